Context: an optimization exercise on an open-source flow, tuned for small area, a short achievable clock period and few clock cycles per item. The choices shown serve that exercise and are no tape-out recipe. RTL that was checked went through simulation tests only; none was proved equivalent to the original. Order is by start time. A run may have started before the one above it ended, and the first run may already hold edits. Some runs may be left out. An edit can pass the tests and still lose a function that they never use. Only the layout flow was run in runs 1, 3 and 4; the RTL was not checked for function there. Power and IR drop assume default switching activity.

[design.v]
`default_nettype none
package tss_pkg;
    localparam int S_TDATA_W = 184;
    localparam int S_TUSER_W = 2;
    localparam int M_TDATA_W = 72;
endpackage
`default_nettype wire
`default_nettype none
module tss_cmp #(
    parameter int W = 16,
    parameter int LG = 4
) (
    input  wire logic [W-1:0] a,
    input  wire logic [W-1:0] b,
    output logic              lt,
    output logic              gt
);
    logic [(LG+1)*W-1:0] l, g;
    assign l[W-1:0] = ~a & b;
    assign g[W-1:0] = a & ~b;
    for (genvar v = 0; v < LG; v++) begin : g_lv
        for (genvar n = 0; n < W; n++) begin : g_n
            if (n < (W >> (v + 1))) begin : g_node
                assign g[(v+1)*W+n] = g[v*W+2*n+1] | (~l[v*W+2*n+1] & g[v*W+2*n]);
                assign l[(v+1)*W+n] = l[v*W+2*n+1] | (~g[v*W+2*n+1] & l[v*W+2*n]);
            end else begin : g_pad
                assign g[(v+1)*W+n] = 1'b0;
                assign l[(v+1)*W+n] = 1'b0;
            end
        end
    end
    assign lt = l[LG*W];
    assign gt = g[LG*W];
endmodule
`default_nettype wire
`default_nettype none
module tss_add #(
    parameter int W = 32,
    parameter int LG = 5
) (
    input  wire logic [W-1:0] a,
    input  wire logic [W-1:0] b,
    input  wire logic         cin,
    output logic      [W-1:0] sum
);
    logic [W-1:0]        p;
    logic [(LG+1)*W-1:0] gg, pp;
    assign p = a ^ b;
    for (genvar i = 0; i < W; i++) begin : g_l0
        if (i == 0) begin : g_b0
            assign gg[0] = (a[0] & b[0]) | (p[0] & cin);
        end else begin : g_bi
            assign gg[i] = a[i] & b[i];
        end
        assign pp[i] = p[i];
    end
    for (genvar v = 0; v < LG; v++) begin : g_lv
        for (genvar i = 0; i < W; i++) begin : g_n
            if (i >= (1 << v)) begin : g_c
                assign gg[(v+1)*W+i] = gg[v*W+i] | (pp[v*W+i] & gg[v*W+i-(1<<v)]);
                assign pp[(v+1)*W+i] = pp[v*W+i] & pp[v*W+i-(1<<v)];
            end else begin : g_p
                assign gg[(v+1)*W+i] = gg[v*W+i];
                assign pp[(v+1)*W+i] = pp[v*W+i];
            end
        end
    end
    assign sum[0] = p[0] ^ cin;
    for (genvar i = 1; i < W; i++) begin : g_s
        assign sum[i] = p[i] ^ gg[LG*W+i-1];
    end
endmodule
`default_nettype wire
`default_nettype none
module threshold_stage_sequencer
#(
    parameter int STAGES = 8
) (
    input  wire logic         aclk,
    input  wire logic         aresetn,
    input  wire logic [183:0] s_tdata,
    input  wire logic [1:0]   s_tuser,
    input  wire logic         s_tvalid,
    output logic              s_tready,
    output logic      [71:0]  m_tdata,
    output logic              m_tvalid,
    input  wire logic         m_tready,
    input  wire logic         cfg_we,
    input  wire logic [3:0]   cfg_wdata
);
    logic rst_q;    
    logic sv;       
    logic adv;
    always_ff @(posedge aclk) begin
        rst_q <= !aresetn;
    end
    assign adv = !sv;
    logic [7:0] en;
    always_ff @(posedge aclk) begin
        if (!aresetn) begin
            en <= 8'd0;
        end else if (cfg_we) begin
            for (int i = 0; i < 8; i++) begin
                en[i] <= ({1'b0, cfg_wdata} > 5'(i));
            end
        end
    end
    logic         s0v;
    logic [1:0]   s0op;
    logic [182:0] s0d;
    always_ff @(posedge aclk) begin
        if (!aresetn) begin
            s0v <= 1'b0;
        end else if (adv) begin
            s0v <= s_tvalid;
        end
        if (adv) begin
            s0op <= s_tuser;
            s0d  <= s_tdata[182:0];
        end
    end
    logic [2:0]  s0_idx;
    logic [3:0]  s0_fld;
    logic [31:0] s0_val;
    logic [31:0] s0_now;
    logic        wr1;
    assign s0_idx = s0d[2:0];
    assign s0_fld = s0d[6:3];
    assign s0_val = s0d[38:7];
    assign s0_now = s0d[70:39];
    assign wr1    = s0v && (s0op == 2'd0) && adv;
    logic [895:0] thr;      
    logic [255:0] lim;      
    logic [7:0]   lovf;
    logic [41:0] prod, pa, pb, pc, cs_s, cs_c;
    assign pa   = {s0_val, 10'd0};
    assign pb   = ~{6'd0, s0_val, 4'd0};
    assign pc   = ~{7'd0, s0_val, 3'd0};
    assign cs_s = pa ^ pb ^ pc;
    assign cs_c = {(pa[40:0] & pb[40:0]) | (pa[40:0] & pc[40:0]) | (pb[40:0] & pc[40:0]), 1'b1};
    tss_add #(.W(42), .LG(6)) u_prod (
        .a   (cs_s),
        .b   (cs_c),
        .cin (1'b1),
        .sum (prod)
    );
    logic [15:0] thr_bus;
    logic [31:0] lim_bus;
    logic        lovf_bus;
    assign thr_bus  = rst_q ? 16'd0 : s0_val[15:0];
    assign lim_bus  = rst_q ? 32'd0 : prod[31:0];
    assign lovf_bus = !rst_q && (prod[41:32] != 10'd0);
    always_ff @(posedge aclk) begin
        for (int i = 0; i < 8; i++) begin
            for (int k = 0; k < 7; k++) begin
                if (rst_q || (wr1 && s0_idx == 3'(i) && s0_fld == 4'(k + 2))) begin
                    thr[(i*7+k)*16 +: 16] <= thr_bus;
                end
            end
            if (rst_q || (wr1 && s0_idx == 3'(i) && s0_fld == 4'd1)) begin
                lim[i*32 +: 32] <= lim_bus;
                lovf[i]         <= lovf_bus;
            end
        end
    end
    logic [31:0] start_r;     
    logic [31:0] s1_now;
    logic [55:0] a_lt, a_gt;
    logic [7:0]  c_a, c_b;
    logic [31:0] d_a, d_b;
    for (genvar i = 0; i < 8; i++) begin : g_ac
        for (genvar k = 0; k < 7; k++) begin : g_k
            tss_cmp #(.W(16), .LG(4)) u_cmp (
                .a  (s0d[71+16*k +: 16]),
                .b  (thr[(i*7+k)*16 +: 16]),
                .lt (a_lt[i*7+k]),
                .gt (a_gt[i*7+k])
            );
        end
    end
    tss_add #(.W(32), .LG(5)) u_da (
        .a   (s0_now),
        .b   (~s1_now),
        .cin (1'b1),
        .sum (d_a)
    );
    tss_add #(.W(32), .LG(5)) u_db (
        .a   (s0_now),
        .b   (~start_r),
        .cin (1'b1),
        .sum (d_b)
    );
    logic [7:0] gt_a, gt_b;
    for (genvar i = 0; i < 8; i++) begin : g_tc
        tss_cmp #(.W(32), .LG(5)) u_ca (
            .a  (d_a),
            .b  (lim[i*32 +: 32]),
            .lt (),
            .gt (gt_a[i])
        );
        tss_cmp #(.W(32), .LG(5)) u_cb (
            .a  (d_b),
            .b  (lim[i*32 +: 32]),
            .lt (),
            .gt (gt_b[i])
        );
    end
    assign c_a = ~lovf & gt_a;
    assign c_b = ~lovf & gt_b;
    logic         s1v;
    logic [1:0]   s1op;
    logic [111:0] s1_rd;
    logic [2:0]   s1_idx;
    logic [3:0]   s1_fld;
    logic [15:0]  s1_val;
    logic [55:0]  s1_alt, s1_agt;
    logic [7:0]   s1_ca, s1_cb;
    always_ff @(posedge aclk) begin
        if (!aresetn) begin
            s1v <= 1'b0;
        end else if (adv) begin
            s1v <= s0v;
        end
        if (adv) begin
            s1op   <= s0op;
            s1_now <= s0_now;
            s1_rd  <= s0d[182:71];
            s1_idx <= s0_idx;
            s1_fld <= s0_fld;
            s1_val <= s0_val[15:0];
            s1_alt <= a_lt;
            s1_agt <= a_gt;
            s1_ca  <= c_a;
            s1_cb  <= c_b;
        end
    end
    logic [7:0]   act_oh;     
    logic [2:0]   act;        
    logic [111:0] lrd;        
    logic [55:0]  blt, bgt;   
    logic [63:0]  mm;         
    logic         lq;         
    logic [63:0]  num;        
    logic [511:0] outw;       
    logic s1_smp, s1_st, s1_ld;
    assign s1_smp = s1v && (s1op == 2'd2);
    assign s1_st  = s1v && (s1op == 2'd1);
    assign s1_ld  = s1v && (s1op == 2'd0);
    logic [7:0] fire, first;
    logic [2:0] first_idx;
    logic       anyf, latch;
    always_comb begin
        for (int i = 0; i < 8; i++) begin
            logic m, x, t;
            m = 1'b0;
            for (int j = 0; j < 8; j++) begin
                m = m | (act_oh[j] & mm[j*8+i]);
            end
            x = 1'b0;
            for (int k = 0; k < 7; k++) begin
                x = x | (s1_alt[i*7+k] & bgt[i*7+k]) | (s1_agt[i*7+k] & blt[i*7+k]);
            end
            t = lq ? s1_ca[i] : s1_cb[i];
            fire[i] = s1_smp && en[i] && m && (t || x);
        end
    end
    always_comb begin
        first     = 8'd0;
        first_idx = 3'd0;
        for (int i = 7; i >= 0; i--) begin
            if (fire[i]) begin
                first     = 8'd1 << i;
                first_idx = 3'(i);
            end
        end
    end
    assign anyf  = |fire;
    assign latch = s1_st || anyf;
    logic [15:0] ld_lrd;
    logic        ld_lt, ld_gt;
    always_comb begin
        ld_lrd = 16'd0;
        for (int k = 0; k < 7; k++) begin
            if (s1_fld == 4'(k + 2)) begin
                ld_lrd = lrd[k*16 +: 16];
            end
        end
    end
    tss_cmp #(.W(16), .LG(4)) u_ldcmp (
        .a  (ld_lrd),
        .b  (s1_val),
        .lt (ld_lt),
        .gt (ld_gt)
    );
    always_ff @(posedge aclk) begin
        if (rst_q) begin
            act_oh  <= 8'd1;
            act     <= 3'd0;
            start_r <= 32'd0;
            lrd     <= '0;
            blt     <= '0;
            bgt     <= '0;
            mm      <= '1;
            lq      <= 1'b0;
        end else if (adv) begin
            lq <= latch;
            if (anyf) begin
                act_oh <= first;
                act    <= first_idx;
            end
            if (latch) begin
                start_r <= s1_now;
                lrd     <= s1_rd;
                blt     <= s1_alt;
                bgt     <= s1_agt;
            end
            if (s1_ld) begin
                for (int i = 0; i < 8; i++) begin
                    for (int k = 0; k < 7; k++) begin
                        if (s1_idx == 3'(i) && s1_fld == 4'(k + 2)) begin
                            blt[i*7+k] <= ld_lt;
                            bgt[i*7+k] <= ld_gt;
                        end
                    end
                    if (s1_fld == 4'd0 && s1_idx == 3'(i)) begin
                        for (int j = 0; j < 8; j++) begin
                            mm[j*8+i] <= (s1_val[7:0] == outw[j*64+56 +: 8]);
                        end
                    end
                    if (s1_fld == 4'd13 && s1_idx == 3'(i)) begin
                        for (int j = 0; j < 8; j++) begin
                            mm[i*8+j] <= (s1_val[7:0] == num[j*8 +: 8]);
                        end
                    end
                end
            end
        end
    end
    logic [15:0] val_bus;
    logic        wr2;
    assign val_bus = rst_q ? 16'd0 : s1_val;
    assign wr2     = s1_ld && adv;
    always_ff @(posedge aclk) begin
        for (int i = 0; i < 8; i++) begin
            if (rst_q || (wr2 && s1_idx == 3'(i) && s1_fld == 4'd0)) begin
                num[i*8 +: 8] <= val_bus[7:0];
            end
            if (rst_q || (wr2 && s1_idx == 3'(i) && s1_fld == 4'd9)) begin
                outw[i*64 +: 16] <= val_bus;
            end
            if (rst_q || (wr2 && s1_idx == 3'(i) && s1_fld == 4'd10)) begin
                outw[i*64+16 +: 8] <= val_bus[7:0];
            end
            if (rst_q || (wr2 && s1_idx == 3'(i) && s1_fld == 4'd11)) begin
                outw[i*64+24 +: 16] <= val_bus;
            end
            if (rst_q || (wr2 && s1_idx == 3'(i) && s1_fld == 4'd12)) begin
                outw[i*64+40 +: 16] <= val_bus;
            end
            if (rst_q || (wr2 && s1_idx == 3'(i) && s1_fld == 4'd13)) begin
                outw[i*64+56 +: 8] <= val_bus[7:0];
            end
        end
    end
    logic v2, ch2;
    always_ff @(posedge aclk) begin
        if (!aresetn) begin
            v2 <= 1'b0;
        end else if (adv) begin
            v2 <= s1v;
        end
        if (adv) begin
            ch2 <= anyf;
        end
    end
    logic [63:0] word2;
    logic [67:0] res2;
    always_comb begin
        word2 = 64'd0;
        for (int j = 0; j < 8; j++) begin
            word2 = word2 | ({64{act_oh[j]}} & outw[j*64 +: 64]);
        end
    end
    assign res2 = {word2, act, ch2};
    logic        mv;
    logic [67:0] md, sd;
    always_ff @(posedge aclk) begin
        if (!aresetn) begin
            mv <= 1'b0;
            sv <= 1'b0;
        end else begin
            if (sv) begin
                if (m_tready) begin
                    sv <= 1'b0;
                end
            end else begin
                sv <= mv && !m_tready && v2;
            end
            if (!mv || m_tready) begin
                mv <= sv || v2;
            end
        end
        if (!sv) begin
            sd <= res2;
        end
        if (!mv || m_tready) begin
            md <= sv ? sd : res2;
        end
    end
    logic rdy;
    always_ff @(posedge aclk) begin
        if (!aresetn) begin
            rdy <= 1'b1;
        end else if (sv) begin
            rdy <= m_tready;
        end else begin
            rdy <= !(mv && !m_tready && v2);
        end
    end
    assign s_tready = rdy;
    assign m_tvalid = mv;
    assign m_tdata  = {4'd0, md};
endmodule
`default_nettype wire
[run.sh]
#!/bin/bash
# synth_recipe.tcl (not shown) runs the flow's synth.tcl, then flattens the netlist and writes it again
# the make line also repeats each setting of config.mk as NAME=value (left out here)
make -C /OpenROAD-flow-scripts/flow DESIGN_CONFIG=/design/flow/config.mk WORK_HOME=/design/flow/orfs CLKGATE_MAP_FILE= SYNTH_SCRIPT=/design/flow/synth_recipe.tcl finish
[config.mk]
export PLATFORM = sky130hd
export DESIGN_NAME = threshold_stage_sequencer
export DESIGN_NICKNAME = threshold_stage_sequencer
export VERILOG_FILES = /design/flow/design.v
export SDC_FILE = /design/flow/constraint.sdc
export NUM_CORES = 4
export LEC_CHECK = 0
export ABC_CLOCK_PERIOD_IN_PS = 2500
export CAP_MARGIN = 20
export CORE_MARGIN = 2
export CORE_UTILIZATION = 40
export SETUP_SLACK_MARGIN = 5
export SLEW_MARGIN = 20
[constraint.sdc]
create_clock -name core_clock -period 10.0 [get_ports {aclk}]
set_input_delay 2.0000 -clock core_clock [delete_from_list [all_inputs] [get_ports {aclk}]]
set_output_delay 2.0000 -clock core_clock [all_outputs]
set_load 0.01 [all_outputs]
==> results of run 1 <==
[state kept, by name, indices dropped and copies added, names as in the netlist, 32 cells and up]
signal,cells
s1_agt,56
lrd,112
thr,896
sd,68
blt,56
num,64
s1_now,32
s0d,183
s1_alt,56
outw,512
start_r,32
bgt,56
md,68
s1_rd,112
mm,64
lim,232
[cell type report]
class / instances / area share [%]
flip-flops and latches: 2678 / 52.1
inverters: 345 / 0.896
clock buffers: 405 / 5.82
repair buffers: 560 / 3.56
diodes: 7 / 0.0120
multi-input cells: 6957 / 33.0
clock inverters: 157 / 1.09
well taps: 4140 / 3.54
[cell usage in the layout (no fill, tap or decap), types with 88 or more instances in the layout]
master / Yosys / routed
nor2_1: 485 / 445
a22oi_1: 337 / 335
buf_4: 6 / 254
a21oi_1: 829 / 811
inv_1: 342 / 331
nor2b_1: 480 / 468
clkdlybuf4s50_1: 0 / 263
nand4_1: 117 / 117
nand2b_1: 490 / 489
maj3_1: 1002 / 977
nand2_1: 742 / 737
a21o_1: 109 / 108
xnor2_1: 123 / 116
ha_1: 104 / 88
o221ai_1: 126 / 124
dfxtp_1: 415 / 404
edfxtp_1: 2263 / 2263
o21ai_0: 709 / 644
clkbuf_16: 0 / 319
a31oi_1: 137 / 124
[final timing paths]
check	to	startpoint	cells past startpoint	slack, ns
setup / recovery	s1_cb[7]	s0d[42]	18	4.90
hold / removal	start_r[13]	start_r[13]	2	0.45
setup reg to reg	s1_cb[7]	s0d[42]	18	4.90
hold reg to reg	start_r[13]	start_r[13]	2	0.45
[kinds of logic (layout without fill, tap and decap cells)]
group / count (synthesis) / in the layout / share of synthesized area [%]
AO/OA/AOI/OAI: 2837 / 2837 / 14.3
XOR/XNOR: 201 / 201 / 1.40
adder cells (fa/ha/maj): 1149 / 1149 / 9.58
buffers and inverters: 850 / 1467 / 2.57
flip-flops: 2678 / 2678 / 60.6
multiplexers: 95 / 95 / 0.832
other: 1 / 11 / 0.00298
AND/OR/NAND/NOR: 2669 / 2671 / 10.8
[through the flow]
| stage | power (mW) | instances | hold slack [ns] |
|---|---|---|---|
| global route | 30.8 | 15200 | 0.472 |
| global placement | 18.0 | 14600 | 0.441 |
| finish | 29.8 | 15200 | 0.453 |
| floorplan | 16.4 | 10500 | 0.422 |
| CTS | 29.7 | 15200 | 0.456 |
| detailed placement | 18.1 | 14600 | 0.440 |
[report_power, final]
part           internal, mW  total [mW]  switching (mW)
Combinational          1.81        4.64            2.82
Clock                  6.66        11.4            4.70
Sequential             13.1        13.8           0.693
Total                  21.6        29.8            8.21
[metal layers]
layer	vias up	GRT usage, %	routed length (um)
met4	8	10.1	18600
met5	-	0	60
met2	3512	39.5	185000
met1	44500	31.2	161000
li1	40300	-	-
met3	833	3.79	28100
[worst min-delay path, stage by stage (launching register included)]
cell and delay [ns]:
dfxtp_1 0.31, nand2_1 0.05, a21oi_1 0.05
[repair_timing]
action / 4_1_cts / 5_1_grt
setup buffers: 62 / 40
gates resized for setup: 246 / 136
cloned: 9 / 2
pin swaps: 116 / 116
endpoints found under the setup margin: 290 / 272
hold endpoints to repair: 0 / 0
==> flow_metrics.tcl, run 1 <==
set metrics [dict create \
    drc 0 \
    synth_flop_cell "edfxtp_1" \
    syn_to_final_growth_pct 16.4 \
    grt_usage_pct 23.9 \
    syn_inst 10500 \
    yosysSeqAreaShare_pct 60.6 \
    yosysWarnings 1 \
    wl_per_cell_um 25.8 \
    cp_common_cell "maj3_2" \
    peakVddDrop_mv 0.149 \
    cpPeakStageDelay_ns 0.47 \
    hp-class "register to register" \
    synth.distinct_cells 107 \
    totalWireLength_um 394000 \
    portBuffers 263 \
    maxCapViolations 0 \
    crit_path_end_kind "register" \
    synth_top_area_cell "edfxtp_1" \
    p_leak_nw 50.2 \
    drt_iter0_drc 8955 \
    cts.sinks 2678 \
    grt_pass1_wl_um 571000 \
    yosysMostFrequentCell "edfxtp_1" \
    final_area_mm2 0.146 \
    ant_nets 0 \
    place.gp.congestion 0.913 \
    utilization_pct 46.9 \
    n_fill_cell 27800 \
    vias_per_cell 5.84 \
    die_w_um 565 \
    core.rowCount 205 \
    grt_overflow 0 \
    fp.dieH_um 565 \
    cts_tree "built" \
    avgSynthCellArea_um2 12.0 \
    cp_cell_sequence "buf_4 > ha_4 > o21ai_1 > a21o_1 > a31o_2 > a211oi_4 > nor3_4 > nor3_1 > o21ai_0 > and3_4 > o21a_1 > o22a_1 > maj3_2 > maj3_2 > maj3_2 > maj3_2 > a221o_1 > a31oi_2" \
    start_util_pct 40.3 \
    antenna_found_initial 24 \
    grt_pass1_vias 87200 \
    min_period_over_period_pct 51.0 \
    max_freq_mhz 196 \
    skew_ns 0.0610 \
    setup_viol 0 \
    cts_root_buf "clkbuf_16" \
    grt_start_max_net_pins 136 \
    dr.pass1.iters 8 \
    setup.worst_path.start_class "register" \
    synth.area.top_cells "edfxtp_1 54%, maj3_1 8.0%, dfxtp_1 6.6%" \
    netlist_area_mm2 0.126 \
    synth_edf_count 2263 \
    outcome "complete, no violations" \
    drive_gt1_share_pct 11.3 \
    routed-via-count 89100 \
    core_mm2 0.312 \
    worstPathRequired_ns 10.72 \
    layout_setup_ws_ns 4.90 \
    path_class "register to register" \
    seqCellArea_mm2 0.0763 \
    synth-async-reset-ratio_pct 0 \
    clk_pin_slew_ns 0.06 \
    place_ws_ns 3.60 \
    rsz0062_at_grt "true" \
    die_area_mm2 0.319 \
    placed_area_mm2 0.134 \
    cellPowerDensity_mw_per_mm2 203 \
    final.min_clock_period_ns 5.10 \
    cts_hold_buf 0 \
    synth_top_area_share_pct 54.0 \
    drv_slew 0 \
    worstMarginPinSlew_ns 1.24 \
    htree_levels 5 \
    cts_inserted_buffers 307 \
    cp_max_fo 17 \
    relSlewSlack_pct 17.2 \
    finalHoldViolations 0 \
    cp_top_family "compound AO/OA/AOI/OAI gates" \
    io_pins 269 \
    clkLatencyLatePin_ns 0.92 \
    cpMaxStageDelayCell "edfxtp_1" \
    cp.arrival_ns 5.82 \
    dp.final_hpwl_um 254000 \
    cp_num_buf_inv 1 \
    setup_tns_ns 0 \
    multiInputGateArea_mm2 0.0483 \
    cts_buffer_depth 4 \
    synth_common_cells "2263 x edfxtp_1, 1002 x maj3_1, 829 x a21oi_1" \
    synth-seq-cells 2678 \
    nNetsFinal 11200 \
]
==> run 2, diff against run 1 <==
--- a/design.v
+++ b/design.v
@@ -6,72 +6,6 @@
 endpackage
 `default_nettype wire
 `default_nettype none
-module tss_cmp #(
-    parameter int W = 16,
-    parameter int LG = 4
-) (
-    input  wire logic [W-1:0] a,
-    input  wire logic [W-1:0] b,
-    output logic              lt,
-    output logic              gt
-);
-    logic [(LG+1)*W-1:0] l, g;
-    assign l[W-1:0] = ~a & b;
-    assign g[W-1:0] = a & ~b;
-    for (genvar v = 0; v < LG; v++) begin : g_lv
-        for (genvar n = 0; n < W; n++) begin : g_n
-            if (n < (W >> (v + 1))) begin : g_node
-                assign g[(v+1)*W+n] = g[v*W+2*n+1] | (~l[v*W+2*n+1] & g[v*W+2*n]);
-                assign l[(v+1)*W+n] = l[v*W+2*n+1] | (~g[v*W+2*n+1] & l[v*W+2*n]);
-            end else begin : g_pad
-                assign g[(v+1)*W+n] = 1'b0;
-                assign l[(v+1)*W+n] = 1'b0;
-            end
-        end
-    end
-    assign lt = l[LG*W];
-    assign gt = g[LG*W];
-endmodule
-`default_nettype wire
-`default_nettype none
-module tss_add #(
-    parameter int W = 32,
-    parameter int LG = 5
-) (
-    input  wire logic [W-1:0] a,
-    input  wire logic [W-1:0] b,
-    input  wire logic         cin,
-    output logic      [W-1:0] sum
-);
-    logic [W-1:0]        p;
-    logic [(LG+1)*W-1:0] gg, pp;
-    assign p = a ^ b;
-    for (genvar i = 0; i < W; i++) begin : g_l0
-        if (i == 0) begin : g_b0
-            assign gg[0] = (a[0] & b[0]) | (p[0] & cin);
-        end else begin : g_bi
-            assign gg[i] = a[i] & b[i];
-        end
-        assign pp[i] = p[i];
-    end
-    for (genvar v = 0; v < LG; v++) begin : g_lv
-        for (genvar i = 0; i < W; i++) begin : g_n
-            if (i >= (1 << v)) begin : g_c
-                assign gg[(v+1)*W+i] = gg[v*W+i] | (pp[v*W+i] & gg[v*W+i-(1<<v)]);
-                assign pp[(v+1)*W+i] = pp[v*W+i] & pp[v*W+i-(1<<v)];
-            end else begin : g_p
-                assign gg[(v+1)*W+i] = gg[v*W+i];
-                assign pp[(v+1)*W+i] = pp[v*W+i];
-            end
-        end
-    end
-    assign sum[0] = p[0] ^ cin;
-    for (genvar i = 1; i < W; i++) begin : g_s
-        assign sum[i] = p[i] ^ gg[LG*W+i-1];
-    end
-endmodule
-`default_nettype wire
-`default_nettype none
 module threshold_stage_sequencer
 #(
     parameter int STAGES = 8
@@ -94,7 +28,8 @@
     always_ff @(posedge aclk) begin
         rst_q <= !aresetn;
     end
-    assign adv = !sv;
+    assign adv      = !sv;
+    assign s_tready = !sv;
     logic [7:0] en;
     always_ff @(posedge aclk) begin
         if (!aresetn) begin
@@ -132,18 +67,8 @@
     logic [895:0] thr;      
     logic [255:0] lim;      
     logic [7:0]   lovf;
-    logic [41:0] prod, pa, pb, pc, cs_s, cs_c;
-    assign pa   = {s0_val, 10'd0};
-    assign pb   = ~{6'd0, s0_val, 4'd0};
-    assign pc   = ~{7'd0, s0_val, 3'd0};
-    assign cs_s = pa ^ pb ^ pc;
-    assign cs_c = {(pa[40:0] & pb[40:0]) | (pa[40:0] & pc[40:0]) | (pb[40:0] & pc[40:0]), 1'b1};
-    tss_add #(.W(42), .LG(6)) u_prod (
-        .a   (cs_s),
-        .b   (cs_c),
-        .cin (1'b1),
-        .sum (prod)
-    );
+    logic [41:0] prod;
+    assign prod = ({10'd0, s0_val} << 10) - ({10'd0, s0_val} << 5) + ({10'd0, s0_val} << 3);
     logic [15:0] thr_bus;
     logic [31:0] lim_bus;
     logic        lovf_bus;
@@ -168,45 +93,22 @@
     logic [55:0] a_lt, a_gt;
     logic [7:0]  c_a, c_b;
     logic [31:0] d_a, d_b;
-    for (genvar i = 0; i < 8; i++) begin : g_ac
-        for (genvar k = 0; k < 7; k++) begin : g_k
-            tss_cmp #(.W(16), .LG(4)) u_cmp (
-                .a  (s0d[71+16*k +: 16]),
-                .b  (thr[(i*7+k)*16 +: 16]),
-                .lt (a_lt[i*7+k]),
-                .gt (a_gt[i*7+k])
-            );
-        end
-    end
-    tss_add #(.W(32), .LG(5)) u_da (
-        .a   (s0_now),
-        .b   (~s1_now),
-        .cin (1'b1),
-        .sum (d_a)
-    );
-    tss_add #(.W(32), .LG(5)) u_db (
-        .a   (s0_now),
-        .b   (~start_r),
-        .cin (1'b1),
-        .sum (d_b)
-    );
-    logic [7:0] gt_a, gt_b;
-    for (genvar i = 0; i < 8; i++) begin : g_tc
-        tss_cmp #(.W(32), .LG(5)) u_ca (
-            .a  (d_a),
-            .b  (lim[i*32 +: 32]),
-            .lt (),
-            .gt (gt_a[i])
-        );
-        tss_cmp #(.W(32), .LG(5)) u_cb (
-            .a  (d_b),
-            .b  (lim[i*32 +: 32]),
-            .lt (),
-            .gt (gt_b[i])
-        );
+    always_comb begin
+        for (int i = 0; i < 8; i++) begin
+            for (int k = 0; k < 7; k++) begin
+                a_lt[i*7+k] = s0d[71+16*k +: 16] < thr[(i*7+k)*16 +: 16];
+                a_gt[i*7+k] = s0d[71+16*k +: 16] > thr[(i*7+k)*16 +: 16];
+            end
+        end
+    end
+    assign d_a = s0_now - s1_now;
+    assign d_b = s0_now - start_r;
+    always_comb begin
+        for (int i = 0; i < 8; i++) begin
+            c_a[i] = !lovf[i] && (d_a > lim[i*32 +: 32]);
+            c_b[i] = !lovf[i] && (d_b > lim[i*32 +: 32]);
+        end
     end
-    assign c_a = ~lovf & gt_a;
-    assign c_b = ~lovf & gt_b;
     logic         s1v;
     logic [1:0]   s1op;
     logic [111:0] s1_rd;
@@ -286,12 +188,8 @@
             end
         end
     end
-    tss_cmp #(.W(16), .LG(4)) u_ldcmp (
-        .a  (ld_lrd),
-        .b  (s1_val),
-        .lt (ld_lt),
-        .gt (ld_gt)
-    );
+    assign ld_lt = ld_lrd < s1_val;
+    assign ld_gt = ld_lrd > s1_val;
     always_ff @(posedge aclk) begin
         if (rst_q) begin
             act_oh  <= 8'd1;
@@ -407,17 +305,6 @@
             md <= sv ? sd : res2;
         end
     end
-    logic rdy;
-    always_ff @(posedge aclk) begin
-        if (!aresetn) begin
-            rdy <= 1'b1;
-        end else if (sv) begin
-            rdy <= m_tready;
-        end else begin
-            rdy <= !(mv && !m_tready && v2);
-        end
-    end
-    assign s_tready = rdy;
     assign m_tvalid = mv;
     assign m_tdata  = {4'd0, md};
 endmodule
--- a/config.mk
+++ b/config.mk
@@ -5,9 +5,7 @@
 export SDC_FILE = /design/flow/constraint.sdc
 export NUM_CORES = 4
 export LEC_CHECK = 0
-export ABC_CLOCK_PERIOD_IN_PS = 2500
 export CAP_MARGIN = 20
 export CORE_MARGIN = 2
 export CORE_UTILIZATION = 40
-export SETUP_SLACK_MARGIN = 5
 export SLEW_MARGIN = 20
==> run 2 against run 1 <==
Against the previous run: register-to-register slack got worse by 1.5 ns; power is 1.6% lower; area after synthesis increased by 4.4%; global-route usage increased by 0.38 points; still clean on timing, DRC and antenna; sequential share of layout area down 1.3 points; clock skew increased by 0.015 ns; non-clock buffer count shrank 96; clock power shrank 4%; worst setup slack lost 1.5 ns; critical path depth increased by 3; cell area increased by 2.6%.
==> flow_metrics.tcl, run 2 <==
set metrics [dict create \
    ant_nets 0 \
    core_mm2 0.327 \
    synth_top_area_cell "edfxtp_1" \
    cts_root_buf "clkbuf_16" \
    rsz0062_at_grt "false" \
    routed-via-count 90100 \
    largest_register "thr" \
    final_area_mm2 0.150 \
    place.gp.congestion 0.933 \
    worstPathRequired_ns 10.61 \
    p_leak_nw 60.3 \
    drt_iter0_drc 8650 \
    place_ws_ns 3.69 \
    cts.sinks 2677 \
    synth_edf_count 2263 \
    startpoint "s0d[39]" \
    syn_inst 10800 \
    yosysSeqAreaShare_pct 58.0 \
    layout_setup_ws_ns 3.43 \
    setup_viol 0 \
    n_fill_cell 29200 \
    portBuffers 263 \
    avgSynthCellArea_um2 12.1 \
    setup_tns_ns 0 \
    cpMaxStageDelayCell "xnor2_2" \
    largest_reg_flops 896 \
    die_w_um 577 \
    yosysWarnings 1 \
    dr.pass1.iters 6 \
    grt_pass1_vias 87500 \
    totalWireLength_um 415000 \
    start_util_pct 40.2 \
    cellPowerDensity_mw_per_mm2 195 \
    finalHoldViolations 0 \
    path_class "register to register" \
    cp_max_fo 8 \
    placed_area_mm2 0.140 \
    drc 0 \
    layout.cells.non_filler 15900 \
    crit_path_end_kind "register" \
    die_area_mm2 0.333 \
    worstMarginPinSlew_ns 1.26 \
    skew_ns 0.0757 \
    setup.worst_path.start_class "register" \
    cts_inserted_buffers 302 \
    dp.final_hpwl_um 275000 \
    cp.arrival_ns 7.18 \
    cp_top_family "compound AO/OA/AOI/OAI gates" \
    cpPeakStageDelay_ns 0.76 \
    relSlewSlack_pct 15.4 \
    vias_per_cell 5.65 \
    drive_gt1_share_pct 7.26 \
    htree_levels 5 \
    synth_flop_cell "edfxtp_1" \
    post_cts_buffers 0 \
    cp_num_buf_inv 2 \
    cts_tree "built" \
    synth_common_cells "2263 x edfxtp_1, 1483 x ha_1, 1287 x inv_1" \
    synth-async-reset-ratio_pct 0 \
    cp_cell_sequence "inv_1 > ha_1 > fa_1 > nor2b_1 > o21ai_0 > a21oi_1 > o21bai_1 > o311ai_0 > a311oi_1 > o21ai_0 > a21oi_1 > nand3_1 > nand2_1 > xnor2_2 > ha_1 > nand4_1 > nor4_1 > buf_4 > nand3_1 > nor3_1 > a211oi_1" \
    syn_to_final_growth_pct 14.4 \
    core.rowCount 210 \
    min_period_over_period_pct 65.7 \
    hold_start "lrd[92]" \
    final_common_cell "edfxtp_1" \
    grt_usage_pct 24.3 \
    yosysMostFrequentCell "edfxtp_1" \
    synth_top_area_share_pct 51.7 \
    wl_per_cell_um 26.0 \
    grt_overflow 0 \
    peakVddDrop_mv 0.154 \
    outcome "complete, no violations" \
    grt_start_max_net_pins 145 \
    synth.area.top_cells "edfxtp_1 52%, ha_1 14%, dfxtp_1 6.3%" \
    timing.rr.start "s0d[39]" \
    drv_slew 0 \
    clk_pin_slew_ns 0.06 \
    synth-seq-cells 2677 \
    utilization_pct 45.9 \
    dp_cells 15400 \
    total_power_mw 29.3 \
    grt_pass1_wl_um 593000 \
    whs_ns 0.454 \
    largestRegisters "thr (896), outw (512), lim (232)" \
    fp.dieH_um 577 \
    maxCapViolations 0 \
    cts_hold_buf 0 \
    hp-class "register to register" \
    antenna_found_initial 30 \
    cts_resized 0 \
    clkLatencyLatePin_ns 0.95 \
    synth.distinct_cells 82 \
    final.min_clock_period_ns 6.57 \
    max_freq_mhz 152 \
    nNetsFinal 13000 \
    netlist_area_mm2 0.131 \
    timing.reg2reg.setup_slack_ns 3.43 \
    cts_buffer_depth 4 \
    final_cell_mix "2263 x edfxtp_1, 1483 x ha_1, 1286 x inv_1, 744 x a21oi_1, 681 x nand2_1" \
    io_pins 269 \
]
==> run 2: final timing paths <==
path | endpoint | depth (start not counted)
min reg2reg | lrd[92] | 2
min | lrd[92] | 2
max | s1_cb[1] | 21
max reg2reg | s1_cb[1] | 21
==> run 2: worst min-delay path: stages (launching register included) <==
cell and delay [ns]:
dfxtp_1 0.31, nand2_1 0.05, a21oi_1 0.05
==> run 2: metal layers <==
metal	track usage (%)	wire length, um
met4	11.6	21500
met3	3.37	27700
met5	0	0
met1	32.3	174000
met2	39.3	191000
==> run 2: layout make-up <==
class | instances | area [um^2] | share of cell area (%)
Sequential cell | 2677 | 76300 | 50.7
Multi-Input combinational cell | 6585 | 49800 | 33.1
Clock buffer | 412 | 8340 | 5.55
Tap cell | 4346 | 5440 | 3.62
Inverter | 1289 | 4850 | 3.23
Timing Repair Buffer | 464 | 4270 | 2.84
Clock inverter | 143 | 1340 | 0.894
Antenna cell | 13 | 32.5 | 0.0216
==> run 2: kinds of logic after synthesis <==
| logic type | Yosys count | share of synthesized area, % |
|---|---|---|
| other | 1 | 0.00285 |
| and+or+nand+nor | 2309 | 8.74 |
| DFF | 2677 | 58.0 |
| buffers and inverters | 1579 | 4.62 |
| muxes | 98 | 0.825 |
| xor gates and xnor gates | 211 | 1.41 |
| adders and majority gates | 1510 | 14.5 |
| AOI/OAI and AO/OA | 2453 | 11.8 |
==> run 2: power by group <==
group	leakage, nW	total (mW)	switching [mW]	internal (mW)
sequential	26.7	13.6	0.520	13.0
combinational	28.8	4.77	3.00	1.78
clock	4.74	11.0	4.68	6.28
Testbench counts for the RTL of run 2, summed over its fixed seeds: cycles 10,536, items 10,504.
==> run 3, diff against run 2 <==
--- a/design.v
+++ b/design.v
@@ -6,6 +6,72 @@
 endpackage
 `default_nettype wire
 `default_nettype none
+module tss_cmp #(
+    parameter int W = 16,
+    parameter int LG = 4
+) (
+    input  wire logic [W-1:0] a,
+    input  wire logic [W-1:0] b,
+    output logic              lt,
+    output logic              gt
+);
+    logic [(LG+1)*W-1:0] l, g;
+    assign l[W-1:0] = ~a & b;
+    assign g[W-1:0] = a & ~b;
+    for (genvar v = 0; v < LG; v++) begin : g_lv
+        for (genvar n = 0; n < W; n++) begin : g_n
+            if (n < (W >> (v + 1))) begin : g_node
+                assign g[(v+1)*W+n] = g[v*W+2*n+1] | (~l[v*W+2*n+1] & g[v*W+2*n]);
+                assign l[(v+1)*W+n] = l[v*W+2*n+1] | (~g[v*W+2*n+1] & l[v*W+2*n]);
+            end else begin : g_pad
+                assign g[(v+1)*W+n] = 1'b0;
+                assign l[(v+1)*W+n] = 1'b0;
+            end
+        end
+    end
+    assign lt = l[LG*W];
+    assign gt = g[LG*W];
+endmodule
+`default_nettype wire
+`default_nettype none
+module tss_add #(
+    parameter int W = 32,
+    parameter int LG = 5
+) (
+    input  wire logic [W-1:0] a,
+    input  wire logic [W-1:0] b,
+    input  wire logic         cin,
+    output logic      [W-1:0] sum
+);
+    logic [W-1:0]        p;
+    logic [(LG+1)*W-1:0] gg, pp;
+    assign p = a ^ b;
+    for (genvar i = 0; i < W; i++) begin : g_l0
+        if (i == 0) begin : g_b0
+            assign gg[0] = (a[0] & b[0]) | (p[0] & cin);
+        end else begin : g_bi
+            assign gg[i] = a[i] & b[i];
+        end
+        assign pp[i] = p[i];
+    end
+    for (genvar v = 0; v < LG; v++) begin : g_lv
+        for (genvar i = 0; i < W; i++) begin : g_n
+            if (i >= (1 << v)) begin : g_c
+                assign gg[(v+1)*W+i] = gg[v*W+i] | (pp[v*W+i] & gg[v*W+i-(1<<v)]);
+                assign pp[(v+1)*W+i] = pp[v*W+i] & pp[v*W+i-(1<<v)];
+            end else begin : g_p
+                assign gg[(v+1)*W+i] = gg[v*W+i];
+                assign pp[(v+1)*W+i] = pp[v*W+i];
+            end
+        end
+    end
+    assign sum[0] = p[0] ^ cin;
+    for (genvar i = 1; i < W; i++) begin : g_s
+        assign sum[i] = p[i] ^ gg[LG*W+i-1];
+    end
+endmodule
+`default_nettype wire
+`default_nettype none
 module threshold_stage_sequencer
 #(
     parameter int STAGES = 8
@@ -24,12 +90,12 @@
 );
     logic rst_q;    
     logic sv;       
+    logic rdy;      
     logic adv;
     always_ff @(posedge aclk) begin
         rst_q <= !aresetn;
     end
-    assign adv      = !sv;
-    assign s_tready = !sv;
+    assign adv = !sv;
     logic [7:0] en;
     always_ff @(posedge aclk) begin
         if (!aresetn) begin
@@ -46,10 +112,10 @@
     always_ff @(posedge aclk) begin
         if (!aresetn) begin
             s0v <= 1'b0;
-        end else if (adv) begin
+        end else if (rdy) begin
             s0v <= s_tvalid;
         end
-        if (adv) begin
+        if (rdy) begin
             s0op <= s_tuser;
             s0d  <= s_tdata[182:0];
         end
@@ -58,23 +124,17 @@
     logic [3:0]  s0_fld;
     logic [31:0] s0_val;
     logic [31:0] s0_now;
-    logic        wr1;
+    logic        s0_ld;
     assign s0_idx = s0d[2:0];
     assign s0_fld = s0d[6:3];
     assign s0_val = s0d[38:7];
     assign s0_now = s0d[70:39];
-    assign wr1    = s0v && (s0op == 2'd0) && adv;
+    assign s0_ld  = s0v && (s0op == 2'd0);
     logic [895:0] thr;      
-    logic [255:0] lim;      
-    logic [7:0]   lovf;
-    logic [41:0] prod;
-    assign prod = ({10'd0, s0_val} << 10) - ({10'd0, s0_val} << 5) + ({10'd0, s0_val} << 3);
-    logic [15:0] thr_bus;
-    logic [31:0] lim_bus;
-    logic        lovf_bus;
-    assign thr_bus  = rst_q ? 16'd0 : s0_val[15:0];
-    assign lim_bus  = rst_q ? 32'd0 : prod[31:0];
-    assign lovf_bus = !rst_q && (prod[41:32] != 10'd0);
+    logic [15:0]  thr_bus;
+    logic         wr1;
+    assign thr_bus = rst_q ? 16'd0 : s0_val[15:0];
+    assign wr1     = s0_ld && adv;
     always_ff @(posedge aclk) begin
         for (int i = 0; i < 8; i++) begin
             for (int k = 0; k < 7; k++) begin
@@ -82,41 +142,76 @@
                     thr[(i*7+k)*16 +: 16] <= thr_bus;
                 end
             end
-            if (rst_q || (wr1 && s0_idx == 3'(i) && s0_fld == 4'd1)) begin
-                lim[i*32 +: 32] <= lim_bus;
-                lovf[i]         <= lovf_bus;
-            end
         end
     end
-    logic [31:0] start_r;     
-    logic [31:0] s1_now;
+    logic         lq;         
+    logic [31:0]  start_r;    
+    logic [111:0] lrd;        
+    logic [55:0]  blt, bgt;   
+    logic         s1v;
+    logic [1:0]   s1op;
+    logic [31:0]  s1_now;
+    logic [111:0] s1_rd;
+    logic [2:0]   s1_idx;
+    logic [3:0]   s1_fld;
+    logic [15:0]  s1_val;
+    logic [55:0]  s1_alt, s1_agt;
+    logic [7:0]   s1_x0, s1_x1, s1_se;
+    logic [31:0]  s1_da, s1_db;
+    logic         s1_lovf;
+    logic [1:0]   s1_ldc0, s1_ldc1;
     logic [55:0] a_lt, a_gt;
-    logic [7:0]  c_a, c_b;
-    logic [31:0] d_a, d_b;
+    for (genvar i = 0; i < 8; i++) begin : g_ac
+        for (genvar k = 0; k < 7; k++) begin : g_k
+            tss_cmp #(.W(16), .LG(4)) u_cmp (
+                .a  (s0d[71+16*k +: 16]),
+                .b  (thr[(i*7+k)*16 +: 16]),
+                .lt (a_lt[i*7+k]),
+                .gt (a_gt[i*7+k])
+            );
+        end
+    end
+    logic [15:0] p_lrd0, p_lrd1;
+    logic [1:0]  ldc0, ldc1;
     always_comb begin
-        for (int i = 0; i < 8; i++) begin
-            for (int k = 0; k < 7; k++) begin
-                a_lt[i*7+k] = s0d[71+16*k +: 16] < thr[(i*7+k)*16 +: 16];
-                a_gt[i*7+k] = s0d[71+16*k +: 16] > thr[(i*7+k)*16 +: 16];
+        p_lrd0 = 16'd0;
+        p_lrd1 = 16'd0;
+        for (int k = 0; k < 7; k++) begin
+            if (s0_fld == 4'(k + 2)) begin
+                p_lrd0 = lrd[k*16 +: 16];
+                p_lrd1 = s1_rd[k*16 +: 16];
             end
         end
     end
-    assign d_a = s0_now - s1_now;
-    assign d_b = s0_now - start_r;
+    tss_cmp #(.W(16), .LG(4)) u_ldc0 (.a(p_lrd0), .b(s0_val[15:0]), .lt(ldc0[0]), .gt(ldc0[1]));
+    tss_cmp #(.W(16), .LG(4)) u_ldc1 (.a(p_lrd1), .b(s0_val[15:0]), .lt(ldc1[0]), .gt(ldc1[1]));
+    logic [1:0] ldc;
+    assign ldc = lq ? s1_ldc1 : s1_ldc0;
+    logic [7:0] x0, x1, se;
     always_comb begin
         for (int i = 0; i < 8; i++) begin
-            c_a[i] = !lovf[i] && (d_a > lim[i*32 +: 32]);
-            c_b[i] = !lovf[i] && (d_b > lim[i*32 +: 32]);
+            x0[i] = 1'b0;
+            x1[i] = 1'b0;
+            for (int k = 0; k < 7; k++) begin
+                logic fl, fg;
+                if (s1v && s1op == 2'd0 && s1_idx == 3'(i) && s1_fld == 4'(k + 2)) begin
+                    fl = ldc[0];
+                    fg = ldc[1];
+                end else begin
+                    fl = blt[i*7+k];
+                    fg = bgt[i*7+k];
+                end
+                x0[i] = x0[i] | (a_lt[i*7+k] & fg) | (a_gt[i*7+k] & fl);
+                x1[i] = x1[i] | (a_lt[i*7+k] & s1_agt[i*7+k]) | (a_gt[i*7+k] & s1_alt[i*7+k]);
+            end
+            se[i] = s0v && (s0op == 2'd2) && en[i];
         end
     end
-    logic         s1v;
-    logic [1:0]   s1op;
-    logic [111:0] s1_rd;
-    logic [2:0]   s1_idx;
-    logic [3:0]   s1_fld;
-    logic [15:0]  s1_val;
-    logic [55:0]  s1_alt, s1_agt;
-    logic [7:0]   s1_ca, s1_cb;
+    logic [31:0] d_a, d_b, v3;
+    tss_add #(.W(32), .LG(5)) u_da (.a(s0_now), .b(~s1_now),  .cin(1'b1), .sum(d_a));
+    tss_add #(.W(32), .LG(5)) u_db (.a(s0_now), .b(~start_r), .cin(1'b1), .sum(d_b));
+    tss_add #(.W(32), .LG(5)) u_v3 (.a({7'd0, s0_val[23:0], 1'b0}), .b({8'd0, s0_val[23:0]}),
+                                    .cin(1'b0), .sum(v3));
     always_ff @(posedge aclk) begin
         if (!aresetn) begin
             s1v <= 1'b0;
@@ -124,46 +219,51 @@
             s1v <= s0v;
         end
         if (adv) begin
-            s1op   <= s0op;
-            s1_now <= s0_now;
-            s1_rd  <= s0d[182:71];
-            s1_idx <= s0_idx;
-            s1_fld <= s0_fld;
-            s1_val <= s0_val[15:0];
-            s1_alt <= a_lt;
-            s1_agt <= a_gt;
-            s1_ca  <= c_a;
-            s1_cb  <= c_b;
+            s1op    <= s0op;
+            s1_now  <= s0_now;
+            s1_rd   <= s0d[182:71];
+            s1_idx  <= s0_idx;
+            s1_fld  <= s0_fld;
+            s1_val  <= s0_val[15:0];
+            s1_alt  <= a_lt;
+            s1_agt  <= a_gt;
+            s1_x0   <= x0;
+            s1_x1   <= x1;
+            s1_se   <= se;
+            s1_da   <= (s0op == 2'd0) ? s0_val : d_a;
+            s1_db   <= (s0op == 2'd0) ? v3 : d_b;
+            s1_lovf <= s0_val > 32'd4294967;
+            s1_ldc0 <= ldc0;
+            s1_ldc1 <= ldc1;
         end
     end
+    logic [255:0] lim;        
+    logic [7:0]   lovf;
     logic [7:0]   act_oh;     
     logic [2:0]   act;        
-    logic [111:0] lrd;        
-    logic [55:0]  blt, bgt;   
     logic [63:0]  mm;         
-    logic         lq;         
     logic [63:0]  num;        
     logic [511:0] outw;       
-    logic s1_smp, s1_st, s1_ld;
-    assign s1_smp = s1v && (s1op == 2'd2);
-    assign s1_st  = s1v && (s1op == 2'd1);
-    assign s1_ld  = s1v && (s1op == 2'd0);
+    logic s1_st, s1_ld;
+    assign s1_st = s1v && (s1op == 2'd1);
+    assign s1_ld = s1v && (s1op == 2'd0);
+    logic [7:0] gt_a, gt_b;
+    for (genvar i = 0; i < 8; i++) begin : g_tc
+        tss_cmp #(.W(32), .LG(5)) u_ca (.a(s1_da), .b(lim[i*32 +: 32]), .lt(), .gt(gt_a[i]));
+        tss_cmp #(.W(32), .LG(5)) u_cb (.a(s1_db), .b(lim[i*32 +: 32]), .lt(), .gt(gt_b[i]));
+    end
     logic [7:0] fire, first;
     logic [2:0] first_idx;
     logic       anyf, latch;
     always_comb begin
         for (int i = 0; i < 8; i++) begin
-            logic m, x, t;
+            logic m;
             m = 1'b0;
             for (int j = 0; j < 8; j++) begin
                 m = m | (act_oh[j] & mm[j*8+i]);
             end
-            x = 1'b0;
-            for (int k = 0; k < 7; k++) begin
-                x = x | (s1_alt[i*7+k] & bgt[i*7+k]) | (s1_agt[i*7+k] & blt[i*7+k]);
-            end
-            t = lq ? s1_ca[i] : s1_cb[i];
-            fire[i] = s1_smp && en[i] && m && (t || x);
+            fire[i] = s1_se[i] && m && (lq ? (s1_x1[i] || (!lovf[i] && gt_a[i]))
+                                           : (s1_x0[i] || (!lovf[i] && gt_b[i])));
         end
     end
     always_comb begin
@@ -178,18 +278,6 @@
     end
     assign anyf  = |fire;
     assign latch = s1_st || anyf;
-    logic [15:0] ld_lrd;
-    logic        ld_lt, ld_gt;
-    always_comb begin
-        ld_lrd = 16'd0;
-        for (int k = 0; k < 7; k++) begin
-            if (s1_fld == 4'(k + 2)) begin
-                ld_lrd = lrd[k*16 +: 16];
-            end
-        end
-    end
-    assign ld_lt = ld_lrd < s1_val;
-    assign ld_gt = ld_lrd > s1_val;
     always_ff @(posedge aclk) begin
         if (rst_q) begin
             act_oh  <= 8'd1;
@@ -216,8 +304,8 @@
                 for (int i = 0; i < 8; i++) begin
                     for (int k = 0; k < 7; k++) begin
                         if (s1_idx == 3'(i) && s1_fld == 4'(k + 2)) begin
-                            blt[i*7+k] <= ld_lt;
-                            bgt[i*7+k] <= ld_gt;
+                            blt[i*7+k] <= ldc[0];
+                            bgt[i*7+k] <= ldc[1];
                         end
                     end
                     if (s1_fld == 4'd0 && s1_idx == 3'(i)) begin
@@ -234,12 +322,23 @@
             end
         end
     end
+    logic [31:0] lim_new;
+    logic [31:0] lim_bus;
+    logic        lovf_bus;
+    tss_add #(.W(32), .LG(5)) u_lim (.a({s1_da[21:0], 10'd0}), .b(~{s1_db[28:0], 3'd0}),
+                                     .cin(1'b1), .sum(lim_new));
+    assign lim_bus  = rst_q ? 32'd0 : lim_new;
+    assign lovf_bus = !rst_q && s1_lovf;
     logic [15:0] val_bus;
     logic        wr2;
     assign val_bus = rst_q ? 16'd0 : s1_val;
     assign wr2     = s1_ld && adv;
     always_ff @(posedge aclk) begin
         for (int i = 0; i < 8; i++) begin
+            if (rst_q || (wr2 && s1_idx == 3'(i) && s1_fld == 4'd1)) begin
+                lim[i*32 +: 32] <= lim_bus;
+                lovf[i]         <= lovf_bus;
+            end
             if (rst_q || (wr2 && s1_idx == 3'(i) && s1_fld == 4'd0)) begin
                 num[i*8 +: 8] <= val_bus[7:0];
             end
@@ -284,15 +383,16 @@
     logic [67:0] md, sd;
     always_ff @(posedge aclk) begin
         if (!aresetn) begin
-            mv <= 1'b0;
-            sv <= 1'b0;
+            mv  <= 1'b0;
+            sv  <= 1'b0;
+            rdy <= 1'b1;
         end else begin
             if (sv) begin
-                if (m_tready) begin
-                    sv <= 1'b0;
-                end
+                sv  <= !m_tready;
+                rdy <= m_tready;
             end else begin
-                sv <= mv && !m_tready && v2;
+                sv  <= mv && !m_tready && v2;
+                rdy <= !(mv && !m_tready && v2);
             end
             if (!mv || m_tready) begin
                 mv <= sv || v2;
@@ -305,6 +405,7 @@
             md <= sv ? sd : res2;
         end
     end
+    assign s_tready = rdy;
     assign m_tvalid = mv;
     assign m_tdata  = {4'd0, md};
 endmodule
==> flow/run.sh (new file) <==
#!/bin/bash
# Standard layout, with timing repair aimed at a tighter setup margin.
set -euo pipefail
bash standard.sh SETUP_SLACK_MARGIN=6.5 finish > standard_finish.log 2>&1
==> standard.sh (new file) <==
#!/bin/bash
# synth_recipe.tcl (not shown) runs the flow's synth.tcl, then flattens the netlist and writes it again
# the make line also repeats each setting of config.mk as NAME=value (left out here)
make -C /OpenROAD-flow-scripts/flow DESIGN_CONFIG=/design/flow/config.mk WORK_HOME=/design/flow/orfs CLKGATE_MAP_FILE= SYNTH_SCRIPT=/design/flow/synth_recipe.tcl "${@:-finish}"
removed: run.sh
==> run 3 against run 2 <==
Against the previous run: area after synthesis rose by 1.6%; non-clock buffer count rose by 723; utilization rose by 3.8 points; routed wire length rose by 14%; clock power rose by 7%; sequential cell count rose by 78; sequential share of layout area fell by 3.2 points; cell area rose by 10%; via count rose by 11%; critical endpoint is now blt[39].
==> flow_metrics.tcl, run 3 <==
set metrics [dict create \
    synth-async-reset-ratio_pct 0 \
    synth_common_cells "2340 x edfxtp_1, 1180 x maj3_1, 917 x a21oi_1" \
    largestRegisters "thr (896), outw (512), lim (232)" \
    cts_buffer_depth 4 \
    n_fill_cell 28400 \
    synth-seq-cells 2755 \
    synth_top_area_cell "edfxtp_1" \
    timing.rr.start "s1_da[25]" \
    relSlewSlack_pct 15.0 \
    grt_pass1_wl_um 664000 \
    synth_edf_count 2340 \
    cellPowerDensity_mw_per_mm2 209 \
    setup_tns_ns 0 \
    drive_gt1_share_pct 20.4 \
    io_pins 269 \
    outcome "complete, no violations" \
    layout_setup_ws_ns 5.73 \
    final.min_clock_period_ns 4.27 \
    die_w_um 582 \
    whs_ns 0.472 \
    cts_root_buf "clkbuf_16" \
    timing.reg2reg.setup_slack_ns 5.73 \
    utilization_pct 49.7 \
    core_mm2 0.333 \
    setup_viol 0 \
    antenna_found_initial 33 \
    grt_usage_pct 26.7 \
    cts_tree "built" \
    cp.arrival_ns 5.06 \
    crit_path_end "blt[39]" \
    drt_iter0_drc 11400 \
    final_common_cell "edfxtp_1" \
    maxCapViolations 0 \
    clkLatencyLatePin_ns 0.93 \
    placed_area_mm2 0.142 \
    cp_max_fo 7 \
    r2r-end "blt[39]" \
    final_area_mm2 0.165 \
    grt_pass1_vias 97600 \
    setup.worst_path.start_class "register" \
    multiInputGateArea_mm2 0.0568 \
    grt_overflow 0 \
    hp-class "register to register" \
    htree_levels 5 \
    final_cell_mix "2340 x edfxtp_1, 1105 x maj3_1, 842 x a21oi_1, 653 x buf_4, 576 x nand2b_1" \
    place.gp.congestion 0.963 \
    avgSynthCellArea_um2 11.9 \
    largest_reg_flops 896 \
    largest_register "thr" \
    syn_inst 11200 \
    min_period_over_period_pct 42.7 \
    dp.final_hpwl_um 295000 \
    fp.dieH_um 582 \
    reg2reg_depth 19 \
    wl_per_cell_um 28.0 \
    totalWireLength_um 471000 \
    drc 0 \
    path_class "register to register" \
    yosysSeqAreaShare_pct 58.9 \
    crit_path_end_kind "register" \
    p_leak_nw 57.2 \
    dr.pass1.iters 9 \
    place_ws_ns 3.34 \
    synth_flop_cell "edfxtp_1" \
    max_freq_mhz 234 \
    synth.area.top_cells "edfxtp_1 53%, maj3_1 8.8%, dfxtp_1 6.2%" \
    core.rowCount 212 \
    skew_ns 0.0490 \
    synth_top_area_share_pct 52.6 \
    syn_to_final_growth_pct 24.0 \
    portBuffers 263 \
    peakVddDrop_mv 0.134 \
    yosysWarnings 1 \
    cts.sinks 2755 \
    yosysMostFrequentCell "edfxtp_1" \
    finalHoldViolations 0 \
    worstMarginPinSlew_ns 1.28 \
    startpoint "s1_da[25]" \
    cts_inserted_buffers 313 \
    synth.distinct_cells 90 \
    netlist_area_mm2 0.133 \
    clk_pin_slew_ns 0.06 \
    worstPathRequired_ns 10.79 \
    seqCellArea_mm2 0.0786 \
    start_util_pct 40.1 \
    die_area_mm2 0.338 \
    ant_nets 0 \
    routed-via-count 100000 \
    rsz0062_at_grt "true" \
    nNetsFinal 12500 \
    vias_per_cell 5.97 \
    drv_slew 0 \
    grt_start_max_net_pins 150 \
]
[run 3: cell types whose count changed after synthesis, moves of 104 or more]
cell       change
nand4_1      -253
nor2b_1      +371
clkbuf_1     +193
o211ai_1     +210
a21o_1       -104
inv_1        -983
nand2b_1     +345
a22oi_1      +113
maj3_1      +1180
a21oi_1      +171
ha_1        -1360
o21a_1       -142
a2111oi_2    +110
o21ai_0      +291
[run 3: metal layers]
layer | vias up | wire length (um) | global-route usage [%]
met2 | 4748 | 212000 | 42.1
met4 | 14 | 33700 | 16.3
met1 | 49800 | 184000 | 33.9
li1 | 44500 | - | -
met5 | - | 97 | 0
met3 | 1250 | 41500 | 5.06
[run 3: how the worst min path moves through the flow]
stage                end  slack, ns  startpoint  cells after the start
2_1_floorplan  s1_fld[1]       0.42      s0d[4]                      0
3_3_place_gp       sd[6]       0.46       sd[6]                      1
3_5_place_dp      sd[28]       0.46      sd[28]                      1
4_1_cts            sd[4]       0.47       sd[4]                      1
5_1_grt           sd[12]       0.49      sd[12]                      1
6_report           sd[4]       0.47       sd[4]                      1
[run 3: power by group]
group	internal, mW	switching (mW)
Clock	6.97	4.83
Sequential	13.8	0.880
Combinational	3.38	4.78
Total	24.2	10.5
[run 3: layout make-up]
type	count	share of cell area (%)
flip-flops and latches	2755	47.5
well taps	4387	3.32
repair inverters	6	0.0197
clock buffers	424	5.34
diodes	7	0.0106
multi-input cells	7528	34.3
inverters	365	1.04
repair buffers	1187	7.45
clock inverters	153	0.994
[run 3: cells by family (layout without fill, tap and decap cells)]
kind of cell / Yosys count / in the layout / synth area share, %
other: 1 / 11 / 0.00281
AOI/OAI and AO/OA: 3094 / 3094 / 15.2
adders and majority gates: 1312 / 1312 / 10.1
buffers and inverters: 915 / 2135 / 2.71
DFF: 2755 / 2755 / 58.9
and+or+nand+nor: 2802 / 2815 / 11.0
xor gates and xnor gates: 224 / 224 / 1.47
muxes: 79 / 79 / 0.657
[run 3: repair_timing]
action                                  in CTS  in global routing
pin swaps                                  223                238
hold buffers                                 0                  0
endpoints found under the setup margin    1318                989
gates resized for setup                   1247                506
setup buffers                              463                186
cloned                                      73                  5
[run 3: critical path, stage by stage (launching register included)]
cell,delay (ns)
edfxtp_1,0.41
clkinvlp_4,0.18
buf_4,0.18
buf_4,0.16
maj3_1,0.37
maj3_1,0.38
maj3_2,0.33
nand2_1,0.08
a21oi_1,0.11
o22ai_2,0.23
o221ai_4,0.20
nand3_2,0.15
nor4_4,0.05
buf_12,0.15
buf_12,0.13
buf_16,0.14
buf_16,0.16
buf_6,0.13
buf_16,0.14
a2111oi_2,0.42
[run 3: per-stage QoR]
stage               power, mW  cells
floorplan                18.5  11200
global placement         20.7  15500
detailed placement       20.9  15500
CTS                      34.2  16600
global route             35.8  16800
finish                   34.7  16800
==> run 4, diff against run 3 <==
==> run.sh (new file) <==
#!/bin/bash
# synth_recipe.tcl (not shown) runs the flow's synth.tcl, then flattens the netlist and writes it again
# the make line also repeats each setting of config.mk as NAME=value (left out here)
make -C /OpenROAD-flow-scripts/flow DESIGN_CONFIG=/design/flow/config.mk WORK_HOME=/design/flow/orfs CLKGATE_MAP_FILE= SYNTH_SCRIPT=/design/flow/synth_recipe.tcl finish
--- a/config.mk
+++ b/config.mk
@@ -8,4 +8,5 @@
 export CAP_MARGIN = 20
 export CORE_MARGIN = 2
 export CORE_UTILIZATION = 40
+export SETUP_SLACK_MARGIN = 5
 export SLEW_MARGIN = 20
removed: flow/run.sh
removed: standard.sh
==> run 4 against run 3 <==
Against the previous run: global-route usage decreased by 1.2 points; sequential share of layout area increased by 4.0 points; die area is the same; cell count down 4.1%; sequential power about the same; critical path depth decreased by 6; non-clock buffer count fell by 662.
==> flow_metrics.tcl, run 4 <==
set metrics [dict create \
    outcome "complete, no violations" \
    finalHoldViolations 0 \
    yosysSeqAreaShare_pct 58.9 \
    drv_slew 0 \
    clkLatencyLatePin_ns 0.94 \
    layout_setup_ws_ns 5.06 \
    layout.cells.non_filler 16100 \
    relSlewSlack_pct 13.1 \
    swShare_pct 29.6 \
    cpMaxStageDelayCell "edfxtp_1" \
    path_class "register to register" \
    wl_per_cell_um 27.6 \
    place_ws_ns 3.14 \
    rsz0062_at_grt "false" \
    largest_register "thr" \
    drive_gt1_share_pct 9.40 \
    p_seq_share_pct 45.5 \
    cp_cell_sequence "nor2b_1 > and3_1 > buf_4 > a222oi_1 > nand3_1 > o21ai_0 > o211ai_1 > nand2_1 > maj3_1 > a21oi_1 > o21ai_0 > a21oi_1 > o21ai_0" \
    cts_tree "built" \
    skew_ns 0.0618 \
    syn_to_final_growth_pct 14.3 \
    p_switching_mw 9.66 \
    yosysMostFrequentCell "edfxtp_1" \
    totalWireLength_um 445000 \
    routed-via-count 95700 \
    drc 0 \
    timing.reg2reg.setup_slack_ns 5.06 \
    final.min_clock_period_ns 4.94 \
    yosysWarnings 1 \
    grt_start_max_net_pins 180 \
    drt_iter0_drc 10200 \
    cp_common_cell "o21ai_0" \
    min_period_over_period_pct 49.4 \
    setup_tns_ns 0 \
    dp.final_hpwl_um 297000 \
    grt_pass1_wl_um 635000 \
    clk_pin_slew_ns 0.06 \
    nNetsFinal 11800 \
    io_pins 269 \
    p_leak_nw 52.1 \
    vias_per_cell 5.93 \
    setup.worst_path.start_class "register" \
    cellPowerDensity_mw_per_mm2 214 \
    cp.arrival_ns 5.60 \
    netlist_area_mm2 0.133 \
    setup_viol 0 \
    portBuffers 263 \
    cts_buffer_depth 4 \
    p_int_mw 22.9 \
    dr.pass1.iters 7 \
    die_w_um 582 \
    antenna_found_initial 23 \
    fp.dieH_um 582 \
    grt_pass1_vias 92700 \
    total_power_mw 32.6 \
    synth.area.top_cells "edfxtp_1 53%, maj3_1 8.8%, dfxtp_1 6.2%" \
    seqCellArea_mm2 0.0786 \
    core.rowCount 212 \
    cp_max_fo 35 \
    start_util_pct 40.1 \
    synth-seq-cells 2755 \
    core_mm2 0.333 \
    synth_top_area_cell "edfxtp_1" \
    htree_levels 5 \
    maxCapViolations 0 \
    worstPathRequired_ns 10.66 \
    peakVddDrop_mv 0.152 \
    synth_edf_count 2340 \
    grt_overflow 0 \
    final_cell_mix "2340 x edfxtp_1, 1180 x maj3_1, 916 x a21oi_1, 656 x o21ai_0, 583 x nor2b_1" \
    dp_cells 15500 \
    synth_flop_cell "edfxtp_1" \
    ant_nets 0 \
    avgSynthCellArea_um2 11.9 \
    cts_root_buf "clkbuf_16" \
    syn_inst 11200 \
    synth.distinct_cells 90 \
    utilization_pct 45.8 \
    n_fill_cell 29700 \
    worstMarginPinSlew_ns 1.30 \
    clock_power_share_pct 35.6 \
    cts_inserted_buffers 311 \
    max_freq_mhz 202 \
    largest_reg_flops 896 \
    synth-async-reset-ratio_pct 0 \
    cpPeakStageDelay_ns 0.99 \
    multiInputGateArea_mm2 0.0518 \
    largestRegisters "thr (896), outw (512), lim (232)" \
    crit_path_end_kind "register" \
    synth_top_area_share_pct 52.6 \
    final_common_cell "edfxtp_1" \
    grt_usage_pct 25.5 \
    cts.sinks 2755 \
    hp-class "register to register" \
    synth_common_cells "2340 x edfxtp_1, 1180 x maj3_1, 917 x a21oi_1" \
    place.gp.congestion 0.943 \
    power_frac_comb_pct 18.9 \
    die_area_mm2 0.338 \
]
run 4: cell counts after synthesis:
Identical to the previous run, type by type.
run 4: layout make-up:
cell class,instances,area share (%)
repair buffers,525,3.19
diodes,9,0.0148
well taps,4387,3.60
clock inverters,141,0.955
inverters,365,0.947
flip-flops and latches,2755,51.5
multi-input cells,7516,34.0
clock buffers,427,5.77
run 4: worst paths after layout:
check	cells after the start	from	to
worst max register to register	13	s0d[5]	s1_ldc1[0]
worst max-delay path	13	s0d[5]	s1_ldc1[0]
worst min register to register	1	sd[35]	sd[35]
worst min-delay path	1	sd[35]	sd[35]
run 4: stage by stage:
| stage | hold WS (ns) | instance area [um^2] |
|---|---|---|
| final | 0.471 | 153000 |
| after global routing | 0.485 | 153000 |
| after CTS | 0.475 | 152000 |
| after detailed placement | 0.461 | 141000 |
| after global placement | 0.457 | 141000 |
| after floorplan | 0.424 | 133000 |
run 4: logic make-up after synthesis:
group                    count (synthesis)  share of synthesized area, %
adder cells (fa/ha/maj)               1312                          10.1
flip-flops                            2755                          58.9
other                                    1                       0.00281
AND/OR/NAND/NOR                       2802                          11.0
XOR/XNOR                               224                          1.47
buffers and inverters                  915                          2.71
multiplexers                            79                         0.657
AO/OA/AOI/OAI                         3094                          15.2
run 4: power groups by stage:
stage	logic, mW	clock network (mW)	registers [mW]
2_1_floorplan	3.90	0	14.6
3_3_place_gp	5.76	0	15.0
3_5_place_dp	5.87	0	15.1
4_1_cts	6.02	11.7	14.8
5_1_grt	6.61	12.2	15.0
6_report	6.17	11.6	14.8
run 4: per-layer routing:
| metal | routed length, um | part of all wire [%] | global-route usage [%] |
|---|---|---|---|
| met3 | 32600 | 7.3 | 3.89 |
| met4 | 26900 | 6.0 | 13.8 |
| met2 | 204000 | 46 | 41.0 |
| met5 | 44 | 0.0099 | 0 |
| met1 | 182000 | 41 | 33.1 |
run 4: repair_timing:
action	in CTS	in global routing
setup buffers	19	28
pin swaps	1	4
hold buffers	0	0
gates resized for setup	41	19
cloned	4	1
setup endpoints to repair	265	256
run 4: critical path: cells and delay by family, from the launching register on:
kind	cells	cell delay, ns
compound gates	7	1.50
buf+inv	1	0.46
simple gates	4	1.31
flops	1	0.99
fa+ha+maj	1	0.36
==> run 5, diff against run 4 <==
--- a/design.v
+++ b/design.v
@@ -72,6 +72,39 @@
 endmodule
 `default_nettype wire
 `default_nettype none
+module tss_tgt (
+    input  wire logic [31:0] now,
+    input  wire logic [31:0] s,
+    input  wire logic [31:0] l,
+    input  wire logic        ge,
+    output logic             gt
+);
+    logic [31:0] ns, nl, cs;
+    logic [32:0] cc;
+    assign ns = ~s;
+    assign nl = ~l;
+    assign cs = now ^ ns ^ nl;
+    assign cc = {(now & ns) | (now & nl) | (ns & nl), 1'b1};
+    logic [6*32-1:0] g, p;
+    assign g[31:0] = cs & cc[31:0];
+    assign p[31:0] = cs | cc[31:0];
+    for (genvar v = 0; v < 5; v++) begin : g_lv
+        for (genvar n = 0; n < 32; n++) begin : g_n
+            if (n < (32 >> (v + 1))) begin : g_node
+                assign g[(v+1)*32+n] = g[v*32+2*n+1] | (p[v*32+2*n+1] & g[v*32+2*n]);
+                assign p[(v+1)*32+n] = p[v*32+2*n+1] & p[v*32+2*n];
+            end else begin : g_pad
+                assign g[(v+1)*32+n] = 1'b0;
+                assign p[(v+1)*32+n] = 1'b0;
+            end
+        end
+    end
+    logic c32;
+    assign c32 = g[5*32];
+    assign gt = cc[32] ? (c32 || !ge) : (c32 && !ge);
+endmodule
+`default_nettype wire
+`default_nettype none
 module threshold_stage_sequencer
 #(
     parameter int STAGES = 8
@@ -112,10 +145,10 @@
     always_ff @(posedge aclk) begin
         if (!aresetn) begin
             s0v <= 1'b0;
-        end else if (rdy) begin
+        end else if (adv) begin
             s0v <= s_tvalid;
         end
-        if (rdy) begin
+        if (adv) begin
             s0op <= s_tuser;
             s0d  <= s_tdata[182:0];
         end
@@ -131,10 +164,23 @@
     assign s0_now = s0d[70:39];
     assign s0_ld  = s0v && (s0op == 2'd0);
     logic [895:0] thr;      
+    logic [255:0] lim;      
+    logic [7:0]   lovf;
     logic [15:0]  thr_bus;
+    logic [31:0]  lim_bus;
+    logic         lovf_bus;
     logic         wr1;
-    assign thr_bus = rst_q ? 16'd0 : s0_val[15:0];
-    assign wr1     = s0_ld && adv;
+    logic [31:0] pa, pb, pc, cs_s, cs_c, lim_new;
+    assign pa   = {s0_val[21:0], 10'd0};
+    assign pb   = ~{s0_val[27:0], 4'd0};
+    assign pc   = ~{s0_val[28:0], 3'd0};
+    assign cs_s = pa ^ pb ^ pc;
+    assign cs_c = {(pa[30:0] & pb[30:0]) | (pa[30:0] & pc[30:0]) | (pb[30:0] & pc[30:0]), 1'b1};
+    tss_add #(.W(32), .LG(5)) u_lim (.a(cs_s), .b(cs_c), .cin(1'b1), .sum(lim_new));
+    assign thr_bus  = rst_q ? 16'd0 : s0_val[15:0];
+    assign lim_bus  = rst_q ? 32'd0 : lim_new;
+    assign lovf_bus = !rst_q && (s0_val > 32'd4294967);
+    assign wr1      = s0_ld && adv;
     always_ff @(posedge aclk) begin
         for (int i = 0; i < 8; i++) begin
             for (int k = 0; k < 7; k++) begin
@@ -142,6 +188,10 @@
                     thr[(i*7+k)*16 +: 16] <= thr_bus;
                 end
             end
+            if (rst_q || (wr1 && s0_idx == 3'(i) && s0_fld == 4'd1)) begin
+                lim[i*32 +: 32] <= lim_bus;
+                lovf[i]         <= lovf_bus;
+            end
         end
     end
     logic         lq;         
@@ -156,9 +206,7 @@
     logic [3:0]   s1_fld;
     logic [15:0]  s1_val;
     logic [55:0]  s1_alt, s1_agt;
-    logic [7:0]   s1_x0, s1_x1, s1_se;
-    logic [31:0]  s1_da, s1_db;
-    logic         s1_lovf;
+    logic [7:0]   s1_x0, s1_x1, s1_c0, s1_c1, s1_se;
     logic [1:0]   s1_ldc0, s1_ldc1;
     logic [55:0] a_lt, a_gt;
     for (genvar i = 0; i < 8; i++) begin : g_ac
@@ -207,11 +255,14 @@
             se[i] = s0v && (s0op == 2'd2) && en[i];
         end
     end
-    logic [31:0] d_a, d_b, v3;
-    tss_add #(.W(32), .LG(5)) u_da (.a(s0_now), .b(~s1_now),  .cin(1'b1), .sum(d_a));
-    tss_add #(.W(32), .LG(5)) u_db (.a(s0_now), .b(~start_r), .cin(1'b1), .sum(d_b));
-    tss_add #(.W(32), .LG(5)) u_v3 (.a({7'd0, s0_val[23:0], 1'b0}), .b({8'd0, s0_val[23:0]}),
-                                    .cin(1'b0), .sum(v3));
+    logic       lt_a, lt_b;
+    logic [7:0] gt_a, gt_b;
+    tss_cmp #(.W(32), .LG(5)) u_ga (.a(s0_now), .b(s1_now),  .lt(lt_a), .gt());
+    tss_cmp #(.W(32), .LG(5)) u_gb (.a(s0_now), .b(start_r), .lt(lt_b), .gt());
+    for (genvar i = 0; i < 8; i++) begin : g_tc
+        tss_tgt u_ta (.now(s0_now), .s(s1_now),  .l(lim[i*32 +: 32]), .ge(!lt_a), .gt(gt_a[i]));
+        tss_tgt u_tb (.now(s0_now), .s(start_r), .l(lim[i*32 +: 32]), .ge(!lt_b), .gt(gt_b[i]));
+    end
     always_ff @(posedge aclk) begin
         if (!aresetn) begin
             s1v <= 1'b0;
@@ -229,16 +280,13 @@
             s1_agt  <= a_gt;
             s1_x0   <= x0;
             s1_x1   <= x1;
+            s1_c0   <= ~lovf & gt_b;
+            s1_c1   <= ~lovf & gt_a;
             s1_se   <= se;
-            s1_da   <= (s0op == 2'd0) ? s0_val : d_a;
-            s1_db   <= (s0op == 2'd0) ? v3 : d_b;
-            s1_lovf <= s0_val > 32'd4294967;
             s1_ldc0 <= ldc0;
             s1_ldc1 <= ldc1;
         end
     end
-    logic [255:0] lim;        
-    logic [7:0]   lovf;
     logic [7:0]   act_oh;     
     logic [2:0]   act;        
     logic [63:0]  mm;         
@@ -247,11 +295,6 @@
     logic s1_st, s1_ld;
     assign s1_st = s1v && (s1op == 2'd1);
     assign s1_ld = s1v && (s1op == 2'd0);
-    logic [7:0] gt_a, gt_b;
-    for (genvar i = 0; i < 8; i++) begin : g_tc
-        tss_cmp #(.W(32), .LG(5)) u_ca (.a(s1_da), .b(lim[i*32 +: 32]), .lt(), .gt(gt_a[i]));
-        tss_cmp #(.W(32), .LG(5)) u_cb (.a(s1_db), .b(lim[i*32 +: 32]), .lt(), .gt(gt_b[i]));
-    end
     logic [7:0] fire, first;
     logic [2:0] first_idx;
     logic       anyf, latch;
@@ -262,8 +305,7 @@
             for (int j = 0; j < 8; j++) begin
                 m = m | (act_oh[j] & mm[j*8+i]);
             end
-            fire[i] = s1_se[i] && m && (lq ? (s1_x1[i] || (!lovf[i] && gt_a[i]))
-                                           : (s1_x0[i] || (!lovf[i] && gt_b[i])));
+            fire[i] = s1_se[i] && m && (lq ? (s1_x1[i] || s1_c1[i]) : (s1_x0[i] || s1_c0[i]));
         end
     end
     always_comb begin
@@ -322,23 +364,12 @@
             end
         end
     end
-    logic [31:0] lim_new;
-    logic [31:0] lim_bus;
-    logic        lovf_bus;
-    tss_add #(.W(32), .LG(5)) u_lim (.a({s1_da[21:0], 10'd0}), .b(~{s1_db[28:0], 3'd0}),
-                                     .cin(1'b1), .sum(lim_new));
-    assign lim_bus  = rst_q ? 32'd0 : lim_new;
-    assign lovf_bus = !rst_q && s1_lovf;
     logic [15:0] val_bus;
     logic        wr2;
     assign val_bus = rst_q ? 16'd0 : s1_val;
     assign wr2     = s1_ld && adv;
     always_ff @(posedge aclk) begin
         for (int i = 0; i < 8; i++) begin
-            if (rst_q || (wr2 && s1_idx == 3'(i) && s1_fld == 4'd1)) begin
-                lim[i*32 +: 32] <= lim_bus;
-                lovf[i]         <= lovf_bus;
-            end
             if (rst_q || (wr2 && s1_idx == 3'(i) && s1_fld == 4'd0)) begin
                 num[i*8 +: 8] <= val_bus[7:0];
             end
--- a/config.mk
+++ b/config.mk
@@ -7,6 +7,6 @@
 export LEC_CHECK = 0
 export CAP_MARGIN = 20
 export CORE_MARGIN = 2
-export CORE_UTILIZATION = 40
+export CORE_UTILIZATION = 60
 export SETUP_SLACK_MARGIN = 5
 export SLEW_MARGIN = 20
==> run 5 against run 4 <==
Against the previous run: sequential cell count shrank 49; routed wire length up 2.1%; sequential share of layout area is 2.5 points lower; largest cell class unchanged; sequential power down 6%; first-iteration DRC count grew 16%; via count rose by 5.0%; utilization increased by 22 points; critical endpoint is now s1_c1[1]; clock power is 4% lower; cell area grew 3.0%; die area shrank 30%; cell count down 3.7%.
==> flow_metrics.tcl, run 5 <==
set metrics [dict create \
    grt_pass1_vias 98700 \
    cts_hold_buf 0 \
    grt_pass1_wl_um 656000 \
    n_fill_cell 17000 \
    synth_compound_area_share_pct 13.4 \
    whs_ns 0.455 \
    place.gp.congestion 0.998 \
    avgSynthCellArea_um2 11.8 \
    final.min_clock_period_ns 5.10 \
    cts_root_buf "clkbuf_16" \
    cp.arrival_ns 5.65 \
    synth.area.top_cells "edfxtp_1 49%, maj3_1 7.2%, fa_1 6.9%" \
    core_mm2 0.233 \
    swShare_pct 28.8 \
    clkLatencyLatePin_ns 0.98 \
    setup_viol 0 \
    worstPathRequired_ns 10.55 \
    hp-class "register to register" \
    clk_pin_slew_ns 0.06 \
    final_common_cell "edfxtp_1" \
    peakVddDrop_mv 0.193 \
    synth_edf_count 2291 \
    synth-seq-cells 2706 \
    synth_fa_ha_area_share_pct 15.7 \
    setup_tns_ns 0 \
    total_power_mw 30.7 \
    synth_top_area_cell "edfxtp_1" \
    synth.distinct_cells 106 \
    io_pins 269 \
    cts_buffer_depth 4 \
    setup.worst_path.start_class "register" \
    largest_register "thr" \
    yosysWarnings 1 \
    die_w_um 488 \
    totalWireLength_um 455000 \
    grt_start_max_net_pins 138 \
    dp.final_hpwl_um 314000 \
    rsz0062_at_grt "false" \
    yosysSeqAreaShare_pct 55.0 \
    synth_common_cells "2291 x edfxtp_1, 1009 x maj3_1, 982 x inv_1" \
    path_class "register to register" \
    cp_max_fo 12 \
    yosysMostFrequentCell "edfxtp_1" \
    drt_iter0_drc 11800 \
    synth-async-reset-ratio_pct 0 \
    synth_xor_area_share_pct 0.968 \
    synth_flop_cell "edfxtp_1" \
    netlist_area_mm2 0.140 \
    syn_inst 11900 \
    antenna_found_initial 23 \
    drc 0 \
    relSlewSlack_pct 10.4 \
    fp.dieH_um 488 \
    grt_overflow 0 \
    finalHoldViolations 0 \
    p_switching_mw 8.84 \
    drv_slew 0 \
    vias_per_cell 6.47 \
    crit_path_end_kind "register" \
    worstMarginPinSlew_ns 1.33 \
    synth_comb_area_leader "adder cells" \
    max_freq_mhz 196 \
    clock_power_share_pct 36.2 \
    die_area_mm2 0.238 \
    drive_gt1_share_pct 7.65 \
    multiInputGateArea_mm2 0.0581 \
    cellPowerDensity_mw_per_mm2 195 \
    largest_reg_flops 896 \
    maxCapViolations 0 \
    routed-via-count 100000 \
    synth_top_area_share_pct 49.0 \
    largestRegisters "thr (896), outw (512), lim (232)" \
    seqCellArea_mm2 0.0771 \
    p_seq_share_pct 45.3 \
    synthSimpleGateAreaFrac_pct 10.2 \
    dr.pass1.iters 9 \
    p_int_mw 21.9 \
    final_cell_mix "2291 x edfxtp_1, 1009 x maj3_1, 982 x inv_1, 908 x nand2_1, 781 x a21oi_1" \
    power_frac_comb_pct 18.5 \
    syn_to_final_growth_pct 12.0 \
    nNetsFinal 13100 \
    start_util_pct 60.3 \
    core.rowCount 177 \
    cts.sinks 2706 \
    skew_ns 0.0897 \
    cts_inserted_buffers 306 \
    min_period_over_period_pct 51.0 \
    wl_per_cell_um 29.3 \
    htree_levels 5 \
    outcome "complete, no violations" \
    portBuffers 263 \
    grt_usage_pct 38.0 \
    ant_nets 0 \
    synth.area.mux_share_pct 0.749 \
    cts_tree "built" \
    p_leak_nw 56.7 \
]
-- run 5: cell count changes after synthesis, sizes merged, moves of 135 or more --
cell / change
o22ai: +151
nand2: +330
fa: +482
clkbuf: -135
maj3: -167
o211ai: -165
inv: +697
nor2b: -160
-- run 5: logic make-up (layout without fill, tap and decap cells) --
kind of cell    count (synthesis)  in the layout
flops                        2706           2706
xor+xnor                      155            155
mux                            96             96
other cells                     1             18
simple gates                 2875           2876
compound gates               2924           2924
fa+ha+maj                    1674           1674
buf+inv                      1437           2043
-- run 5: what timing repair did --
action                                  CTS  global route
gates cloned                              1             0
pin swaps                                 1             0
gates resized for setup                   4             8
setup buffers                             3             0
endpoints found under the setup margin  134           180
-- run 5: path summary, 6_finish.rpt --
path / slack, ns / start / end / cells past startpoint
setup / recovery: 4.90 / s1_now[5] / s1_c1[1] / 11
hold / removal: 0.45 / act[2] / act[2] / 2
setup reg to reg: 4.90 / s1_now[5] / s1_c1[1] / 11
hold reg to reg: 0.45 / act[2] / act[2] / 2
-- run 5: cell type report --
class,instances,share of cell area (%)
flip-flops and latches,2706,49.1
multi-input cells,7729,37.0
clock buffers,408,5.45
repair buffers,469,2.77
inverters,1034,2.48
well taps,3043,2.42
clock inverters,132,0.779
diodes,14,0.0223
-- run 5: power groups by stage --
stage | registers (mW) | logic (mW) | clock network [mW]
after CTS | 13.9 | 5.55 | 11.2
final | 13.9 | 5.67 | 11.1
after floorplan | 13.9 | 3.49 | 0
after global routing | 14.0 | 6.10 | 11.6
after detailed placement | 14.1 | 5.48 | 0
after global placement | 14.1 | 5.33 | 0
-- run 5: stage by stage --
step,instance area [um^2],utilization (%),worst slack (ns),cells
6_report,157000,67.6,4.90,15500
5_1_grt,157000,67.6,5.04,15500
3_3_place_gp,147000,63.2,4.49,15000
3_5_place_dp,147000,63.3,4.40,15000
4_1_cts,157000,67.5,5.02,15500
2_1_floorplan,140000,-,5.88,11900
-- run 5: worst max-delay path, stage by stage (launching register included) --
cell      delay [ns]
edfxtp_1        0.42
inv_1           0.54
ha_1            0.26
a21oi_1         0.05
o21ai_0         0.46
nor3_1          0.09
a211oi_1        0.67
o21ai_0         0.68
a21oi_2         0.95
nor3_1          0.11
o211ai_1        0.20
o311ai_0        0.28
-- run 5: routing by layer --
layer | vias to the layer above | track usage [%] | routed length (um)
li1 | 44300 | - | -
met1 | 49900 | 48.1 | 170000
met2 | 5060 | 59.2 | 206000
met3 | 1221 | 6.71 | 39700
met4 | 10 | 27.7 | 39500
met5 | - | 0 | 63
Testbench counts for the RTL of run 5, summed over its fixed seeds: cycles 10,536, items 10,504.
==> run 6, diff against run 5 <==
==> flow/run.sh (new file) <==
#!/bin/bash
# Standard layout, with timing repair aimed at a tighter setup margin.
set -euo pipefail
bash standard.sh SETUP_SLACK_MARGIN=6.5 finish > standard_finish.log 2>&1
==> standard.sh (new file) <==
#!/bin/bash
# synth_recipe.tcl (not shown) runs the flow's synth.tcl, then flattens the netlist and writes it again
# the make line also repeats each setting of config.mk as NAME=value (left out here)
make -C /OpenROAD-flow-scripts/flow DESIGN_CONFIG=/design/flow/config.mk WORK_HOME=/design/flow/orfs CLKGATE_MAP_FILE= SYNTH_SCRIPT=/design/flow/synth_recipe.tcl "${@:-finish}"
--- a/config.mk
+++ b/config.mk
@@ -8,5 +8,4 @@
 export CAP_MARGIN = 20
 export CORE_MARGIN = 2
 export CORE_UTILIZATION = 60
-export SETUP_SLACK_MARGIN = 5
 export SLEW_MARGIN = 20
removed: run.sh
==> run 6 against run 5 <==
Against the previous run: clock skew down 0.0014 ns; still clean on timing, DRC and antenna; area after synthesis unchanged; critical path depth unchanged; routed wire length up 8.5%; largest cell class unchanged; worst hold slack worse by 0.0015 ns; via count up 5.7%; clock-buffer cell count down 12; first-iteration DRC count up 4.7%; cell count up 4.1%; clock power about the same; combinational power up 24%; sequential share of layout area down 3.3 points; largest power group unchanged.
==> flow_metrics.tcl, run 6 <==
set metrics [dict create \
    avgSynthCellArea_um2 11.8 \
    clk_pin_slew_ns 0.06 \
    largestRegisters "thr (896), outw (512), lim (232)" \
    antenna_found_initial 24 \
    final.min_clock_period_ns 3.96 \
    cts_hold_buf 0 \
    crit_path_end_kind "register" \
    clkLatencyLatePin_ns 0.99 \
    min_period_over_period_pct 39.6 \
    setup_tns_ns 0 \
    yosysSeqAreaShare_pct 55.0 \
    nNetsFinal 13700 \
    peakVddDrop_mv 0.197 \
    cellPowerDensity_mw_per_mm2 190 \
    synth-async-reset-ratio_pct 0 \
    path_class "register to register" \
    cts_buffer_depth 4 \
    setup_viol 0 \
    setup.worst_path.start_class "register" \
    outcome "complete, no violations" \
    htree_levels 5 \
    grt_usage_pct 40.1 \
    synth_top_area_cell "edfxtp_1" \
    maxCapViolations 0 \
    synth_comb_area_leader "adder cells" \
    worstPathRequired_ns 10.37 \
    synth_top_area_share_pct 49.0 \
    grt_start_max_net_pins 164 \
    core_mm2 0.233 \
    whs_ns 0.453 \
    worstMarginPinSlew_ns 1.24 \
    drive_gt1_share_pct 19.2 \
    synth.area.mux_share_pct 0.749 \
    cts_inserted_buffers 307 \
    cts.sinks 2706 \
    synth-seq-cells 2706 \
    drc 0 \
    portBuffers 263 \
    grt_overflow 0 \
    io_pins 269 \
    relSlewSlack_pct 16.4 \
    final_common_cell "edfxtp_1" \
    netlist_area_mm2 0.140 \
    synth.distinct_cells 106 \
    die_w_um 488 \
    synth_fa_ha_area_share_pct 15.7 \
    synth_compound_area_share_pct 13.4 \
    grt_pass1_vias 103000 \
    dp.final_hpwl_um 318000 \
    yosysWarnings 1 \
    synth_xor_area_share_pct 0.968 \
    fp.dieH_um 488 \
    final_cell_mix "2291 x edfxtp_1, 926 x inv_1, 861 x nand2_1, 843 x maj3_1, 682 x a21oi_1" \
    synth_common_cells "2291 x edfxtp_1, 1009 x maj3_1, 982 x inv_1" \
    final_area_mm2 0.168 \
    totalWireLength_um 493000 \
    cts_root_buf "clkbuf_16" \
    synthSimpleGateAreaFrac_pct 10.2 \
    yosysMostFrequentCell "edfxtp_1" \
    largest_reg_flops 896 \
    hp-class "register to register" \
    core.rowCount 177 \
    synth_edf_count 2291 \
    syn_to_final_growth_pct 20.0 \
    wl_per_cell_um 30.5 \
    place.gp.congestion 0.997 \
    placed_area_mm2 0.147 \
    start_util_pct 60.3 \
    cp_max_fo 4 \
    skew_ns 0.0884 \
    finalHoldViolations 0 \
    p_leak_nw 61.4 \
    synth_flop_cell "edfxtp_1" \
    synth.area.top_cells "edfxtp_1 49%, maj3_1 7.2%, fa_1 6.9%" \
    rsz0062_at_grt "true" \
    max_freq_mhz 253 \
    cts_tree "built" \
    drt_iter0_drc 12400 \
    routed-via-count 106000 \
    ant_nets 0 \
    vias_per_cell 6.56 \
    largest_register "thr" \
    die_area_mm2 0.238 \
    drv_slew 0 \
    grt_pass1_wl_um 690000 \
    cp.arrival_ns 4.32 \
    syn_inst 11900 \
    dr.pass1.iters 11 \
]
==> run 6: cell counts after synthesis <==
No cell type changed its count.
==> run 6: logic make-up after synthesis <==
logic type | count (synthesis)
other | 1
buffers and inverters | 1437
xor gates and xnor gates | 155
muxes | 96
DFF | 2706
adders and majority gates | 1674
and+or+nand+nor | 2875
AOI/OAI and AO/OA | 2924
==> run 6: timing repair <==
action / in CTS / in global routing
pin swaps: 261 / 353
gates resized for setup: 1259 / 507
setup buffers: 415 / 204
gates cloned: 14 / 12
endpoints found under the setup margin: 1796 / 908
==> run 6: cell type report <==
type,count,area (um^2)
repair buffers,1113,10700
diodes,12,30.0
clock inverters,140,1410
repair inverters,2,17.5
fillers,15600,64200
multi-input cells,7732,62900
inverters,1034,4090
clock buffers,396,8340
well taps,3043,3810
flip-flops and latches,2706,77100
==> run 6: power by group <==
| group | switching (mW) | internal (mW) | total (mW) |
|---|---|---|---|
| logic | 4.30 | 2.71 | 7.01 |
| registers | 0.571 | 13.3 | 13.9 |
| clock network | 4.62 | 6.52 | 11.1 |
==> run 6: per-stage QoR <==
stage	cells	utilization [%]	total power, mW	setup slack, ns
floorplan	11900	-	17.4	6.08
global placement	15000	63.3	19.5	4.92
detailed placement	15000	63.3	19.7	4.88
CTS	15900	70.6	31.4	6.23
global route	16200	72.4	33.0	6.05
finish	16200	72.4	32.0	6.04
==> run 6: worst max-delay path, cell delays in order, from the launching register on <==
cell	delay [ns]
edfxtp_1	0.46
buf_6	0.14
nor2b_1	0.04
maj3_2	0.29
maj3_2	0.30
maj3_2	0.34
a21oi_4	0.19
buf_6	0.18
nand2_4	0.06
a211o_1	0.33
nor4b_4	0.27
nand4_1	0.72
==> run 6: per-layer routing <==
metal / up-vias / wire [um] / GRT usage (%)
li1: 45600 / - / -
met5: - / 47 / 0
met1: 52600 / 177000 / 50.6
met2: 6324 / 218000 / 61.5
met3: 1606 / 49400 / 7.70
met4: 6 / 48300 / 31.0
==> run 6: final timing paths <==
check | to | cells past startpoint | from | slack (ns)
max | s1_x0[1] | 11 | s0d[143] | 6.04
min | lrd[16] | 2 | lrd[16] | 0.45
max reg2reg | s1_x0[1] | 11 | s0d[143] | 6.04
min reg2reg | lrd[16] | 2 | lrd[16] | 0.45
==> run 7, diff against run 6 <==
==> flow/run.sh (replaced) <==
#!/bin/bash
# Standard layout, with timing repair aimed at a tighter setup margin.
set -euo pipefail
bash standard.sh SETUP_SLACK_MARGIN=6.2 finish > standard_finish.log 2>&1
==> run 7 against run 6 <==
Against the previous run: worst hold slack improved by 0.0012 ns; area after synthesis unchanged; clock-buffer cell count increased by 14; register-to-register slack better by 0.06 ns; highest routed layer unchanged.
==> flow_metrics.tcl, run 7 <==
set metrics [dict create \
    clk_pin_slew_ns 0.06 \
    cp.arrival_ns 4.41 \
    layout.cells.non_filler 15900 \
    syn_inst 11900 \
    cts_tree "built" \
    cts_root_buf "clkbuf_16" \
    holdPathStages 2 \
    core_mm2 0.233 \
    drv_slew 0 \
    outcome "complete, no violations" \
    portBuffers 263 \
    p_leak_nw 59.3 \
    cts_hold_buf 0 \
    whs_endpoint "lrd[27]" \
    min_period_over_period_pct 39.0 \
    synth.area.mux_share_pct 0.749 \
    netlist_area_mm2 0.140 \
    grt_pass1_wl_um 670000 \
    drt_iter0_drc 12100 \
    synth.distinct_cells 106 \
    dp_cells 15000 \
    synth_top_area_share_pct 49.0 \
    timing.reg2reg.setup_slack_ns 6.10 \
    die_area_mm2 0.238 \
    p_switching_mw 9.11 \
    totalWireLength_um 470000 \
    skew_ns 0.101 \
    final_common_cell "edfxtp_1" \
    clkLatencyLatePin_ns 0.98 \
    synth_xor_area_share_pct 0.968 \
    worstPathRequired_ns 10.51 \
    synth_compound_area_share_pct 13.4 \
    start_util_pct 60.3 \
    peakVddDrop_mv 0.176 \
    synth-seq-cells 2706 \
    synth.area.top_cells "edfxtp_1 49%, maj3_1 7.2%, fa_1 6.9%" \
    largestRegisters "thr (896), outw (512), lim (232)" \
    cellPowerDensity_mw_per_mm2 192 \
    core.rowCount 177 \
    ant_nets 0 \
    cp_max_fo 14 \
    hp-class "register to register" \
    drc 0 \
    hold_start "lrd[27]" \
    routed-via-count 103000 \
    finalHoldViolations 0 \
    path_class "register to register" \
    setup_viol 0 \
    synth-async-reset-ratio_pct 0 \
    rsz0062_at_grt "true" \
    cts.sinks 2706 \
    die_w_um 488 \
    synth_comb_area_leader "adder cells" \
    synth_edf_count 2291 \
    syn_to_final_growth_pct 16.0 \
    power_frac_comb_pct 20.2 \
    max_freq_mhz 257 \
    synth_flop_cell "edfxtp_1" \
    grt_usage_pct 38.9 \
    drive_gt1_share_pct 13.1 \
    dp.final_hpwl_um 315000 \
    largest_reg_flops 896 \
    whs_ns 0.454 \
    synth_top_area_cell "edfxtp_1" \
    synth_common_cells "2291 x edfxtp_1, 1009 x maj3_1, 982 x inv_1" \
    nNetsFinal 13500 \
    grt_start_max_net_pins 151 \
    antenna_found_initial 28 \
    maxCapViolations 0 \
    dr.pass1.iters 7 \
    synth_fa_ha_area_share_pct 15.7 \
    place.gp.congestion 0.999 \
    p_int_mw 22.1 \
    cts_inserted_buffers 305 \
    relSlewSlack_pct 12.5 \
    fp.dieH_um 488 \
    r2r-end "s1_x0[5]" \
    clock_power_share_pct 35.4 \
    worstMarginPinSlew_ns 1.30 \
    cts_buffer_depth 4 \
    io_pins 269 \
    setup.worst_path.start_class "register" \
    timing.rr.start "s0d[118]" \
    htree_levels 5 \
    wl_per_cell_um 29.5 \
    vias_per_cell 6.48 \
    layout_setup_ws_ns 6.10 \
    startpoint "s0d[118]" \
    synthSimpleGateAreaFrac_pct 10.2 \
    avgSynthCellArea_um2 11.8 \
    grt_overflow 0 \
    yosysSeqAreaShare_pct 55.0 \
    largest_register "thr" \
    swShare_pct 29.2 \
    p_seq_share_pct 44.3 \
    yosysWarnings 1 \
    crit_path_end_kind "register" \
    grt_pass1_vias 100000 \
    final.min_clock_period_ns 3.90 \
    place_ws_ns 4.36 \
    setup_tns_ns 0 \
    reg2reg_depth 7 \
    total_power_mw 31.2 \
    yosysMostFrequentCell "edfxtp_1" \
    final_cell_mix "2291 x edfxtp_1, 982 x maj3_1, 935 x inv_1, 892 x nand2_1, 737 x a21oi_1" \
]
[run 7: cell families (layout without fill, tap and decap cells)]
kind of cell	Yosys count	after routing
other	1	27
buffers and inverters	1437	2433
DFF	2706	2706
adders and majority gates	1674	1674
muxes	96	96
and+or+nand+nor	2875	2877
AOI/OAI and AO/OA	2924	2924
xor gates and xnor gates	155	155
[run 7: layer usage]
| metal | global-route usage [%] | wire (um) |
|---|---|---|
| met4 | 29.6 | 42800 |
| met2 | 59.7 | 211000 |
| met5 | 0 | 62 |
| met3 | 7.63 | 43900 |
| met1 | 48.9 | 172000 |
[run 7: per-stage QoR]
stage | utilization (%) | cell area, um^2
2_1_floorplan | - | 140000
3_3_place_gp | 63.3 | 147000
3_5_place_dp | 63.3 | 147000
4_1_cts | 68.9 | 160000
5_1_grt | 70.0 | 163000
6_report | 70.0 | 163000
[run 7: what timing repair did]
item	4_1_cts	5_1_grt
pin swaps	33	83
gates cloned	5	5
setup endpoints to repair	646	403
gates resized for setup	416	301
setup buffers	233	135
[run 7: worst max path at each step]
stage | endpoint | cells after the start
3_5_place_dp | start_r[4] | 13
3_3_place_gp | start_r[19] | 13
5_1_grt | s1_x0[0] | 12
2_1_floorplan | lim[131] | 6
4_1_cts | s1_x0[2] | 11
6_report | s1_x0[5] | 7
[run 7: cell type report]
| class | count | area, um^2 |
|---|---|---|
| antenna | 23 | 57.6 |
| clock buffer | 410 | 8400 |
| tap | 3043 | 3810 |
| timing repair inverter | 1 | 7.51 |
| timing repair buffer | 859 | 8100 |
| fill | 16300 | 69800 |
| clock inverter | 129 | 1280 |
| multi-input combinational | 7730 | 59900 |
| inverter | 1034 | 4050 |
| sequential | 2706 | 77200 |
[run 7: power by group through the flow]
stage          Combinational [mW]  Sequential, mW  Clock, mW
2_1_floorplan                3.49            13.9          0
3_3_place_gp                 5.37            14.1          0
3_5_place_dp                 5.51            14.1          0
4_1_cts                      5.91            13.8       11.1
5_1_grt                      6.75            13.9       11.5
6_report                     6.32            13.8       11.1
[run 7: critical path, stage by stage (launching register included)]
cell and delay (ns):
edfxtp_1 0.65, inv_1 0.42, maj3_1 0.53, o21ai_2 0.55, nand2b_1 0.45, o22ai_1 0.19, nor3_1 0.25, nand4_1 0.40

[separate check: timing with driven ports]
The flow's constraints put no driver on any port. The routed layouts listed below were extracted and timed again, unchanged, in two steps.
Step 1: set_driving_cell puts a clkbuf_16 on aclk and a buf_2 on each other input, an assumption about the parent block.
Step 2 moves the port delays by t, midway between the first and last clock arrival at a register: inputs arrive t later, outputs are due t later. That takes back most of the time a late clock gives input paths.
Slacks: ideal / step 1 / step 2; pairs: ideal / step 1.
| run | shift t [ns] | slack for setup (ns) | latest minus earliest clock arrival (ns) | cell pins on the clock port's net |
|---|---|---|---|---|
| run 1 | 0.990 | 4.904 / 4.904 / 4.904 | 0.062 / 0.062 | 1 |
| run 2 | 1.017 | 3.435 / 3.435 / 3.435 | 0.078 / 0.078 | 1 |
| run 3 | 1.016 | 5.728 / 5.728 / 5.728 | 0.060 / 0.060 | 1 |
| run 4 | 1.026 | 5.060 / 5.060 / 5.060 | 0.070 / 0.069 | 1 |
| run 5 | 1.042 | 4.901 / 4.901 / 4.901 | 0.095 / 0.095 | 1 |
| run 6 | 1.056 | 6.043 / 6.043 / 6.002 | 0.106 / 0.105 | 1 |
| run 7 | 1.030 | 6.102 / 6.102 / 6.102 | 0.104 / 0.103 | 1 |
After both steps setup and hold are still met in every run listed. The setup slack of run 6, which loses most, moves by 0.000 ns with the drivers and by -0.041 ns with both steps.
